Context: an optimization exercise on an open-source flow, tuned for small area. The choices shown serve that exercise and are no tape-out recipe. At most, simulation tests tie the RTL to the original design; equivalence was not proved. Runs are listed by start time; runs that overlapped did not see each other's results, and the first one shown may already differ from the original design. Not every run is shown, and edits may drop behaviour that the tests do not exercise. Only the layout flow was run in runs 1 to 3; the RTL was not checked for function there. Power figures rest on the tool's default switching activity, not on a simulated workload.

`flow/config.mk`:
```
export PLATFORM = sky130hd
export DESIGN_NAME = obsidian_decode_stage
export DESIGN_NICKNAME = obsidian_decode_stage
export VERILOG_FILES = /design/flow/design.v
export SDC_FILE = /design/flow/constraint.sdc
export NUM_CORES = 4
export LEC_CHECK = 0
export CAP_MARGIN = 20
export CORE_MARGIN = 2
export CORE_UTILIZATION = 40
export SLEW_MARGIN = 20
export SYNTH_HIERARCHICAL = 1
export SYNTH_MINIMUM_KEEP_SIZE = 0
```
`flow/constraint.sdc`:
```
create_clock -name core_clock -period 5.0 [get_ports {clk}]
set_input_delay 1.0000 -clock core_clock [delete_from_list [all_inputs] [get_ports {clk}]]
set_output_delay 1.0000 -clock core_clock [all_outputs]
set_load 0.01 [all_outputs]
```
`flow/design.v`:
```
module obsidian_decode_stage (
   input  logic         clk,
   input  logic         rst,
   input  logic [63:0]  IF_ID,
   input  logic         flush,
   input  logic         wb_en,
   input  logic [4:0]   wb_addr,
   input  logic [31:0]  wb_data,
   output logic [139:0] ID_EX,
   output logic         stall
);
   localparam logic [5:0] OP_LOAD = 6'h23;
   logic [31:0] r_regs [1:31];
   logic [31:1] r_vld;
   logic        r_p_en;
   logic [4:0]  r_p_addr;
   logic [31:0] r_p_data;
   logic        r_v;
   logic [31:0] r_pc;
   logic [15:0] r_imm;
   logic [5:0]  r_op;
   logic [4:0]  r_rd;
   logic [4:0]  r_rs1;
   logic [5:0]  w_opcode;
   logic [4:0]  w_rd;
   logic [4:0]  w_rs1;
   logic [4:0]  w_rs2;
   logic [4:0]  w_ex_rs2;
   logic [31:0] w_a;
   logic [31:0] w_b;
   logic [15:0] w_imm_g;
   assign w_opcode = IF_ID[31:26];
   assign w_rd     = IF_ID[25:21];
   assign w_rs1    = IF_ID[20:16];
   assign w_rs2    = IF_ID[15:11];
   assign w_ex_rs2 = r_imm[15:11];
   assign stall = !rst && r_v && (r_op == OP_LOAD) && (r_rd != 5'd0) &&
                  ((r_rd == w_rs1) || (r_rd == w_rs2));
   always_ff @(posedge clk or posedge rst) begin
      if (rst) r_p_en <= 1'b0;
      else     r_p_en <= wb_en && (wb_addr != 5'd0);
   end
   always_ff @(posedge clk) begin
      r_p_addr <= wb_addr;
      r_p_data <= wb_data;
   end
   always_ff @(posedge clk or posedge rst) begin
      if (rst) r_vld <= '0;
      else if (r_p_en) r_vld[r_p_addr] <= 1'b1;
   end
   always_ff @(posedge clk) begin
      if (r_p_en) r_regs[r_p_addr] <= r_p_data;
   end
   always_ff @(posedge clk or posedge rst) begin
      if (rst) r_v <= 1'b0;
      else     r_v <= !(flush || stall);
   end
   always_ff @(posedge clk) begin
      r_pc  <= IF_ID[63:32];
      r_imm <= IF_ID[15:0];
      r_op  <= w_opcode;
      r_rd  <= w_rd;
      r_rs1 <= w_rs1;
   end
   logic [32:0] w_s1;
   logic [32:0] w_s2;
   logic [9:0]  w_na [0:31];
   logic [9:0]  w_nb [0:31];
   always_comb begin
      w_s1 = '0;
      w_s2 = '0;
      for (int i = 1; i < 32; i++) begin
         w_s1[i] = r_v && r_vld[i] && (r_rs1 == i[4:0]);
         w_s2[i] = r_v && r_vld[i] && (w_ex_rs2 == i[4:0]);
      end
   end
   for (genvar b = 0; b < 32; b++) begin : g_bit
      logic [31:1] w_d;
      for (genvar i = 1; i < 32; i++) begin : g_d
         assign w_d[i] = r_regs[i][b];
      end
      for (genvar k = 0; k < 10; k++) begin : g_k
         obsidian_aoi222 u_a (
            .a0(w_s1[3*k+1]), .b0(w_d[3*k+1]), .a1(w_s1[3*k+2]), .b1(w_d[3*k+2]),
            .a2(w_s1[3*k+3]), .b2(w_d[3*k+3]), .y(w_na[b][k]));
         obsidian_aoi222 u_b (
            .a0(w_s2[3*k+1]), .b0(w_d[3*k+1]), .a1(w_s2[3*k+2]), .b1(w_d[3*k+2]),
            .a2(w_s2[3*k+3]), .b2(w_d[3*k+3]), .y(w_nb[b][k]));
      end
      assign w_a[b] = ~&w_na[b] | (w_s1[31] & w_d[31]);
      assign w_b[b] = ~&w_nb[b] | (w_s2[31] & w_d[31]);
   end
   assign w_imm_g = {16{r_v}} & r_imm;
   assign ID_EX = {{32{r_v}} & r_pc, w_a, w_b, {16{w_imm_g[15]}}, w_imm_g,
                   {6{r_v}} & r_op, {5{r_v}} & r_rd, r_v};
endmodule
module obsidian_aoi222 (
   input  logic a0, b0, a1, b1, a2, b2,
   output logic y
);
   assign y = ~((a0 & b0) | (a1 & b1) | (a2 & b2));
endmodule
```
`flow/flow/run.sh`:
```
#!/bin/bash
# Own layout flow: the standard flow (standard.sh, unchanged synthesis), with two changes:
#  * ports are buffered with sky130_fd_sc_hd__buf_1 instead of the default port buffer cell;
#  * clock tree synthesis uses smaller clock buffers and no dummy loads.
# The full output of the flow goes to standard.log in the work folder; ORFS writes each step's
# log under orfs/logs/.
set -euo pipefail
bash standard.sh \
  'BUFFER_PORTS_ARGS=-buffer_cell sky130_fd_sc_hd__buf_1' \
  'CTS_ARGS=-sink_clustering_enable -repair_clock_nets -dont_use_dummy_load -buf_list {sky130_fd_sc_hd__clkbuf_4 sky130_fd_sc_hd__clkbuf_8}' \
  finish > standard.log 2>&1
```
`flow/standard.sh`:
```
#!/bin/bash
# synth_recipe.tcl (not shown) runs the flow's synth.tcl, then flattens the netlist and writes it again
# the make line also repeats each setting of config.mk as NAME=value (left out here)
make -C /OpenROAD-flow-scripts/flow DESIGN_CONFIG=/design/flow/config.mk WORK_HOME=/design/flow/orfs CLKGATE_MAP_FILE= SYNTH_SCRIPT=/design/flow/synth_recipe.tcl "${@:-finish}"
```
==> results of run 1 <==
==> worst min-delay path, stage by stage <==
cell and delay, ns:
buf_1 0.08, inv_1 0.05, buf_4 0.36
==> synth_stat cells, drive strengths merged, types with 12 or more instances <==
master,count,share of area
buf,34,0.0060
a222oi,640,0.15
nor2,48,0.0046
a2111o,64,0.017
nor3,12,0.0018
dfxtp,101,0.047
and2,61,0.0089
and3,67,0.0097
nand4,129,0.019
a31o,31,0.0063
dfrtp,33,0.019
nand2,76,0.0066
edfxtp,992,0.69
ha,13,0.0038
==> placed cells by master, fill, tap and decap left out, types with 33 or more instances in the layout <==
| cell | n |
|---|---|
| buf_1 | 245 |
| a222oi_1 | 640 |
| nand2_1 | 76 |
| nor2_4 | 33 |
| edfxtp_1 | 992 |
| and2_1 | 59 |
| nand4_1 | 129 |
| dfxtp_1 | 89 |
| buf_4 | 67 |
| dfrtp_1 | 33 |
| clkbuf_8 | 181 |
| a2111o_1 | 64 |
| and3_2 | 39 |
==> power by group through the flow <==
| stage | logic (mW) | registers, mW | clock network [mW] |
|---|---|---|---|
| 2_1_floorplan | 0.487 | 10.8 | 0 |
| 3_3_place_gp | 0.877 | 10.9 | 0 |
| 3_5_place_dp | 0.888 | 11.0 | 0 |
| 4_1_cts | 0.894 | 10.8 | 6.48 |
| 5_1_grt | 0.953 | 10.8 | 6.85 |
| 6_report | 0.921 | 10.8 | 6.43 |
==> logic make-up after synthesis <==
kind of cell    Yosys count
compound gates          742
simple gates            437
flops                  1126
xor+xnor                 18
fa+ha+maj                13
buf+inv                  47
==> flip-flops by register name, indices dropped and copies added, names as in the netlist, 5 cells and up <==
register	flops
r_imm	16
r_op	6
r_p_addr	5
r_p_data	32
r_pc	32
r_rd	5
r_regs	992
r_rs1	5
r_vld	31
==> per-module statistics from Yosys (local to each module, per instance) <==
module                 flops+latches  cell area (µm²)
obsidian_aoi222                    0            10.01
obsidian_decode_stage           1126            36830
==> per-layer routing <==
metal / part of all wire / wire length (µm) / vias to the layer above / GRT usage
met5: 0.00047 / 81 / - / 0.002605
met4: 0.055 / 9568 / 10 / 0.1605
met3: 0.17 / 30160 / 634 / 0.1161
met2: 0.43 / 73830 / 3519 / 0.4411
met1: 0.34 / 59590 / 16086 / 0.3876
li1: - / - / 12257 / -
==> area by class of cell <==
class	instances	area [µm²]
fill	9264	58060
tap	1403	1755
timing repair buffer	316	1518
multi-input combinational	1210	10690
sequential	1126	32650
antenna	5	12.51
inverter	6	22.52
clock buffer	181	2491
==> per-stage QoR <==
| stage | util | hold WS [ns] | TNS [ns] |
|---|---|---|---|
| detailed placement | 0.4337 | 0.4755 | 0 |
| global placement | 0.4332 | 0.4709 | 0 |
| CTS | 0.4572 | 0.1760 | 0 |
| finish | 0.4584 | 0.2367 | -0.1318 |
| global route | 0.4583 | 0.2088 | -0.05626 |
| floorplan | - | 0.4441 | 0 |
==> how the worst max path moves through the flow <==
stage | from | to | slack (ns) | depth (start not counted)
finish | r_v | ID_EX[100] | -0.05 | 8
global route | r_rs1[0] | ID_EX[89] | -0.03 | 8
CTS | r_v | ID_EX[45] | 0.02 | 8
detailed placement | r_v | ID_EX[69] | 0.65 | 7
global placement | r_v | ID_EX[69] | 0.69 | 7
floorplan | r_v | ID_EX[75] | 1.86 | 7
==> what timing repair did <==
item	4_1_cts	5_1_grt
endpoints found under the setup margin	18	24
resized for setup	7	6
hold buffers	0	0
==> results.json, run 1 <==
{
  "grt_usage": 0.3017,
  "crit_chain": "nand2b_1 > nor3b_1 > and3_2 > buf_4 > a222oi_1 > nand4_1 > a2111o_1 > buf_1",
  "synth_flop_cell": "edfxtp_1",
  "drt-wirelength-per-cell_um": 40.79,
  "post_cts_buffers": 0,
  "crit_type": "reg -> out",
  "wl_mm": 173.2,
  "drt_pre_antenna_iters": 14,
  "finalInstanceArea_mm2": 0.04914,
  "fin_nets": 2959,
  "comb_power_share": 0.051,
  "check.faults": "negative setup slack",
  "cp_slowest_cell": "and3_2",
  "place_congestion": 0.9042,
  "placed_cell_area_mm2": 0.04649,
  "p_total_mw": 18.15,
  "slew_viol_final": 0,
  "synth-edff-count": 992,
  "ys_seq_area_frac": 0.7549,
  "period_needed_ns": 5.052,
  "cts_sinks": 1126,
  "max_freq_ghz": 0.1980,
  "synthAdderAreaFrac": 0.003762,
  "grt_overflow": 0,
  "cts_tree": "built",
  "cts_root_buffer": "clkbuf_8",
  "yosysUniqueCellTypes": 49,
  "drv_cap": 0,
  "cp_num_buf_inv": 2,
  "grt_pass1_wl_mm": 235.5,
  "ff2ff_path_depth": 11,
  "layout_setup_ws_ns": -0.05159,
  "r2r-end": "r_vld[5]",
  "initial_core_util": 0.4033,
  "cp_data_arrival_time_ns": 4.05,
  "die_w_um": 332.8,
  "h-tree-depth": 4,
  "stdcell_count": 4247,
  "ys_seq_elements": 1126,
  "path_max_fanout": 24,
  "core_mm2": 0.1072,
  "hold_viol": 0,
  "fin_crit_sh": 1.010,
  "syn_inst": 2383,
  "critical-path-top-delay-family": "simple AND/OR/NAND/NOR gates",
  "hp-class": "in -> async",
  "worst_slew_pin_slew_ns": 1.303,
  "pwr-share-seq": 0.595,
  "die_area_mm2": 0.1107,
  "leakagePower_nw": 15.81,
  "synth_comb_area_leader": "compound AO/OA/AOI/OAI gates",
  "required_ns": 4.00,
  "fp.dieH_um": 332.8,
  "synth_nets": 2501,
  "ant_nets": 0,
  "portBuffers": 245,
  "drc": 0,
  "maxSlewHeadroom": 0.1310,
  "place_ws_ns": 0.6484,
  "p_per_area_mw_per_mm2": 369.4,
  "numCtsBuffers": 181,
  "post-place-cells": 4059,
  "drive_above_1_share": 0.1321,
  "clockPowerShare": 0.354,
  "p_int_mw": 13.96,
  "outcome": "finished with violations",
  "vias_per_cell": 7.654,
  "synthXorXnorAreaFrac": 0.004515,
  "switching_share": 0.2309,
  "drt_iter0_drc": 9056,
  "finalClockSkew_ns": 0.07238,
  "r2r_start": "r_p_addr[0]",
  "synthArstFlopShare": 0.02931,
  "cp_slowest_stage_delay_ns": 0.87,
  "peakVddDrop_uv": 199.1,
  "syn_avg_cell_area_um2": 18.14,
  "std_cell_rows": 120,
  "power_switching_mw": 4.192,
  "antenna_found_initial": 6,
  "syn-cell-area_mm2": 0.04324,
  "yosys_warnings": 9,
  "synth-compound-area-share": 0.1727,
  "syn_to_final_growth_pct": 13.67,
  "grt_max_degree": 59,
  "end_kind": "output port",
  "ff2ff_setup_slack_ns": 1.10,
  "cts.reportedPaths.clkPinSlew_ns": 0.05,
  "synthSimpleGateAreaFrac": 0.05707,
  "clk_path_buf_depth": 3,
  "vias": 32506,
  "setup_viol_count_final": 4,
  "grt_pass1_vias": 32092,
  "startpoint_type": "flip-flop",
  "io_pins": 246,
  "clk-insertion-delay-late_ns": 0.89,
  "synthMuxAreaShare": 0,
  "dp_hpwl_mm": 100.3
}
==> run 2, diff against run 1 <==
--- a/flow/design.v
+++ b/flow/design.v
@@ -29,6 +29,14 @@
    logic [31:0] w_a;
    logic [31:0] w_b;
    logic [15:0] w_imm_g;
+   function automatic logic [3:0] dec2(input logic [1:0] a);
+      dec2 = {a[1] & a[0], a[1] & ~a[0], ~a[1] & a[0], ~a[1] & ~a[0]};
+   endfunction
+   function automatic logic [7:0] dec3(input logic [2:0] a);
+      logic [3:0] l;
+      l = dec2(a[1:0]);
+      dec3 = {{4{a[2]}} & l, {4{~a[2]}} & l};
+   endfunction
    assign w_opcode = IF_ID[31:26];
    assign w_rd     = IF_ID[25:21];
    assign w_rs1    = IF_ID[20:16];
@@ -44,12 +52,22 @@
       r_p_addr <= wb_addr;
       r_p_data <= wb_data;
    end
+   logic [3:0]  w_pl;
+   logic [7:0]  w_ph;
+   logic [31:1] w_we;
+   assign w_pl = dec2(r_p_addr[1:0]);
+   assign w_ph = dec3(r_p_addr[4:2]) & {8{r_p_en}};
+   always_comb begin
+      for (int i = 1; i < 32; i++) w_we[i] = w_pl[i % 4] & w_ph[i / 4];
+   end
    always_ff @(posedge clk or posedge rst) begin
       if (rst) r_vld <= '0;
-      else if (r_p_en) r_vld[r_p_addr] <= 1'b1;
+      else     r_vld <= r_vld | w_we;
    end
-   always_ff @(posedge clk) begin
-      if (r_p_en) r_regs[r_p_addr] <= r_p_data;
+   for (genvar i = 1; i < 32; i++) begin : g_reg
+      always_ff @(posedge clk) begin
+         if (w_we[i]) r_regs[i] <= r_p_data;
+      end
    end
    always_ff @(posedge clk or posedge rst) begin
       if (rst) r_v <= 1'b0;
@@ -66,12 +84,20 @@
    logic [32:0] w_s2;
    logic [9:0]  w_na [0:31];
    logic [9:0]  w_nb [0:31];
+   logic [3:0]  w_s1l;
+   logic [7:0]  w_s1h;
+   logic [3:0]  w_s2l;
+   logic [7:0]  w_s2h;
+   assign w_s1l = dec2(r_rs1[1:0]);
+   assign w_s1h = dec3(r_rs1[4:2]) & {8{r_v}};
+   assign w_s2l = dec2(w_ex_rs2[1:0]);
+   assign w_s2h = dec3(w_ex_rs2[4:2]) & {8{r_v}};
    always_comb begin
       w_s1 = '0;
       w_s2 = '0;
       for (int i = 1; i < 32; i++) begin
-         w_s1[i] = r_v && r_vld[i] && (r_rs1 == i[4:0]);
-         w_s2[i] = r_v && r_vld[i] && (w_ex_rs2 == i[4:0]);
+         w_s1[i] = w_s1l[i % 4] & w_s1h[i / 4] & r_vld[i];
+         w_s2[i] = w_s2l[i % 4] & w_s2h[i / 4] & r_vld[i];
       end
    end
    for (genvar b = 0; b < 32; b++) begin : g_bit
==> flow/flow/run.sh (replaced) <==
#!/bin/bash
# Own layout flow: the standard flow (standard.sh, unchanged synthesis), with two changes:
#  * ports are buffered with sky130_fd_sc_hd__buf_1 instead of the default port buffer cell;
#  * clock tree synthesis uses clkbuf_8 with larger sink clusters and no dummy loads.
# The full output of the flow goes to standard.log in the work folder; ORFS writes each step's
# log under orfs/logs/.
set -euo pipefail
bash standard.sh \
  'BUFFER_PORTS_ARGS=-buffer_cell sky130_fd_sc_hd__buf_1' \
  'CTS_ARGS=-sink_clustering_enable -repair_clock_nets -dont_use_dummy_load -buf_list {sky130_fd_sc_hd__clkbuf_8} -sink_clustering_size 20 -sink_clustering_max_diameter 60' \
  finish > standard.log 2>&1
--- a/flow/config.mk
+++ b/flow/config.mk
@@ -7,7 +7,8 @@
 export LEC_CHECK = 0
 export CAP_MARGIN = 20
 export CORE_MARGIN = 2
-export CORE_UTILIZATION = 40
+export CORE_UTILIZATION = 60
+export SETUP_SLACK_MARGIN = 0.2
 export SLEW_MARGIN = 20
 export SYNTH_HIERARCHICAL = 1
 export SYNTH_MINIMUM_KEEP_SIZE = 0
==> run 2 against run 1 <==
Against the previous run: now clean on timing, DRC and antenna; via count shrank 5.8%; clock power shrank 37%; combinational power shrank 25%; clock-buffer cell count shrank 108; cell area shrank 5.6%; clock skew shrank 0.011 ns; global-route usage grew 11 points; synthesized area shrank 1.6%; non-clock buffer count shrank 16; sequential cell count is the same; critical endpoint is now ID_EX[105]; largest power group unchanged; highest routed layer unchanged.
==> results.json, run 2 <==
{
  "post_cts_buffers": 0,
  "period_needed_ns": 4.853,
  "numCtsBuffers": 73,
  "end_kind": "output port",
  "p_per_area_mw_per_mm2": 331.6,
  "switching_share": 0.2218,
  "vias_per_cell": 8.515,
  "cts_root_buffer": "clkbuf_8",
  "drt_pre_antenna_iters": 13,
  "die_w_um": 270.3,
  "portBuffers": 245,
  "final_common_cell": "edfxtp_1",
  "synth_area_leaders": "edfxtp_1, a222oi_1, dfxtp_1",
  "clk-insertion-delay-late_ns": 0.73,
  "grt_usage": 0.4124,
  "comb_power_share": 0.045,
  "clockPowerShare": 0.262,
  "ant_nets": 0,
  "crit_type": "reg -> out",
  "drive_above_1_share": 0.1025,
  "antenna_found_initial": 5,
  "pwr-share-seq": 0.693,
  "io_pins": 246,
  "hold_viol": 0,
  "finalClockSkew_ns": 0.06130,
  "clk_path_buf_depth": 3,
  "yosys_warnings": 11,
  "rsz0062_at_grt": "yes",
  "synthArstFlopShare": 0.02931,
  "synth-edff-count": 992,
  "slew_viol_final": 0,
  "fin_nets": 2761,
  "peakVddDrop_uv": 293.2,
  "die_area_mm2": 0.07306,
  "leakagePower_nw": 14.75,
  "power_switching_mw": 3.414,
  "h-tree-depth": 3,
  "drt-wirelength-per-cell_um": 42.69,
  "setup_tns_ns": 0,
  "synth_largest_area_cell": "edfxtp_1",
  "syn_avg_cell_area_um2": 18.38,
  "final_cell_mix": "edfxtp_1, a222oi_1, buf_1",
  "drt_iter0_drc": 8258,
  "yosysUniqueCellTypes": 33,
  "synthTopCellsByCount": "edfxtp_1, a222oi_1, nand4_1",
  "p_int_mw": 11.97,
  "hp-class": "in -> reg",
  "yosysTopAreaCellShare": 0.7001,
  "ys_seq_area_frac": 0.7670,
  "dp_hpwl_mm": 89.46,
  "max_freq_ghz": 0.2060,
  "syn_inst": 2315,
  "grt_max_degree": 59,
  "grt_pass1_vias": 29597,
  "core_mm2": 0.07015,
  "drv_cap": 0,
  "startpoint_type": "flip-flop",
  "grt_overflow": 0,
  "worst_slew_pin_slew_ns": 1.296,
  "syn_to_final_growth_pct": 9.066,
  "required_ns": 4.00,
  "setup_viol_count_final": 0,
  "yosysMostFrequentCell": "edfxtp_1",
  "initial_core_util": 0.6065,
  "maxSlewHeadroom": 0.1359,
  "drc": 0,
  "cts.hold.buffers_added": 0,
  "ys_seq_elements": 1126,
  "std_cell_rows": 97,
  "synth_nets": 2420,
  "cts-resized-gates": 0,
  "place_congestion": 0.9821,
  "cp_data_arrival_time_ns": 3.85,
  "vias": 30628,
  "fp.dieH_um": 270.3,
  "p_total_mw": 15.39,
  "largest_reg_flops": 992,
  "synth_flop_cell": "edfxtp_1",
  "wl_mm": 153.6,
  "cts.reportedPaths.clkPinSlew_ns": 0.11,
  "outcome": "complete, no violations",
  "top_regs": "r_regs: 992 flops, r_p_data: 32 flops, r_pc: 32 flops",
  "cts_sinks": 1126,
  "fin_crit_sh": 0.9707,
  "grt_pass1_wl_mm": 213.2,
  "path_max_fanout": 32,
  "regMostFlops": "r_regs",
  "syn-cell-area_mm2": 0.04255,
  "cts_tree": "built"
}
## run 2: cell count changes in the layout (fill, tap and decap cells not counted), sizes merged, moves of 4 or more
cell	before	now
clkbuf	181	73
or2	0	32
a31o	31	0
buf	316	300
ha	13	0
xnor2	9	0
nand3	9	4
and3	67	63
nand4b	4	0
## run 2: kinds of logic after synthesis
group | after synthesis | share of synthesized area
and+or+nand+nor | 433 | 0.05684
DFF | 1126 | 0.7670
xor gates and xnor gates | 10 | 0.002058
AOI/OAI and AO/OA | 707 | 0.1681
buffers and inverters | 39 | 0.005999
## run 2: final timing paths
check                      cells past startpoint  slack (ns)   startpoint             end
max                                            7        0.15          r_v      ID_EX[105]
min                                            1        0.35   wb_data[9]     r_p_data[9]
max reg2reg                                    4        2.05  r_p_addr[4]  r_regs[23][24]
min reg2reg                                    1        0.48    r_vld[11]       r_vld[11]
max in group asynchronous                      3        4.24          rst        r_vld[3]
min in group asynchronous                      3        0.40          rst        r_vld[7]
## run 2: cell type report
cell class,instances,area [µm²]
flip-flops and latches,1126,32660
fillers,4979,23740
multi-input cells,1150,10010
repair buffers,300,1528
well taps,940,1176
clock buffers,73,1005
inverters,5,18.77
diodes,3,7.507
## run 2: per-module statistics from Yosys (local to each module, per instance)
module	flip-flops and latches	cell area [µm²]	cells
obsidian_decode_stage	1126	36140	1675
obsidian_aoi222	0	10.01	1
## run 2: stage by stage
step | hold WS (ns) | setup WS, ns | utilization | area, µm² | instances
after global routing | 0.3205 | 0.1525 | 0.6615 | 46400 | 3595
after floorplan | 0.4450 | 1.912 | - | 42550 | 2315
final | 0.3475 | 0.1466 | 0.6615 | 46410 | 3597
after global placement | 0.4641 | 1.157 | 0.6420 | 45040 | 3509
after CTS | 0.3107 | 0.2741 | 0.6589 | 46220 | 3589
after detailed placement | 0.4601 | 1.066 | 0.6446 | 45220 | 3516
## run 2: critical path, cell delays in order (launching register included)
cell	delay [ns]
dfrtp_1	0.45
or2b_1	0.27
nor2_1	0.12
and3_2	0.56
a222oi_1	0.58
nand4_1	0.52
a2111o_1	0.48
buf_1	0.15
## run 2: power by group through the flow
stage               clock, mW  combinational, mW  sequential, mW
floorplan                   0              0.360            10.7
global placement            0              0.652            10.8
detailed placement          0              0.663            10.9
CTS                      4.04              0.666            10.6
global route             4.34              0.711            10.7
finish                   4.04              0.689            10.7
## run 2: metal layers
| metal | GRT usage | share of wire | up-vias |
|---|---|---|---|
| met3 | 0.1405 | 0.16 | 592 |
| li1 | - | - | 11724 |
| met5 | 0 | 0.00015 | - |
| met2 | 0.6068 | 0.44 | 3157 |
| met1 | 0.5382 | 0.33 | 15151 |
| met4 | 0.2406 | 0.065 | 4 |
==> run 3, diff against run 2 <==
--- a/flow/design.v
+++ b/flow/design.v
@@ -20,7 +20,9 @@
    logic [15:0] r_imm;
    logic [5:0]  r_op;
    logic [4:0]  r_rd;
-   logic [4:0]  r_rs1;
+   logic [1:0]  r_rs1_lo;    
+   logic [7:0]  r_rs1_hi;    
+   logic [7:0]  r_rs2_hi;    
    logic [5:0]  w_opcode;
    logic [4:0]  w_rd;
    logic [4:0]  w_rs1;
@@ -70,15 +72,22 @@
       end
    end
    always_ff @(posedge clk or posedge rst) begin
-      if (rst) r_v <= 1'b0;
-      else     r_v <= !(flush || stall);
+      if (rst) begin
+         r_v      <= 1'b0;
+         r_rs1_hi <= '0;
+         r_rs2_hi <= '0;
+      end else begin
+         r_v      <= !(flush || stall);
+         r_rs1_hi <= dec3(w_rs1[4:2]) & {8{!(flush || stall)}};
+         r_rs2_hi <= dec3(w_rs2[4:2]) & {8{!(flush || stall)}};
+      end
    end
    always_ff @(posedge clk) begin
       r_pc  <= IF_ID[63:32];
       r_imm <= IF_ID[15:0];
       r_op  <= w_opcode;
       r_rd  <= w_rd;
-      r_rs1 <= w_rs1;
+      r_rs1_lo <= w_rs1[1:0];
    end
    logic [32:0] w_s1;
    logic [32:0] w_s2;
@@ -88,10 +97,10 @@
    logic [7:0]  w_s1h;
    logic [3:0]  w_s2l;
    logic [7:0]  w_s2h;
-   assign w_s1l = dec2(r_rs1[1:0]);
-   assign w_s1h = dec3(r_rs1[4:2]) & {8{r_v}};
+   assign w_s1l = dec2(r_rs1_lo);
+   assign w_s1h = r_rs1_hi;
    assign w_s2l = dec2(w_ex_rs2[1:0]);
-   assign w_s2h = dec3(w_ex_rs2[4:2]) & {8{r_v}};
+   assign w_s2h = r_rs2_hi;
    always_comb begin
       w_s1 = '0;
       w_s2 = '0;
==> run 3 against run 2 <==
Against the previous run: still clean on timing, DRC and antenna; utilization up 0.064 points; synthesized area is 1.1% higher; register-to-register slack improved by 0.04 ns; via count grew 2.0%; sequential power about the same; fmax is 4.3% higher; sequential share of layout area decreased by 0.45 points; combinational power grew 3.3%; sequential cell count is 13 higher; highest routed layer unchanged.
==> results.json, run 3 <==
{
  "outcome": "complete, no violations",
  "holdPathStages": 1,
  "maxSlewHeadroom": 0.1416,
  "die_w_um": 271.8,
  "syn_inst": 2342,
  "yosys_warnings": 11,
  "grt_overflow": 0,
  "p_per_area_mw_per_mm2": 330.5,
  "hp-class": "in -> reg",
  "final_cell_mix": "edfxtp_1, a222oi_1, buf_1",
  "ff2ff_path_depth": 3,
  "cp_num_buf_inv": 1,
  "grt_max_degree": 61,
  "fin_crit_sh": 0.9310,
  "startpoint_type": "flip-flop",
  "setup_viol_count_final": 0,
  "place_congestion": 0.8898,
  "layout_setup_ws_ns": 0.3452,
  "critical-path-top-delay-family": "simple AND/OR/NAND/NOR gates",
  "syn-cell-area_mm2": 0.04302,
  "switching_share": 0.2224,
  "ant_nets": 0,
  "cp_slowest_stage_delay_ns": 0.67,
  "initial_core_util": 0.6039,
  "antenna_found_initial": 2,
  "post_cts_buffers": 0,
  "r2r_start": "r_p_addr[1]",
  "vias": 31226,
  "p_int_mw": 12.12,
  "drt_iter0_drc": 8393,
  "drc": 0,
  "drive_above_1_share": 0.1117,
  "drt-wirelength-per-cell_um": 43.21,
  "clockPowerShare": 0.265,
  "min_to": "r_p_data[26]",
  "fin_nets": 2837,
  "regMostFlops": "r_regs",
  "regArea_mm2": 0.03298,
  "synthTopCellsByCount": "edfxtp_1, a222oi_1, nand4_1",
  "synth_area_leaders": "edfxtp_1, a222oi_1, dfxtp_1",
  "cts_tree": "built",
  "synth_flop_cell": "edfxtp_1",
  "cts_sinks": 1139,
  "worst_slew_pin_slew_ns": 1.288,
  "synth_nets": 2447,
  "syn_to_final_growth_pct": 9.650,
  "core_mm2": 0.07124,
  "crit_chain": "and2b_1 > and3_2 > a222oi_1 > nand4_1 > a2111o_1 > buf_1",
  "period_needed_ns": 4.655,
  "portBuffers": 245,
  "rsz0062_at_grt": "no",
  "largest_reg_flops": 992,
  "clk-insertion-delay-late_ns": 0.75,
  "grt_pass1_vias": 30289,
  "finalClockSkew_ns": 0.06613,
  "fp.dieH_um": 271.8,
  "multi_input_area_mm2": 0.01005,
  "power_switching_mw": 3.467,
  "synthArstFlopShare": 0.04302,
  "drv_cap": 0,
  "vias_per_cell": 8.481,
  "ys_seq_area_frac": 0.7665,
  "drt_pre_antenna_iters": 12,
  "peakVddDrop_uv": 296.8,
  "cts.hold.buffers_added": 0,
  "top_regs": "r_regs: 992 flops, r_p_data: 32 flops, r_pc: 32 flops",
  "clk_path_buf_depth": 3,
  "path_max_fanout": 32,
  "die_area_mm2": 0.07386,
  "cts_root_buffer": "clkbuf_8",
  "cp_data_arrival_time_ns": 3.65,
  "io_pins": 246,
  "numCtsBuffers": 75,
  "end_kind": "output port",
  "r2r-end": "r_regs[5][29]",
  "synth_largest_area_cell": "edfxtp_1",
  "grt_usage": 0.4215,
  "yosysMostFrequentCell": "edfxtp_1",
  "dp_hpwl_mm": 92.74,
  "h-tree-depth": 3,
  "ys_seq_elements": 1139,
  "cts.reportedPaths.clkPinSlew_ns": 0.11,
  "grt_pass1_wl_mm": 217.3,
  "leakagePower_nw": 15.23,
  "comb_power_share": 0.046,
  "cts-resized-gates": 0,
  "cp_slowest_cell": "and3_2",
  "final_common_cell": "edfxtp_1",
  "max_freq_ghz": 0.2148,
  "min_from": "wb_data[26]",
  "yosysUniqueCellTypes": 35,
  "synth-edff-count": 992,
  "hold_viol": 0,
  "yosysTopAreaCellShare": 0.6924,
  "std_cell_rows": 98,
  "hold_ws_ns": 0.3414,
  "pwr-share-seq": 0.689,
  "setup_tns_ns": 0,
  "crit_type": "reg -> out",
  "slew_viol_final": 0,
  "ff2ff_setup_slack_ns": 2.09,
  "place_ws_ns": 1.180,
  "syn_avg_cell_area_um2": 18.37,
  "fill_cells": 4973,
  "required_ns": 4.00,
  "wl_mm": 159.1
}
## run 3: layer usage
layer | vias up | share of wire | wire [µm] | GRT usage
met4 | 4 | 0.054 | 8667 | 0.2042
met3 | 587 | 0.18 | 28990 | 0.1602
met5 | - | 0.00017 | 27 | 0
li1 | 11919 | - | - | -
met1 | 15335 | 0.33 | 52190 | 0.5612
met2 | 3381 | 0.44 | 69210 | 0.6153
## run 3: cells by family after synthesis
| family | Yosys count | synth area share |
|---|---|---|
| DFF | 1139 | 0.7665 |
| AOI/OAI and AO/OA | 724 | 0.1687 |
| and+or+nand+nor | 430 | 0.05616 |
| xor gates and xnor gates | 10 | 0.002036 |
| buffers and inverters | 39 | 0.006631 |
## run 3: how the worst max path moves through the flow
stage          startpoint         to  slack, ns  cells after the start
2_1_floorplan   r_imm[11]  ID_EX[44]       2.05                      5
6_report        r_imm[11]  ID_EX[53]       0.35                      6
5_1_grt         r_imm[11]  ID_EX[66]       0.32                      7
3_5_place_dp    r_imm[11]  ID_EX[53]       1.18                      6
3_3_place_gp    r_imm[11]  ID_EX[53]       1.22                      6
4_1_cts         r_imm[11]  ID_EX[53]       0.46                      6
## run 3: power by group through the flow
stage / sequential [mW] / clock (mW) / combinational, mW
5_1_grt: 10.8 / 4.43 / 0.737
2_1_floorplan: 10.9 / 0 / 0.369
4_1_cts: 10.7 / 4.12 / 0.692
3_3_place_gp: 10.9 / 0 / 0.679
3_5_place_dp: 10.9 / 0 / 0.689
6_report: 10.7 / 4.13 / 0.712
## run 3: final cells by class
type	instances	area share
Multi-Input combinational cell	1164	0.2131
Inverter	2	0.0001857
Sequential cell	1139	0.6992
Timing Repair Buffer	350	0.04029
Clock buffer	75	0.02188
Tap cell	950	0.02520
Antenna cell	2	0.0001061
## run 3: per-module statistics from Yosys (local to each module, per instance)
module | area (µm²) | flip-flops and latches | cells
obsidian_decode_stage | 36620 | 1139 | 1702
obsidian_aoi222 | 10.01 | 0 | 1
## run 3: stage by stage
step / instance area, µm² / utilization / std cells / power, mW
after detailed placement: 46080 / 0.6469 / 3603 / 11.64
after floorplan: 43020 / - / 2342 / 11.23
final: 47170 / 0.6622 / 3682 / 15.59
after global routing: 47170 / 0.6621 / 3681 / 15.94
after global placement: 45970 / 0.6453 / 3599 / 11.61
after CTS: 47120 / 0.6614 / 3678 / 15.54
==> run 4, diff against run 3 <==
--- a/flow/design.v
+++ b/flow/design.v
@@ -17,12 +17,11 @@
    logic [31:0] r_p_data;
    logic        r_v;
    logic [31:0] r_pc;
-   logic [15:0] r_imm;
+   logic [10:0] r_imm_lo;    
+   logic [4:0]  r_rs2;       
    logic [5:0]  r_op;
    logic [4:0]  r_rd;
-   logic [1:0]  r_rs1_lo;    
-   logic [7:0]  r_rs1_hi;    
-   logic [7:0]  r_rs2_hi;    
+   logic [4:0]  r_rs1;       
    logic [5:0]  w_opcode;
    logic [4:0]  w_rd;
    logic [4:0]  w_rs1;
@@ -43,7 +42,7 @@
    assign w_rd     = IF_ID[25:21];
    assign w_rs1    = IF_ID[20:16];
    assign w_rs2    = IF_ID[15:11];
-   assign w_ex_rs2 = r_imm[15:11];
+   assign w_ex_rs2 = r_rs2;
    assign stall = !rst && r_v && (r_op == OP_LOAD) && (r_rd != 5'd0) &&
                   ((r_rd == w_rs1) || (r_rd == w_rs2));
    always_ff @(posedge clk or posedge rst) begin
@@ -66,28 +65,32 @@
       if (rst) r_vld <= '0;
       else     r_vld <= r_vld | w_we;
    end
+   logic [31:1] w_wen;
+   assign w_wen = ~w_we;
    for (genvar i = 1; i < 32; i++) begin : g_reg
-      always_ff @(posedge clk) begin
-         if (w_we[i]) r_regs[i] <= r_p_data;
+      logic [31:0] w_next;
+      for (genvar b = 0; b < 32; b++) begin : g_b
+         obsidian_hold u_h (.q(r_regs[i][b]), .d(r_p_data[b]), .we(w_we[i]), .wen(w_wen[i]),
+                            .y(w_next[b]));
       end
+      always_ff @(posedge clk) r_regs[i] <= w_next;
    end
    always_ff @(posedge clk or posedge rst) begin
       if (rst) begin
-         r_v      <= 1'b0;
-         r_rs1_hi <= '0;
-         r_rs2_hi <= '0;
+         r_v   <= 1'b0;
+         r_rs1 <= '0;
+         r_rs2 <= '0;
       end else begin
-         r_v      <= !(flush || stall);
-         r_rs1_hi <= dec3(w_rs1[4:2]) & {8{!(flush || stall)}};
-         r_rs2_hi <= dec3(w_rs2[4:2]) & {8{!(flush || stall)}};
+         r_v   <= !(flush || stall);
+         r_rs1 <= w_rs1 & {5{!(flush || stall)}};
+         r_rs2 <= w_rs2 & {5{!(flush || stall)}};
       end
    end
    always_ff @(posedge clk) begin
       r_pc  <= IF_ID[63:32];
-      r_imm <= IF_ID[15:0];
+      r_imm_lo <= IF_ID[10:0];
       r_op  <= w_opcode;
       r_rd  <= w_rd;
-      r_rs1_lo <= w_rs1[1:0];
    end
    logic [32:0] w_s1;
    logic [32:0] w_s2;
@@ -97,10 +100,10 @@
    logic [7:0]  w_s1h;
    logic [3:0]  w_s2l;
    logic [7:0]  w_s2h;
-   assign w_s1l = dec2(r_rs1_lo);
-   assign w_s1h = r_rs1_hi;
+   assign w_s1l = dec2(r_rs1[1:0]);
+   assign w_s1h = dec3(r_rs1[4:2]);
    assign w_s2l = dec2(w_ex_rs2[1:0]);
-   assign w_s2h = r_rs2_hi;
+   assign w_s2h = dec3(w_ex_rs2[4:2]);
    always_comb begin
       w_s1 = '0;
       w_s2 = '0;
@@ -125,7 +128,7 @@
       assign w_a[b] = ~&w_na[b] | (w_s1[31] & w_d[31]);
       assign w_b[b] = ~&w_nb[b] | (w_s2[31] & w_d[31]);
    end
-   assign w_imm_g = {16{r_v}} & r_imm;
+   assign w_imm_g = {16{r_v}} & {r_rs2, r_imm_lo};
    assign ID_EX = {{32{r_v}} & r_pc, w_a, w_b, {16{w_imm_g[15]}}, w_imm_g,
                    {6{r_v}} & r_op, {5{r_v}} & r_rd, r_v};
 endmodule
@@ -135,3 +138,9 @@
 );
    assign y = ~((a0 & b0) | (a1 & b1) | (a2 & b2));
 endmodule
+module obsidian_hold (
+   input  logic q, d, we, wen,
+   output logic y
+);
+   assign y = (q & wen) | (d & we);
+endmodule
==> flow/flow/run.sh (replaced) <==
#!/bin/bash
# Own layout flow: the standard flow (standard.sh, unchanged synthesis), with two changes:
#  * ports are buffered with sky130_fd_sc_hd__buf_1 instead of the default port buffer cell;
#  * clock tree synthesis uses clkbuf_8 with sink clusters of up to 14 flip-flops and no dummy loads.
# The full output of the flow goes to standard.log in the work folder; ORFS writes each step's
# log under orfs/logs/.
set -euo pipefail
bash standard.sh \
  'BUFFER_PORTS_ARGS=-buffer_cell sky130_fd_sc_hd__buf_1' \
  'CTS_ARGS=-sink_clustering_enable -repair_clock_nets -dont_use_dummy_load -buf_list {sky130_fd_sc_hd__clkbuf_8} -sink_clustering_size 14 -sink_clustering_max_diameter 60' \
  finish > standard.log 2>&1
--- a/flow/config.mk
+++ b/flow/config.mk
@@ -5,10 +5,11 @@
 export SDC_FILE = /design/flow/constraint.sdc
 export NUM_CORES = 4
 export LEC_CHECK = 0
-export CAP_MARGIN = 20
+export CAP_MARGIN = 10
 export CORE_MARGIN = 2
 export CORE_UTILIZATION = 60
+export GPL_TIMING_DRIVEN = 0
 export SETUP_SLACK_MARGIN = 0.2
-export SLEW_MARGIN = 20
+export SLEW_MARGIN = 10
 export SYNTH_HIERARCHICAL = 1
 export SYNTH_MINIMUM_KEEP_SIZE = 0
==> run 4 against run 3 <==
Against the previous run: clock power rose by about 10%; die area fell by 3.1%; non-clock buffer count rose by 21; sequential share of layout area fell by 22 points; worst setup slack got worse by 0.31 ns; wire length rose by 20%; largest cell class unchanged; clock skew fell by 0.028 ns; sequential cell count fell by 13; still clean on timing, DRC and antenna; combinational power rose to 3.7 times the previous value; synthesized cell count rose by 43%; synthesized area fell by 3.2%; critical path depth rose by 1.
==> results.json, run 4 <==
{
  "use_met3": 0.2532,
  "grt_usage": 0.5122,
  "end_kind": "output port",
  "drc": 0,
  "syn_inst": 3359,
  "regMostFlops": "r_regs",
  "syn_avg_cell_area_um2": 12.40,
  "cts.hold.buffers_added": 0,
  "synth_nets": 3464,
  "cts_sinks": 1126,
  "grtUsageMet2": 0.7090,
  "outcome": "complete, no violations",
  "drv_cap": 0,
  "clockPowerShare": 0.236,
  "leakagePower_nw": 18.26,
  "fp.dieH_um": 267.5,
  "crit_type": "reg -> out",
  "drt_iter0_drc": 11069,
  "largest_reg_flops": 992,
  "grt_max_degree": 37,
  "io_pins": 246,
  "final_cell_mix": "dfxtp_1, a22o_1, a222oi_1",
  "setup_viol_count_final": 0,
  "cts_root_buffer": "clkbuf_8",
  "p_total_mw": 19.32,
  "peakVddDrop_uv": 352.3,
  "switching_share": 0.2836,
  "ys_seq_area_frac": 0.5464,
  "dp_hpwl_mm": 113.5,
  "synth_largest_area_cell": "dfxtp_1",
  "maxSlewHeadroom": 0.08185,
  "synth-edff-count": 0,
  "syn_to_final_growth_pct": 13.40,
  "syn-cell-area_mm2": 0.04165,
  "power_switching_mw": 5.480,
  "drt-wirelength-per-cell_um": 40.48,
  "path_max_fanout": 21,
  "yosysUniqueCellTypes": 33,
  "yosysTopAreaCellShare": 0.5206,
  "drive_above_1_share": 0.09918,
  "core_mm2": 0.06871,
  "yosysMostFrequentCell": "dfxtp_1",
  "cp_data_arrival_time_ns": 3.96,
  "top_regs": "r_regs: 992 flops, r_p_data: 32 flops, r_pc: 32 flops",
  "clk_path_buf_depth": 3,
  "cts_tree": "built",
  "numCtsBuffers": 91,
  "die_area_mm2": 0.07153,
  "grt_pass1_wl_mm": 268.8,
  "ant_nets": 0,
  "grt_pass1_vias": 40256,
  "std_cell_rows": 96,
  "synthTopCellsByCount": "dfxtp_1, a22o_1, a222oi_1",
  "grt_overflow": 0,
  "antenna_found_initial": 17,
  "final_common_cell": "dfxtp_1",
  "fin_crit_sh": 0.9927,
  "vias": 41781,
  "slew_viol_final": 0,
  "vias_per_cell": 8.858,
  "setup_tns_ns": 0,
  "p_int_mw": 13.84,
  "p_per_area_mw_per_mm2": 409.1,
  "comb_power_share": 0.136,
  "fill_cells": 5036,
  "pwr-share-seq": 0.628,
  "synth_area_leaders": "dfxtp_1, a22o_1, a222oi_1",
  "drt_pre_antenna_iters": 14,
  "cts.reportedPaths.clkPinSlew_ns": 0.09,
  "yosys_warnings": 11,
  "layout_setup_ws_ns": 0.03663,
  "period_needed_ns": 4.963,
  "finalClockSkew_ns": 0.03777,
  "clk-insertion-delay-late_ns": 0.76,
  "startpoint_type": "flip-flop",
  "place_congestion": 0.9526,
  "fin_nets": 3888,
  "ys_seq_elements": 1126,
  "hold_viol": 0,
  "use_met1": 0.6125,
  "hp-class": "in -> async",
  "initial_core_util": 0.6062,
  "required_ns": 4.00,
  "portBuffers": 245,
  "busiest_layer": "met2",
  "max_freq_ghz": 0.2015,
  "synth_flop_cell": "dfxtp_1",
  "worst_slew_pin_slew_ns": 1.375,
  "synthArstFlopShare": 0.03819,
  "rsz0062_at_grt": "yes",
  "place_ws_ns": 0.8998,
  "wl_mm": 190.9,
  "post_cts_buffers": 0,
  "h-tree-depth": 3,
  "die_w_um": 267.5
}
[run 4: cell count changes after synthesis, moves of 28 or more]
cell	before	now
a22o_1	0	992
edfxtp_1	992	0
dfxtp_1	98	1083
nand2b_1	2	40
inv_1	2	32
or2_2	32	4
[run 4: routing by layer]
metal | up-vias | wire (µm)
met3 | 1205 | 35370
met5 | - | 176
li1 | 16059 | -
met2 | 4514 | 75810
met1 | 19979 | 62090
met4 | 24 | 17480
[run 4: per-stage QoR]
| step | cells | hold slack, ns | area (µm²) | util |
|---|---|---|---|---|
| after floorplan | 3359 | 0.4403 | 41650 | - |
| after global placement | 4535 | 0.4542 | 43730 | 0.6365 |
| after detailed placement | 4621 | 0.4609 | 45860 | 0.6675 |
| after CTS | 4712 | 0.1498 | 47130 | 0.6859 |
| after global routing | 4713 | 0.1653 | 47220 | 0.6873 |
| final | 4717 | 0.1699 | 47230 | 0.6874 |
[run 4: final timing paths]
check                      cells after the start            end        start  slack, ns
min                                            2       r_rs2[3]          rst       0.17
max in group asynchronous                      3      r_vld[11]          rst       4.33
min reg2reg                                    1      r_vld[17]    r_vld[17]       0.49
min in group core_clock                        1    r_p_data[3]   wb_data[3]       0.33
max reg2reg                                    6  r_regs[22][3]  r_p_addr[1]       1.99
max                                            7      ID_EX[74]     r_rs2[0]       0.04
[run 4: timing repair]
action,CTS,global route
pin swaps,0,6
cloned,0,0
resized for setup,4,21
endpoints found under the setup margin,16,64
[run 4: cell type report]
class,count,area (µm²),share of cell area
Clock buffer,91,1252,0.02652
Timing Repair Buffer,331,2874,0.06085
Multi-Input combinational cell,2161,18710,0.3961
Tap cell,931,1165,0.02466
Inverter,32,120.1,0.002543
Sequential cell,1126,22800,0.4827
Antenna cell,5,12.51,0.0002649
Buffer,40,301.5,0.006385
[run 4: Yosys stat by module, one instance, submodules excluded]
module / area [µm²] / copies in the design / flops+latches / cells inside
obsidian_decode_stage: 26550 / 1 / 1126 / 1727
obsidian_hold: 8.758 / 992 / 0 / 1
obsidian_aoi222: 10.01 / 640 / 0 / 1
[run 4: cell families (layout without fill, tap and decap cells)]
| family | Yosys count | after routing | synth area share |
|---|---|---|---|
| AOI/OAI and AO/OA | 1710 | 1710 | 0.3815 |
| xor gates and xnor gates | 10 | 10 | 0.002103 |
| buffers and inverters | 72 | 494 | 0.01012 |
| DFF | 1126 | 1126 | 0.5464 |
| other | 0 | 5 | 0 |
| and+or+nand+nor | 441 | 441 | 0.05984 |
[run 4: worst max-delay path, stage by stage, from the launching register on]
cell      delay, ns
dfrtp_1        0.44
and2_1         0.37
and3_2         0.47
buf_16         0.26
a222oi_1       0.39
nand4_1        0.50
a2111o_1       0.61
buf_1          0.19
[run 4: power groups by stage]
stage          sequential [mW]  combinational [mW]  clock [mW]
2_1_floorplan             11.8                1.88           0
3_3_place_gp              12.0                2.34           0
3_5_place_dp              12.2                2.50           0
4_1_cts                   12.0                2.51        4.49
5_1_grt                   12.3                2.72        4.83
6_report                  12.1                2.63        4.56
==> run 5, diff against run 4 <==
==> flow/flow/run.sh (replaced) <==
#!/bin/bash
# Own layout flow: the standard flow (standard.sh, unchanged synthesis), with two changes:
#  * ports are buffered with sky130_fd_sc_hd__buf_1 instead of the default port buffer cell;
#  * clock tree synthesis: clkbuf_16 for the trunk, clkbuf_8 for the leaf buffers with sink
#    clusters of up to 14 flip-flops, and no dummy loads.
# The full output of the flow goes to standard.log in the work folder; ORFS writes each step's
# log under orfs/logs/.
set -euo pipefail
bash standard.sh \
  'BUFFER_PORTS_ARGS=-buffer_cell sky130_fd_sc_hd__buf_1' \
  'CTS_ARGS=-sink_clustering_enable -repair_clock_nets -dont_use_dummy_load -buf_list {sky130_fd_sc_hd__clkbuf_16} -sink_clustering_buffer sky130_fd_sc_hd__clkbuf_8 -sink_clustering_size 14 -sink_clustering_max_diameter 60' \
  finish > standard.log 2>&1
==> flow/config.mk (replaced) <==
export PLATFORM = sky130hd
export DESIGN_NAME = obsidian_decode_stage
export DESIGN_NICKNAME = obsidian_decode_stage
export VERILOG_FILES = /design/flow/design.v
export SDC_FILE = /design/flow/constraint.sdc
export NUM_CORES = 4
export LEC_CHECK = 0
export CAP_MARGIN = 20
export CORE_MARGIN = 2
export CORE_UTILIZATION = 60
export SETUP_SLACK_MARGIN = 0.35
export SLEW_MARGIN = 20
export SYNTH_HIERARCHICAL = 1
export SYNTH_MINIMUM_KEEP_SIZE = 0
==> run 5 against run 4 <==
Against the previous run: highest routed layer unchanged; synthesized cell count unchanged; critical path type unchanged; largest cell class unchanged; global-route usage decreased by 0.41 points; hold slack improved by 0.27 ns; critical endpoint is now ID_EX[79]; clock-buffer cell count unchanged; first-iteration DRC count decreased by 4.8%; still clean on timing, DRC and antenna; sequential share of layout area increased by 1.1 points.
==> results.json, run 5 <==
{
  "wl_mm": 188.6,
  "p_per_area_mw_per_mm2": 423.1,
  "cts.hold.buffers_added": 0,
  "synth_largest_area_cell": "dfxtp_1",
  "max_freq_ghz": 0.2046,
  "antenna_found_initial": 8,
  "ys_seq_area_frac": 0.5464,
  "yosysTopAreaCellShare": 0.5206,
  "synthArstFlopShare": 0.03819,
  "synth-edff-count": 0,
  "top_regs": "r_regs: 992 flops, r_p_data: 32 flops, r_pc: 32 flops",
  "required_ns": 4.00,
  "die_w_um": 267.5,
  "p_total_mw": 19.50,
  "drv_cap": 0,
  "layout_setup_ws_ns": 0.1125,
  "fp.dieH_um": 267.5,
  "clk-insertion-delay-late_ns": 0.66,
  "setup_viol_count_final": 0,
  "place_congestion": 0.9884,
  "syn_inst": 3359,
  "portBuffers": 245,
  "drc": 0,
  "yosys_warnings": 11,
  "numCtsBuffers": 91,
  "io_pins": 246,
  "grt_max_degree": 60,
  "stdcell_count": 4755,
  "post-place-cells": 4661,
  "cts_tree": "built",
  "clk_path_buf_depth": 3,
  "grt_pass1_wl_mm": 268.3,
  "final_common_cell": "dfxtp_1",
  "grt_overflow": 0,
  "final_util": 0.6708,
  "r2r_start": "r_p_addr[1]",
  "syn_avg_cell_area_um2": 12.40,
  "core_mm2": 0.06871,
  "min_from": "wb_data[6]",
  "initial_core_util": 0.6062,
  "drt_pre_antenna_iters": 17,
  "maxSlewHeadroom": 0.2084,
  "syn_to_final_growth_pct": 10.66,
  "fin_nets": 3928,
  "synthTopCellsByCount": "dfxtp_1, a22o_1, a222oi_1",
  "path_max_fanout": 23,
  "cts_sinks": 1126,
  "syn-cell-area_mm2": 0.04165,
  "h-tree-depth": 3,
  "largest_reg_flops": 992,
  "drt-wirelength-per-cell_um": 39.66,
  "end_kind": "output port",
  "period_needed_ns": 4.888,
  "die_area_mm2": 0.07153,
  "vias": 41736,
  "yosysMostFrequentCell": "dfxtp_1",
  "synth_nets": 3464,
  "peakVddDrop_uv": 336.6,
  "cp_data_arrival_time_ns": 3.89,
  "hold_viol": 0,
  "synth_flop_cell": "dfxtp_1",
  "drt_iter0_drc": 10533,
  "cts.reportedPaths.clkPinSlew_ns": 0.09,
  "finalClockSkew_ns": 0.03688,
  "regMostFlops": "r_regs",
  "crit_type": "reg -> out",
  "drive_above_1_share": 0.07720,
  "ant_nets": 0,
  "yosysUniqueCellTypes": 33,
  "cts_root_buffer": "clkbuf_16",
  "ys_seq_elements": 1126,
  "startpoint_type": "flip-flop",
  "grt_usage": 0.5081,
  "dp_hpwl_mm": 112.2,
  "outcome": "complete, no violations",
  "std_cell_rows": 96,
  "fin_crit_sh": 0.9775,
  "slew_viol_final": 0,
  "grt_pass1_vias": 40214,
  "leakagePower_nw": 18.18,
  "critPathLaunch": "r_rs1[0]",
  "hp-class": "in -> reg",
  "vias_per_cell": 8.777,
  "rsz0062_at_grt": "yes",
  "setup_tns_ns": 0,
  "worst_slew_pin_slew_ns": 1.187,
  "synth_area_leaders": "dfxtp_1, a22o_1, a222oi_1",
  "place_ws_ns": 1.013,
  "final_cell_mix": "dfxtp_1, a22o_1, a222oi_1"
}
run 5: cell counts after synthesis:
Identical to the previous run, type by type.
run 5: worst paths after layout:
kind                                   to  depth (start not counted)  slack [ns]
setup / recovery                ID_EX[79]                          7        0.11
hold / removal                r_p_data[6]                          1        0.44
setup reg to reg           r_regs[26][30]                          6        2.09
hold reg to reg                 r_vld[23]                          1        0.49
max in group asynchronous        r_vld[6]                          2        3.82
min in group asynchronous             r_v                          2        0.57
run 5: power breakdown:
group | internal, mW | leakage, nW | switching (mW)
clock | 1.80 | 0.700 | 2.99
sequential | 10.6 | 9.53 | 1.37
combinational | 1.56 | 7.95 | 1.15
total | 14.0 | 18.2 | 5.50
run 5: cells by family after synthesis:
logic type / share of synthesized area
xor+xnor: 0.002103
flops: 0.5464
simple gates: 0.05984
buf+inv: 0.01012
compound gates: 0.3815
run 5: metal layers:
| layer | track usage | part of all wire | vias to the layer above | wire length, µm |
|---|---|---|---|---|
| met5 | 0.001386 | 0.00027 | - | 51 |
| met4 | 0.3855 | 0.093 | 6 | 17520 |
| met3 | 0.2326 | 0.18 | 1189 | 34190 |
| met2 | 0.7028 | 0.39 | 4400 | 74460 |
| met1 | 0.6132 | 0.33 | 20034 | 62350 |
| li1 | - | - | 16107 | - |
run 5: area by class of cell:
type                    instances  area, µm²
multi-input cells            2161      18520
fillers                      5258      22620
clock buffers                  91       1354
inverters                      32      120.1
flip-flops and latches       1126      22760
repair buffers                411       2166
diodes                          3      7.507
well taps                     931       1165
run 5: repair_timing:
item | CTS | global route
resized for setup | 1 | 24
endpoints found under the setup margin | 2 | 42
pin swaps | 0 | 6
setup buffers | 0 | 0
run 5: per-stage QoR:
stage / cell area [µm²] / hold WS (ns)
6_report: 46090 / 0.4368
5_1_grt: 46080 / 0.4378
4_1_cts: 46040 / 0.4413
3_5_place_dp: 44680 / 0.4589
3_3_place_gp: 44680 / 0.4606
2_1_floorplan: 41650 / 0.4403
run 5: worst max-delay path, stage by stage, from the launching register on:
cell and delay, ns:
dfrtp_1 0.40, nor2b_1 0.48, and3_1 0.78, buf_4 0.55, a222oi_1 0.15, nand4_1 0.45, a2111o_1 0.21, buf_1 0.18
run 5: Yosys stat by module (local to each module, per instance):
module | area [µm²] | cells inside
obsidian_decode_stage | 26550 | 1727
obsidian_hold | 8.758 | 1
obsidian_aoi222 | 10.01 | 1
==> run 6, diff against run 5 <==
--- a/flow/config.mk
+++ b/flow/config.mk
@@ -7,7 +7,7 @@
 export LEC_CHECK = 0
 export CAP_MARGIN = 20
 export CORE_MARGIN = 2
-export CORE_UTILIZATION = 60
+export CORE_UTILIZATION = 70
 export SETUP_SLACK_MARGIN = 0.35
 export SLEW_MARGIN = 20
 export SYNTH_HIERARCHICAL = 1
==> run 6 against run 5 <==
Against the previous run: critical path type unchanged; sequential share of layout area up 0.25 points; clock skew up 0.019 ns; fmax up 1.6%; critical endpoint is now ID_EX[69]; synthesized cell count unchanged; largest cell class unchanged; still clean on timing, DRC and antenna; first-iteration DRC count up 17%.
==> results.json, run 6 <==
{
  "outcome": "complete, no violations",
  "cp_slowest_stage_delay_ns": 0.78,
  "p_total_mw": 19.45,
  "yosysTopAreaCellShare": 0.5206,
  "syn_inst": 3359,
  "drc": 0,
  "end_kind": "output port",
  "cp_data_arrival_time_ns": 3.81,
  "max_freq_ghz": 0.2079,
  "vias_per_cell": 9.213,
  "portBuffers": 245,
  "ant_nets": 0,
  "clk_path_buf_depth": 3,
  "drt_iter0_drc": 12310,
  "grt_pass1_wl_mm": 260.9,
  "switching_share": 0.2816,
  "grt_overflow": 0,
  "grt_pass1_vias": 41052,
  "cp_slowest_cell": "a2111o_1",
  "peakVddDrop_uv": 362.6,
  "synthTopCellsByCount": "dfxtp_1, a22o_1, a222oi_1",
  "drive_above_1_share": 0.07404,
  "synthArstFlopShare": 0.03819,
  "crit_chain": "nor3b_1 > and3_1 > buf_4 > a222oi_1 > nand4_1 > a2111o_1 > buf_1",
  "synth_flop_cell": "dfxtp_1",
  "leakagePower_nw": 18.14,
  "cts_tree": "built",
  "fin_nets": 3916,
  "numCtsBuffers": 90,
  "path_max_fanout": 32,
  "grt_usage": 0.5743,
  "maxSlewHeadroom": 0.1740,
  "regMostFlops": "r_regs",
  "worst_slew_pin_slew_ns": 1.238,
  "hp-class": "in -> reg",
  "fp.dieH_um": 247.9,
  "synth_largest_area_cell": "dfxtp_1",
  "vias": 42295,
  "yosysUniqueCellTypes": 33,
  "ff2ff_setup_slack_ns": 1.80,
  "setup_tns_ns": 0,
  "top_regs": "r_regs: 992 flops, r_p_data: 32 flops, r_pc: 32 flops",
  "rsz0062_at_grt": "yes",
  "startpoint_type": "flip-flop",
  "comb_power_share": 0.138,
  "hold_viol": 0,
  "ys_seq_elements": 1126,
  "hold_ws_ns": 0.4309,
  "wl_mm": 183.1,
  "required_ns": 4.00,
  "final_cell_mix": "dfxtp_1, a22o_1, a222oi_1",
  "drv_cap": 0,
  "syn_avg_cell_area_um2": 12.40,
  "place_congestion": 1.012,
  "core_mm2": 0.05891,
  "final_common_cell": "dfxtp_1",
  "finalClockSkew_ns": 0.05563,
  "period_needed_ns": 4.810,
  "fill_cells": 3875,
  "syn-cell-area_mm2": 0.04165,
  "yosys_warnings": 11,
  "cts.hold.buffers_added": 0,
  "p_int_mw": 13.98,
  "h-tree-depth": 3,
  "synth_area_leaders": "dfxtp_1, a22o_1, a222oi_1",
  "largest_reg_flops": 992,
  "p_per_area_mw_per_mm2": 424.1,
  "die_area_mm2": 0.06146,
  "drt-wirelength-per-cell_um": 39.88,
  "setup_viol_count_final": 0,
  "cts_sinks": 1126,
  "clockPowerShare": 0.242,
  "fin_crit_sh": 0.9620,
  "clk-insertion-delay-late_ns": 0.65,
  "initial_core_util": 0.7070,
  "synth-edff-count": 0,
  "yosysMostFrequentCell": "dfxtp_1",
  "slew_viol_final": 0,
  "syn_to_final_growth_pct": 10.15,
  "synth_nets": 3464,
  "io_pins": 246,
  "post_cts_buffers": 0,
  "antenna_found_initial": 15,
  "cts.reportedPaths.clkPinSlew_ns": 0.09,
  "die_w_um": 247.9,
  "crit_type": "reg -> out",
  "grt_max_degree": 60,
  "pwr-share-seq": 0.620,
  "dp_hpwl_mm": 103.3,
  "drt_pre_antenna_iters": 22,
  "power_switching_mw": 5.478,
  "cts_root_buffer": "clkbuf_16",
  "ys_seq_area_frac": 0.5464,
  "std_cell_rows": 89
}
## run 6: path summary, 6_finish.rpt
path	startpoint	endpoint	depth (start not counted)
min in group asynchronous	rst	r_p_en	2
setup / recovery	r_rs2[3]	ID_EX[69]	7
hold / removal	wb_data[3]	r_p_data[3]	1
setup reg to reg	r_p_addr[1]	r_regs[6][14]	6
hold reg to reg	r_vld[26]	r_vld[26]	1
max in group asynchronous	rst	r_rs2[4]	2
## run 6: what timing repair did
item | in CTS | in global routing
setup endpoints to repair | 1 | 55
pin swaps | 0 | 4
resized for setup | 1 | 20
## run 6: per-stage QoR
step / instance area (µm²) / util / instances / setup slack (ns)
after floorplan: 41650 / - / 3359 / 1.992
after global placement: 44410 / 0.7538 / 4490 / 1.117
after detailed placement: 44420 / 0.7541 / 4491 / 0.9645
after CTS: 45770 / 0.7769 / 4581 / 0.3940
after global routing: 45850 / 0.7784 / 4582 / 0.2871
final: 45870 / 0.7787 / 4591 / 0.1899
## run 6: per-module statistics from Yosys (local to each module, per instance)
module,copies in the design,flip-flops and latches,cells
obsidian_decode_stage,1,1126,1727
obsidian_aoi222,640,0,1
obsidian_hold,992,0,1
## run 6: power by group through the flow
stage	sequential, mW	combinational [mW]	clock, mW
5_1_grt	12.2	2.78	4.94
4_1_cts	12.0	2.55	4.62
3_3_place_gp	12.0	2.42	0
2_1_floorplan	11.8	1.88	0
3_5_place_dp	12.1	2.54	0
6_report	12.1	2.68	4.71
## run 6: worst max-delay path, delay by kind of cell (launching register included)
family / cells / cell delay (ns)
compound gates: 2 / 1.11
buf+inv: 2 / 0.53
flops: 1 / 0.48
simple gates: 3 / 1.05
## run 6: routing by layer
layer / up-vias / GRT usage / wire length, µm
met4: 32 / 0.4116 / 18120
met5: - / 0.08426 / 818
met1: 19852 / 0.6665 / 56910
met2: 4782 / 0.7668 / 69800
met3: 1533 / 0.3450 / 37450
li1: 16096 / - / -
## run 6: cell type report
type	count	area (µm²)	share of cell area
multi-input combinational	2161	18490	0.4030
clock buffer	90	1340	0.02921
sequential	1126	22770	0.4964
inverter	32	120.1	0.002618
antenna	9	22.52	0.0004909
tap	773	967.2	0.02108
timing repair buffer	400	2166	0.04721
## run 6: logic make-up (layout without fill, tap and decap cells)
| kind of cell | count (synthesis) | after routing | synth area share |
|---|---|---|---|
| other | 0 | 9 | 0 |
| buffers and inverters | 72 | 522 | 0.01012 |
| AND/OR/NAND/NOR | 441 | 441 | 0.05984 |
| flip-flops | 1126 | 1126 | 0.5464 |
| AO/OA/AOI/OAI | 1710 | 1710 | 0.3815 |
| XOR/XNOR | 10 | 10 | 0.002103 |
==> run 7, diff against run 6 <==
==> flow/run.sh (new file) <==
#!/bin/bash
# synth_recipe.tcl (not shown) runs the flow's synth.tcl, then flattens the netlist and writes it again
# the make line also repeats each setting of config.mk as NAME=value (left out here)
make -C /OpenROAD-flow-scripts/flow DESIGN_CONFIG=/design/flow/config.mk WORK_HOME=/design/flow/orfs CLKGATE_MAP_FILE= SYNTH_SCRIPT=/design/flow/synth_recipe.tcl finish
--- a/flow/config.mk
+++ b/flow/config.mk
@@ -7,8 +7,11 @@
 export LEC_CHECK = 0
 export CAP_MARGIN = 20
 export CORE_MARGIN = 2
-export CORE_UTILIZATION = 70
-export SETUP_SLACK_MARGIN = 0.35
+export CORE_UTILIZATION = 60
+export CTS_BUF_LIST = sky130_fd_sc_hd__clkbuf_8
+export CTS_CLUSTER_DIAMETER = 60
+export CTS_CLUSTER_SIZE = 14
+export SETUP_SLACK_MARGIN = 0.4
 export SLEW_MARGIN = 20
 export SYNTH_HIERARCHICAL = 1
 export SYNTH_MINIMUM_KEEP_SIZE = 0
removed: flow/flow/run.sh
removed: flow/standard.sh
==> run 7 against run 6 <==
Against the previous run: utilization down 7.4 points; largest power group unchanged; clock power up 2%; register-to-register slack better by 0.08 ns; hold slack better by 0.063 ns; critical endpoint is now ID_EX[67]; total power up 1.3%; synthesized area unchanged.
==> results.json, run 7 <==
{
  "synthAdderAreaFrac": 0,
  "syn_avg_cell_area_um2": 12.40,
  "crit_type": "reg -> out",
  "synth_largest_area_cell": "dfxtp_1",
  "cp_num_buf_inv": 2,
  "yosysUniqueCellTypes": 33,
  "maxSlewHeadroom": 0.1446,
  "path_max_fanout": 32,
  "synth_flop_cell": "dfxtp_1",
  "setup_viol_count_final": 0,
  "synthMuxAreaShare": 0,
  "rsz0062_at_grt": "yes",
  "post-place-cells": 4672,
  "grt_pass1_vias": 41006,
  "drt_iter0_drc": 11436,
  "fin_nets": 3953,
  "slew_viol_final": 0,
  "cp_data_arrival_time_ns": 3.72,
  "p_total_mw": 19.72,
  "startpoint_type": "flip-flop",
  "syn-cell-area_mm2": 0.04165,
  "drt-met1-wl_mm": 64.65,
  "drive_above_1_share": 0.09356,
  "finalInstanceArea_mm2": 0.04844,
  "syn_inst": 3359,
  "portBuffers": 245,
  "drv_cap": 0,
  "hold_viol": 0,
  "dr_wl_met3_mm": 37.38,
  "period_needed_ns": 4.724,
  "largest_reg_flops": 992,
  "hp-class": "reg -> reg",
  "synthArstFlopShare": 0.03819,
  "cp_slowest_cell": "a222oi_1",
  "leakagePower_nw": 19.70,
  "final_util": 0.7050,
  "end_kind": "output port",
  "top_regs": "r_regs: 992 flops, r_p_data: 32 flops, r_pc: 32 flops",
  "cts.reportedPaths.clkPinSlew_ns": 0.09,
  "syn_to_final_growth_pct": 16.30,
  "cts_sinks": 1126,
  "h-tree-depth": 3,
  "vias": 42270,
  "synthXorXnorAreaFrac": 0.002103,
  "std_cell_rows": 96,
  "drt_pre_antenna_iters": 15,
  "initial_core_util": 0.6062,
  "vias_per_cell": 8.793,
  "cp_slowest_stage_delay_ns": 0.51,
  "layout_setup_ws_ns": 0.2760,
  "p_per_area_mw_per_mm2": 407.0,
  "grt_pass1_wl_mm": 274.9,
  "setup_tns_ns": 0,
  "final_common_cell": "dfxtp_1",
  "stdcell_count": 4807,
  "ys_seq_elements": 1126,
  "ant_nets": 0,
  "yosysTopAreaCellShare": 0.5206,
  "synthTopCellsByCount": "dfxtp_1, a22o_1, a222oi_1",
  "die_area_mm2": 0.07153,
  "yosysMostFrequentCell": "dfxtp_1",
  "max_freq_ghz": 0.2117,
  "place_congestion": 0.9614,
  "synth_comb_area_leader": "compound AO/OA/AOI/OAI gates",
  "r2r_start": "r_p_addr[1]",
  "synth_area_leaders": "dfxtp_1, a22o_1, a222oi_1",
  "drc": 0,
  "crit_chain": "nor2b_2 > and3_1 > buf_8 > a222oi_1 > nand4_1 > a2111o_1 > clkdlybuf4s50_1",
  "ff2ff_path_depth": 6,
  "hold_ws_ns": 0.4936,
  "ys_seq_area_frac": 0.5464,
  "required_ns": 4.00,
  "numCtsBuffers": 91,
  "cts_tree": "built",
  "outcome": "complete, no violations",
  "clk-insertion-delay-late_ns": 0.75,
  "finalClockSkew_ns": 0.04904,
  "top_layer": "met5",
  "routed-wl-met2_mm": 77.06,
  "wl_mm": 197.7,
  "fp.dieH_um": 267.5,
  "io_pins": 246,
  "dp_hpwl_mm": 110.9,
  "antenna_found_initial": 10,
  "min_to": "r_vld[26]",
  "r2r-end": "r_regs[18][21]",
  "clk_path_buf_depth": 3,
  "drt-wirelength-per-cell_um": 41.12,
  "holdPathStages": 1,
  "core_mm2": 0.06871,
  "synthSimpleGateAreaFrac": 0.05984,
  "die_w_um": 267.5,
  "yosys_warnings": 11,
  "peakVddDrop_uv": 284.7,
  "cts_root_buffer": "clkbuf_8",
  "grt_usage": 0.5251,
  "final_cell_mix": "dfxtp_1, a22o_1, a222oi_1",
  "min_from": "r_vld[26]",
  "ff2ff_setup_slack_ns": 1.88,
  "place_ws_ns": 0.7662,
  "synth-compound-area-share": 0.3815,
  "regMostFlops": "r_regs",
  "synth-edff-count": 0,
  "grt_max_degree": 60,
  "grt_overflow": 0,
  "worst_slew_pin_slew_ns": 1.283,
  "placed_cell_area_mm2": 0.04639,
  "fin_crit_sh": 0.9448,
  "synth_nets": 3464,
  "critical-path-top-delay-family": "compound AO/OA/AOI/OAI gates"
}
## run 7: cell counts after synthesis
Identical to the previous run, type by type.
## run 7: how the worst max path moves through the flow
| stage | startpoint | slack, ns | cells past startpoint | to |
|---|---|---|---|---|
| 2_1_floorplan | r_rs2[4] | 1.99 | 6 | ID_EX[44] |
| 6_report | r_rs2[0] | 0.28 | 7 | ID_EX[67] |
| 3_3_place_gp | r_rs2[4] | 0.75 | 7 | ID_EX[59] |
| 3_5_place_dp | r_rs2[3] | 0.77 | 8 | ID_EX[60] |
| 4_1_cts | r_rs1[4] | 0.37 | 7 | ID_EX[99] |
| 5_1_grt | r_rs2[2] | 0.29 | 7 | ID_EX[67] |
## run 7: cell type report
class                           instances  area [µm²]
Fill cell                            4998       20270
Timing Repair Buffer                  436        4342
Clock buffer                           98        1349
Sequential cell                      1126       22770
Antenna cell                            7       17.52
Multi-Input combinational cell       2161       18600
Tap cell                              931        1165
Inverter                               32       120.1
Clock inverter                         16       70.07
## run 7: logic make-up (layout without fill, tap and decap cells)
group	after synthesis	count (layout)
compound gates	1710	1710
flops	1126	1126
simple gates	441	441
buf+inv	72	582
xor+xnor	10	10
other cells	0	7
## run 7: layer usage
layer / up-vias / track usage
li1: 16175 / -
met3: 1357 / 0.2742
met5: - / 0.01871
met4: 12 / 0.3690
met1: 20184 / 0.6270
met2: 4542 / 0.7204
## run 7: repair_timing
action / CTS / global route
pin swaps: 88 / 187
setup buffers: 0 / 8
hold buffers: 0 / 0
resized for setup: 97 / 103
cloned: 0 / 6
endpoints found under the setup margin: 64 / 63
## run 7: power breakdown
part | leakage, nW | switching (mW) | internal [mW] | total, mW
Sequential | 9.52 | 1.39 | 10.6 | 12.0
Combinational | 9.40 | 1.16 | 1.73 | 2.89
Clock | 0.779 | 3.04 | 1.76 | 4.81
Total | 19.7 | 5.59 | 14.1 | 19.7
## run 7: worst reg2reg max path, cell delays in order, from the launching register on
cell     delay [ns]
dfxtp_1        0.48
nor2b_1        0.61
nand2_1        0.10
buf_4          0.34
inv_1          0.85
buf_4          0.47
a22o_1         0.21
## run 7: modules after synthesis, one instance, submodules excluded
module | flip-flops and latches | times used
obsidian_hold | 0 | 992
obsidian_decode_stage | 1126 | 1
obsidian_aoi222 | 0 | 640
==> run 8, diff against run 7 <==
--- a/flow/design.v
+++ b/flow/design.v
@@ -128,7 +128,7 @@
       assign w_a[b] = ~&w_na[b] | (w_s1[31] & w_d[31]);
       assign w_b[b] = ~&w_nb[b] | (w_s2[31] & w_d[31]);
    end
-   assign w_imm_g = {16{r_v}} & {r_rs2, r_imm_lo};
+   assign w_imm_g = {r_rs2, {11{r_v}} & r_imm_lo};
    assign ID_EX = {{32{r_v}} & r_pc, w_a, w_b, {16{w_imm_g[15]}}, w_imm_g,
                    {6{r_v}} & r_op, {5{r_v}} & r_rd, r_v};
 endmodule
==> flow/flow/run.sh (new file) <==
#!/bin/bash
# Own layout flow: the standard flow (standard.sh, unchanged synthesis), with two changes:
#  * ports are buffered with sky130_fd_sc_hd__buf_1 instead of the default port buffer cell;
#  * clock tree synthesis: clkbuf_16 for the trunk, clkbuf_8 for the leaf buffers with sink
#    clusters of up to 16 flip-flops, and no dummy loads.
# The full output of the flow goes to standard.log in the work folder; ORFS writes each step's
# log under orfs/logs/.
set -euo pipefail
bash standard.sh \
  'BUFFER_PORTS_ARGS=-buffer_cell sky130_fd_sc_hd__buf_1' \
  'CTS_ARGS=-sink_clustering_enable -repair_clock_nets -dont_use_dummy_load -buf_list {sky130_fd_sc_hd__clkbuf_16} -sink_clustering_buffer sky130_fd_sc_hd__clkbuf_8 -sink_clustering_size 16 -sink_clustering_max_diameter 60' \
  finish > standard.log 2>&1
==> flow/standard.sh (new file) <==
#!/bin/bash
# synth_recipe.tcl (not shown) runs the flow's synth.tcl, then flattens the netlist and writes it again
# the make line also repeats each setting of config.mk as NAME=value (left out here)
make -C /OpenROAD-flow-scripts/flow DESIGN_CONFIG=/design/flow/config.mk WORK_HOME=/design/flow/orfs CLKGATE_MAP_FILE= SYNTH_SCRIPT=/design/flow/synth_recipe.tcl "${@:-finish}"
==> flow/config.mk (replaced) <==
export PLATFORM = sky130hd
export DESIGN_NAME = obsidian_decode_stage
export DESIGN_NICKNAME = obsidian_decode_stage
export VERILOG_FILES = /design/flow/design.v
export SDC_FILE = /design/flow/constraint.sdc
export NUM_CORES = 4
export LEC_CHECK = 0
export CAP_MARGIN = 20
export CORE_MARGIN = 2
export CORE_UTILIZATION = 70
export SETUP_SLACK_MARGIN = 0.25
export SLEW_MARGIN = 20
export SYNTH_HIERARCHICAL = 1
export SYNTH_MINIMUM_KEEP_SIZE = 0
removed: flow/run.sh
==> run 8 against run 7 <==
Against the previous run: register-to-register slack got worse by 0.29 ns; total power decreased by 2.2%; first-iteration DRC count increased by 6.9%; synthesized cell count decreased by 0.27%; non-clock buffer count decreased by 42; clock power decreased by 6.7%; die area decreased by 14%; clock-buffer cell count decreased by 18; cell area decreased by 5.8%; utilization increased by 6.9 points; synthesized area decreased by 0.11%; wire length decreased by 6.2%; critical endpoint is now ID_EX[54]; highest routed layer unchanged.
==> results.json, run 8 <==
{
  "setup_viol_count_final": 0,
  "vias_per_cell": 9.346,
  "fp.dieH_um": 247.8,
  "syn-cell-area_mm2": 0.04160,
  "synth-edff-count": 0,
  "synth_nets": 3455,
  "synth_area_leaders": "dfxtp_1, a22o_1, a222oi_1",
  "synth_largest_area_cell": "dfxtp_1",
  "drt_pre_antenna_iters": 21,
  "drt-wirelength-per-cell_um": 40.59,
  "yosys_warnings": 11,
  "yosysUniqueCellTypes": 32,
  "maxSlewHeadroom": 0.2327,
  "pwr-share-seq": 0.627,
  "max_freq_ghz": 0.2047,
  "p_per_area_mw_per_mm2": 422.8,
  "syn_inst": 3350,
  "top_regs": "r_regs: 992 flops, r_p_data: 32 flops, r_pc: 32 flops",
  "top_layer": "met5",
  "placed_cell_area_mm2": 0.04435,
  "post_cts_buffers": 0,
  "cts.reportedPaths.clkPinSlew_ns": 0.10,
  "switching_share": 0.2845,
  "place_ws_ns": 1.103,
  "cp_data_arrival_time_ns": 3.89,
  "slew_viol_final": 0,
  "drt_iter0_drc": 12226,
  "required_ns": 4.00,
  "yosysMostFrequentCell": "dfxtp_1",
  "hold_viol": 0,
  "largest_reg_flops": 992,
  "h-tree-depth": 3,
  "io_pins": 246,
  "p_int_mw": 13.80,
  "place_congestion": 0.9926,
  "hp-class": "in -> reg",
  "peakVddDrop_uv": 362.2,
  "core_mm2": 0.05891,
  "rsz0062_at_grt": "yes",
  "outcome": "complete, no violations",
  "ff2ff_setup_slack_ns": 1.59,
  "synth_flop_cell": "dfxtp_1",
  "drc": 0,
  "final_util": 0.7744,
  "period_needed_ns": 4.886,
  "grt_max_degree": 56,
  "holdPathStages": 1,
  "dr_wl_met3_mm": 37.76,
  "yosysTopAreaCellShare": 0.5212,
  "final_common_cell": "dfxtp_1",
  "synthArstFlopShare": 0.03819,
  "drt-met1-wl_mm": 56.60,
  "regMostFlops": "r_regs",
  "ff2ff_path_depth": 5,
  "startpoint_type": "flip-flop",
  "clk-insertion-delay-late_ns": 0.67,
  "worst_slew_pin_slew_ns": 1.151,
  "dp_hpwl_mm": 105.1,
  "layout_setup_ws_ns": 0.1142,
  "vias": 42681,
  "final_cell_mix": "dfxtp_1, a22o_1, a222oi_1",
  "cts_tree": "built",
  "cts_root_buffer": "clkbuf_16",
  "finalClockSkew_ns": 0.03940,
  "r2r-end": "r_regs[21][18]",
  "numCtsBuffers": 80,
  "syn_to_final_growth_pct": 9.661,
  "cts_sinks": 1126,
  "wl_mm": 185.4,
  "initial_core_util": 0.7062,
  "grt_pass1_wl_mm": 264.2,
  "ant_nets": 0,
  "power_switching_mw": 5.487,
  "r2r_start": "r_p_addr[0]",
  "portBuffers": 245,
  "synthTopCellsByCount": "dfxtp_1, a22o_1, a222oi_1",
  "routed-wl-met2_mm": 70.64,
  "finalInstanceArea_mm2": 0.04562,
  "leakagePower_nw": 17.98,
  "end_kind": "output port",
  "min_from": "wb_data[2]",
  "grt_overflow": 0,
  "ys_seq_elements": 1126,
  "crit_type": "reg -> out",
  "grt_usage": 0.5822,
  "ys_seq_area_frac": 0.5470,
  "antenna_found_initial": 15,
  "syn_avg_cell_area_um2": 12.42,
  "comb_power_share": 0.140,
  "drive_above_1_share": 0.06917,
  "clk_path_buf_depth": 3,
  "die_area_mm2": 0.06139,
  "drv_cap": 0,
  "grt_pass1_vias": 41256,
  "min_to": "r_p_data[2]",
  "clockPowerShare": 0.233,
  "die_w_um": 247.8,
  "std_cell_rows": 89,
  "setup_tns_ns": 0,
  "fin_crit_sh": 0.9772,
  "fin_nets": 3895,
  "path_max_fanout": 11
}
## run 8: changes by cell type in the layout (fill, tap and decap cells not counted), sizes merged, moves of 11 or more
cell and delta:
inv -17, buf +211, clkbuf -35, clkdlybuf4s50 -187, dlygate4sd2 -11, dlymetal6s2s -33
## run 8: through the flow
stage	cells	power, mW	hold slack, ns
after floorplan	3350	13.67	0.4393
after global placement	4481	14.44	0.4563
after detailed placement	4481	14.73	0.4695
after CTS	4561	18.93	0.4455
after global routing	4562	19.73	0.4234
final	4567	19.29	0.4276
## run 8: cells by family (layout without fill, tap and decap cells)
| logic type | after synthesis | in the layout | synth area share |
|---|---|---|---|
| buffers and inverters | 68 | 506 | 0.009655 |
| AOI/OAI and AO/OA | 1710 | 1710 | 0.3819 |
| DFF | 1126 | 1126 | 0.5470 |
| and+or+nand+nor | 436 | 436 | 0.05925 |
| other | 0 | 6 | 0 |
| xor gates and xnor gates | 10 | 10 | 0.002105 |
## run 8: worst max path at each step
stage / slack [ns] / cells past startpoint / start / to
after floorplan: 1.66 / 5 / r_rs2[4] / ID_EX[44]
after global routing: 0.08 / 7 / r_rs1[4] / ID_EX[80]
after CTS: 0.43 / 7 / r_rs1[1] / ID_EX[80]
after global placement: 1.12 / 7 / r_rs1[1] / ID_EX[80]
after detailed placement: 1.10 / 7 / r_rs1[4] / ID_EX[80]
final: 0.11 / 7 / r_rs2[0] / ID_EX[54]
## run 8: worst max-delay path, cell delays in order (launching register included)
cell and delay [ns]:
dfrtp_1 0.44, nor2b_1 0.25, and3_1 0.49, buf_4 0.35, a222oi_1 0.58, nand4_1 0.47, a2111o_1 0.49, buf_1 0.16
## run 8: per-layer routing
layer,track usage,vias to the layer above
li1,-,16060
met1,0.6693,19782
met2,0.7813,4990
met3,0.3473,1829
met4,0.4412,20
met5,0.02703,-
## run 8: power by group through the flow
stage / Sequential, mW / Clock [mW] / Combinational, mW
after floorplan: 11.8 / 0 / 1.87
after global placement: 12.0 / 0 / 2.43
after detailed placement: 12.2 / 0 / 2.55
after CTS: 12.0 / 4.38 / 2.56
after global routing: 12.2 / 4.71 / 2.79
final: 12.1 / 4.49 / 2.70
## run 8: repair_timing
item / 4_1_cts / 5_1_grt
hold buffers: 0 / 0
endpoints found under the setup margin: 0 / 35
gates resized for setup: 0 / 18
## run 8: area by class of cell
class                      count  area, µm²
fill                        3817      13290
antenna                        6      15.01
tap                          773      967.2
sequential                  1126      22770
inverter                      32      120.1
clock buffer                  80       1202
timing repair buffer         394       2071
multi-input combinational   2156      18470
## run 8: Yosys stat by module, one instance, submodules excluded
module	flops+latches	area, µm²
obsidian_aoi222	0	10.01
obsidian_hold	0	8.758
obsidian_decode_stage	1126	26510
==> run 9, diff against run 8 <==
--- a/flow/design.v
+++ b/flow/design.v
@@ -128,7 +128,7 @@
       assign w_a[b] = ~&w_na[b] | (w_s1[31] & w_d[31]);
       assign w_b[b] = ~&w_nb[b] | (w_s2[31] & w_d[31]);
    end
-   assign w_imm_g = {r_rs2, {11{r_v}} & r_imm_lo};
+   assign w_imm_g = {16{r_v}} & {r_rs2, r_imm_lo};
    assign ID_EX = {{32{r_v}} & r_pc, w_a, w_b, {16{w_imm_g[15]}}, w_imm_g,
                    {6{r_v}} & r_op, {5{r_v}} & r_rd, r_v};
 endmodule
==> flow/flow/run.sh (replaced) <==
#!/bin/bash
# Own layout flow: the standard flow (standard.sh, unchanged synthesis), with two changes:
#  * ports are buffered with sky130_fd_sc_hd__buf_1 instead of the default port buffer cell;
#  * clock tree synthesis: clkbuf_16 for the trunk, clkbuf_8 for the leaf buffers with sink
#    clusters of up to 14 flip-flops, and no dummy loads;
#  * timing-driven global placement does not keep the resizer's buffers.
# The full output of the flow goes to standard.log in the work folder; ORFS writes each step's
# log under orfs/logs/.
set -euo pipefail
bash standard.sh \
  'BUFFER_PORTS_ARGS=-buffer_cell sky130_fd_sc_hd__buf_1' \
  'GLOBAL_PLACEMENT_ARGS=-keep_resize_below_overflow 0' \
  'CTS_ARGS=-sink_clustering_enable -repair_clock_nets -dont_use_dummy_load -buf_list {sky130_fd_sc_hd__clkbuf_16} -sink_clustering_buffer sky130_fd_sc_hd__clkbuf_8 -sink_clustering_size 14 -sink_clustering_max_diameter 60' \
  finish > standard.log 2>&1
--- a/flow/config.mk
+++ b/flow/config.mk
@@ -7,8 +7,8 @@
 export LEC_CHECK = 0
 export CAP_MARGIN = 20
 export CORE_MARGIN = 2
-export CORE_UTILIZATION = 70
-export SETUP_SLACK_MARGIN = 0.25
+export CORE_UTILIZATION = 60
+export SETUP_SLACK_MARGIN = 0.35
 export SLEW_MARGIN = 20
 export SYNTH_HIERARCHICAL = 1
 export SYNTH_MINIMUM_KEEP_SIZE = 0
==> run 9 against run 8 <==
Against the previous run: sequential power hardly changed; hold slack worse by 0.037 ns; sequential share of layout area shrank 2.3 points; fmax rose by 1.0%; wire length is 6.4% higher; largest power group unchanged; clock power increased by 6.5%; via count down 0.55%.
==> results.json, run 9 <==
{
  "outcome": "complete, no violations",
  "rsz0062_at_grt": "yes",
  "syn_to_final_growth_pct": 15.05,
  "maxSlewHeadroom": 0.3239,
  "cp-endpoint": "ID_EX[87]",
  "r2r_start": "r_p_addr[0]",
  "portBuffers": 245,
  "synthTopCellsByCount": "dfxtp_1, a22o_1, a222oi_1",
  "core_mm2": 0.06871,
  "setup_viol_count_final": 0,
  "ys_seq_elements": 1126,
  "syn-cell-area_mm2": 0.04165,
  "worst_slew_pin_slew_ns": 1.012,
  "cp_data_arrival_time_ns": 3.84,
  "placed_cell_area_mm2": 0.04652,
  "ys_seq_area_frac": 0.5464,
  "synth_flop_cell": "dfxtp_1",
  "cts_root_buffer": "clkbuf_16",
  "synth-edff-count": 0,
  "critPathLaunch": "r_rs1[4]",
  "syn_avg_cell_area_um2": 12.40,
  "dp_hpwl_mm": 122.3,
  "cts-resized-gates": 0,
  "yosysMostFrequentCell": "dfxtp_1",
  "period_needed_ns": 4.837,
  "synth_largest_area_cell": "dfxtp_1",
  "fin_nets": 3892,
  "final_cell_mix": "dfxtp_1, a22o_1, a222oi_1",
  "grt_pass1_vias": 41026,
  "clockPowerShare": 0.244,
  "synthArstFlopShare": 0.03819,
  "die_w_um": 267.5,
  "power_switching_mw": 5.552,
  "path_max_fanout": 17,
  "finalInstanceArea_mm2": 0.04791,
  "p_per_area_mw_per_mm2": 408.9,
  "cts_tree": "built",
  "post-place-cells": 4625,
  "fp.dieH_um": 267.5,
  "hp-class": "in -> async",
  "vias": 42445,
  "std_cell_rows": 96,
  "ff2ff_path_depth": 6,
  "leakagePower_nw": 18.55,
  "ant_nets": 0,
  "finalClockSkew_ns": 0.05511,
  "required_ns": 4.00,
  "multi_input_area_mm2": 0.01865,
  "h-tree-depth": 3,
  "slew_viol_final": 0,
  "regArea_mm2": 0.02280,
  "grt_pass1_wl_mm": 277.6,
  "vias_per_cell": 8.991,
  "grt_max_degree": 61,
  "fin_crit_sh": 0.9674,
  "final_common_cell": "dfxtp_1",
  "cts.hold.buffers_added": 0,
  "initial_core_util": 0.6062,
  "crit_type": "reg -> out",
  "wl_mm": 197.2,
  "post_cts_buffers": 0,
  "setup_tns_ns": 0,
  "top_regs": "r_regs: 992 flops, r_p_data: 32 flops, r_pc: 32 flops",
  "grt_usage": 0.5306,
  "p_int_mw": 14.04,
  "drt_pre_antenna_iters": 22,
  "final_util": 0.6974,
  "yosysUniqueCellTypes": 33,
  "drive_above_1_share": 0.1022,
  "yosysTopAreaCellShare": 0.5206,
  "max_freq_ghz": 0.2067,
  "cts_sinks": 1126,
  "clk-insertion-delay-late_ns": 0.66,
  "regMostFlops": "r_regs",
  "comb_power_share": 0.136,
  "startpoint_type": "flip-flop",
  "synth_nets": 3464,
  "synth_area_leaders": "dfxtp_1, a22o_1, a222oi_1",
  "fill_cells": 4934,
  "drv_cap": 0,
  "place_congestion": 0.9560,
  "drc": 0,
  "r2r-end": "r_regs[9][12]",
  "peakVddDrop_uv": 298.7,
  "antenna_found_initial": 6,
  "syn_inst": 3359,
  "end_kind": "output port",
  "pwr-share-seq": 0.620,
  "stdcell_count": 4721,
  "largest_reg_flops": 992,
  "switching_share": 0.2833,
  "die_area_mm2": 0.07153,
  "cts.reportedPaths.clkPinSlew_ns": 0.10,
  "ff2ff_setup_slack_ns": 1.72,
  "io_pins": 246,
  "numCtsBuffers": 91,
  "drt_iter0_drc": 11783,
  "yosys_warnings": 11,
  "grt_overflow": 0,
  "clk_path_buf_depth": 3,
  "drt-wirelength-per-cell_um": 41.77,
  "hold_viol": 0
}
[run 9: modules after synthesis (local to each module, per instance)]
module / cell area [µm²] / times used / cells
obsidian_aoi222: 10.01 / 640 / 1
obsidian_decode_stage: 26550 / 1 / 1727
obsidian_hold: 8.758 / 992 / 1
[run 9: cell type report]
type | count | share of cell area
sequential | 1126 | 0.4758
multi-input combinational | 2161 | 0.3892
tap | 931 | 0.02431
antenna | 5 | 0.0002611
inverter | 32 | 0.002559
timing repair buffer | 375 | 0.07962
clock buffer | 91 | 0.02826
[run 9: power groups by stage]
stage / clock, mW / sequential [mW] / combinational (mW)
4_1_cts: 4.69 / 12.0 / 2.56
5_1_grt: 5.02 / 12.3 / 2.76
6_report: 4.78 / 12.2 / 2.66
3_5_place_dp: 0 / 12.2 / 2.55
2_1_floorplan: 0 / 11.8 / 1.88
3_3_place_gp: 0 / 12.1 / 2.30
[run 9: cell families (layout without fill, tap and decap cells)]
group                  after synthesis  after routing  synth area share
buffers and inverters               72            498           0.01012
AND/OR/NAND/NOR                    441            441           0.05984
AO/OA/AOI/OAI                     1710           1710            0.3815
XOR/XNOR                            10             10          0.002103
flip-flops                        1126           1126            0.5464
other                                0              5                 0
[run 9: layer usage]
metal	vias to the layer above	routed length [µm]	global-route usage
li1	16055	-	-
met3	1497	36650	0.2732
met2	4775	75870	0.7195
met1	20100	63560	0.6201
met4	18	20390	0.4190
met5	-	732	0.07484
[run 9: metrics by stage]
stage               power, mW  setup slack [ns]  hold slack (ns)
global placement        14.41         -0.004908           0.4655
CTS                     19.29            0.5326           0.4006
floorplan               13.66             1.992           0.4403
global route            20.08            0.3352           0.4286
detailed placement      14.78             1.164           0.4746
finish                  19.59            0.1628           0.3910
[run 9: worst min path at each step]
stage / from / endpoint / slack, ns / cells after the start
4_1_cts: rst / r_vld[21] / 0.40 / 2
3_3_place_gp: r_vld[4] / r_vld[4] / 0.47 / 1
5_1_grt: IF_ID[21] / r_rd[0] / 0.43 / 1
2_1_floorplan: r_vld[10] / r_vld[10] / 0.44 / 1
3_5_place_dp: r_vld[11] / r_vld[11] / 0.47 / 1
6_report: rst / r_vld[21] / 0.39 / 2
[run 9: critical path, cell delays in order, from the launching register on]
cell	delay [ns]
dfrtp_1	0.49
nor3b_1	0.24
and3_2	0.51
buf_16	0.29
a222oi_1	0.35
nand4_1	0.62
a2111o_1	0.55
buf_1	0.15

==> re-timing with driven ports <==
How much do the figures lean on ideal ports? The routed layouts below were timed once more, with nothing changed but the port constraints. Step 1: set_driving_cell puts a clkbuf_16 on clk and a buf_2 on each other input, an assumption about the parent block. Step 2 moves the port delays by t, midway between the first and last clock arrival at a register: inputs arrive t later, outputs are due t later. That takes back most of the time a late clock gives input paths. Three values: ideal, step 1, step 2; two values: the first two.
run | shift t [ns] | slack for setup (ns) | pins driven straight from the clock port
run 1 | 0.914 | -0.052 / -0.124 / 0.790 | 1
run 2 | 0.770 | 0.147 / 0.074 / 0.844 | 1
run 3 | 0.783 | 0.345 / 0.275 / 1.058 | 1
run 4 | 0.793 | 0.037 / -0.026 / 0.767 | 1
run 5 | 0.705 | 0.112 / 0.046 / 0.751 | 1
run 6 | 0.697 | 0.190 / 0.120 / 0.817 | 1
run 7 | 0.792 | 0.276 / 0.206 / 0.998 | 1
run 8 | 0.717 | 0.114 / 0.038 / 0.755 | 1
run 9 | 0.707 | 0.163 / 0.087 / 0.794 | 1
